Context: an optimization exercise on an open-source flow, tuned for small area. The choices shown serve that exercise and are no tape-out recipe. Where RTL was checked, it was by simulation tests only, not by an equivalence proof against the original. The runs stand in the order in which they began. Some may have run side by side, so a run need not build on the results above it, and the first need not be the original design. The series may have gaps, and a smaller design here may also do less where the tests do not look. No functional check of the RTL was part of run 2. Power is estimated from default activity; no workload was simulated.

--- design/flow/design.v ---
module writeback_regfile #(
   parameter int XLEN = 32,
   parameter int NREG = 32
) (
   input  logic            clk,
   input  logic            rst,
   input  logic            regfile_we_w,
   input  logic [1:0]      regfile_src_sel_w,
   input  logic [XLEN-1:0] pc_plus4_w,
   input  logic [XLEN-1:0] alu_result_w,
   input  logic [XLEN-1:0] mem_data_w,
   input  logic [4:0]      wa_w,
   input  logic            retire_w,
   input  logic [4:0]      ra1,
   input  logic [4:0]      ra2,
   input  logic            instret_we,
   input  logic [63:0]     instret_wd,
   output logic [XLEN-1:0] rd1,
   output logic [XLEN-1:0] rd2,
   output logic [XLEN-1:0] wd_w,
   output logic [63:0]     instret
);
   logic [XLEN-1:0] mem [NREG];
   logic            bypass1;
   logic            bypass2;
   always_comb begin
      case (regfile_src_sel_w)
         2'b00:   wd_w = alu_result_w;
         2'b01:   wd_w = mem_data_w;
         2'b10:   wd_w = pc_plus4_w;
         default: wd_w = '0;
      endcase
   end
   assign bypass1 = regfile_we_w && (wa_w == ra1) && (ra1 != 5'd0);
   assign bypass2 = regfile_we_w && (wa_w == ra2) && (ra2 != 5'd0);
   always_comb begin
      rd1 = '0;
      if (bypass1)
         rd1 = wd_w;
      else if (ra1 != 5'd0)
         rd1 = mem[ra1];
   end
   always_comb begin
      rd2 = '0;
      if (bypass2)
         rd2 = wd_w;
      else if (ra2 != 5'd0)
         rd2 = mem[ra2];
   end
   always_ff @(posedge clk) begin
      if (rst) begin
         for (int i = 0; i < NREG; i++)
            mem[i] <= '0;
         instret <= '0;
      end else begin
         if (regfile_we_w && (wa_w != 5'd0))
            mem[wa_w] <= wd_w;
         if (instret_we)
            instret <= instret_wd;
         else if (retire_w)
            instret <= instret + 64'd1;
      end
   end
endmodule
--- design/flow/run.sh ---
#!/bin/bash
# synth_recipe.tcl (not shown) runs the flow's synth.tcl, then flattens the netlist and writes it again
# the make line also repeats each setting of config.mk as NAME=value (left out here)
make -C /OpenROAD-flow-scripts/flow DESIGN_CONFIG=/design/flow/config.mk WORK_HOME=/design/flow/orfs CLKGATE_MAP_FILE= SYNTH_SCRIPT=/design/flow/synth_recipe.tcl finish
--- design/flow/config.mk ---
export PLATFORM = sky130hd
export DESIGN_NAME = writeback_regfile
export DESIGN_NICKNAME = writeback_regfile
export VERILOG_FILES = /design/flow/design.v
export SDC_FILE = /design/flow/constraint.sdc
export NUM_CORES = 4
export LEC_CHECK = 0
export CAP_MARGIN = 20
export CORE_MARGIN = 2
export CORE_UTILIZATION = 40
export PLACE_DENSITY = 0.6
export SLEW_MARGIN = 20
--- design/flow/constraint.sdc ---
create_clock -name core_clock -period 7.0 [get_ports {clk}]
set_input_delay 1.4000 -clock core_clock [delete_from_list [all_inputs] [get_ports {clk}]]
set_output_delay 1.4000 -clock core_clock [all_outputs]
set_load 0.01 [all_outputs]
==> run notes, run 1 <==
initial antenna violation count 10; clock sinks approximately 1100; worst slew slack as a fraction of its limit 0.218; setup-violating endpoint count in the final report 0; internal reg-to-reg setup slack 3.99 ns; number of enable-type register cells in the synthesized netlist 1024; number of top-level pins 342; Die ar. between 0.1 and 0.15 sq mm; number of fill cells in the layout between 10000 and 15000; Post-CTS Resized 0; depth of the worst hold-timing path 2; Reg clk slew, reported paths 0.07 ns; Port Buf Inserts 341; beginning of the worst register-to-register path instret[30]; actual transition at the worst max-transition pin 1.17 ns; FF-to-FF End instret[51]; number of global-route vias before repair 42800; CTS tree done; final critical delay including setup and external delays roughly 6.5 ns; library cell used as clock root buffer sky130_fd_sc_hd__clkbuf_16; critical hold path startpoint instret[56]; total global-route track usage 0.305; maximum buffer depth of the clock tree 3; Synth Warn # 1; CTS Buf Count 118; top flip-flop cell by instance count after synthesis sky130_fd_sc_hd__edfxtp_1; type of the tightest min-delay check flip-flop to flip-flop; post-detailed-route count of antenna-violating nets 0; HPWL reported at the end of detailed placement 146000 microns; routed wire length per instance ~34 microns; final number of max-transition violations 0; initial cell density of the core 0.404; Worst Path Max Fanout 20; number of H-tree levels 3; pin count of the biggest net entering global routing 66; count of cell types in the netlist 63; Via-to-Cell Ratio 6.49; sequential cell area between 0.03 and 0.04 sq mm; number of remaining DRC errors 0; synthesized netlist cell count 4351; Via Count 43000; total number of placement rows 137; pwr/cell area 248 mW/mm^2; fin crit share 0.934; Worst Hold End instret[56]; area added between synthesis and finish 19.3%; kind of launch point of the worst setup path input port; CTS Hold Bufs 0; Avg Synthesized Cell Area 13.0 sq um; Pleak around 23 nW; detailed-router iteration count before antenna repair 6; Skew-Pair Late Insertion Delay 0.77 ns; die span in y approximately 380 microns; leading cell type in the layout, fill and taps excluded sky130_fd_sc_hd__nor2_1; width of the chip ~380 microns; sum of negative setup slack 0 ns; starting DRC count in detailed routing 6968; Worst Path Arrival 5.14 ns; data required time of the worst path 5.60 ns; share of cells above drive strength 1 0.216; total wire length 225000 microns; critical path class input port to primary output; global route overflow 0; Hold Fails Final Rpt 0; critical path capture point type primary output; run status timing/DRC/antenna clean; global-route wire length before repair 315000 microns; Post-layout nets 4830; ys async rst share 0; Max-Cap Viols 0; portion of the post-synthesis area used by sequential elements 0.567; core area between 0.1 and 0.15 sq mm; final estimated routing congestion in global placement 0.945; footprint of the multi-input gates roughly 0.023 sq mm; upper clock frequency limit approximately 150 MHz; final worst hold slack around 0.54 ns; setup repair after global routing missed its margin no; cell count of the worst reg-to-reg path 5; post-layout total power ~17 mW; commonest non-fill, non-tap cells in the layout sky130_fd_sc_hd__nor2_1 (1100), sky130_fd_sc_hd__edfxtp_1 (1024), sky130_fd_sc_hd__mux4_2 (388); register bit total from synthesis 1088; Layout Skew 0.0198 ns; post-CTS setup repair buffer count 0; netlist area before placement 0.0565 sq mm; largest vdd supply drop 0.245 mV
## power by group
part	switching [mW]	leakage (nW)	internal (mW)	total (mW)
combinational	1.47	10.9	1.00	2.48
clock	2.78	1.95	3.79	6.57
sequential	0.203	10.3	7.47	7.68
## synth_stat cells (58+ instances only)
| cell type | count | area, sq um |
|---|---|---|
| sky130_fd_sc_hd__mux4_2 | 388 | 8740 |
| sky130_fd_sc_hd__nand3_1 | 58 | 290 |
| sky130_fd_sc_hd__mux2i_1 | 235 | 2350 |
| sky130_fd_sc_hd__nand2_1 | 169 | 634 |
| sky130_fd_sc_hd__edfxtp_1 | 1024 | 30700 |
| sky130_fd_sc_hd__a211oi_1 | 64 | 480 |
| sky130_fd_sc_hd__a22oi_1 | 61 | 458 |
| sky130_fd_sc_hd__o22ai_1 | 61 | 382 |
| sky130_fd_sc_hd__clkbuf_1 | 337 | 1260 |
| sky130_fd_sc_hd__buf_2 | 84 | 420 |
| sky130_fd_sc_hd__a22o_1 | 62 | 543 |
| sky130_fd_sc_hd__dfxtp_1 | 64 | 1280 |
| sky130_fd_sc_hd__o221ai_1 | 60 | 526 |
| sky130_fd_sc_hd__nor2_1 | 1102 | 4140 |
## state kept, by name (all words and copies together), names as in the netlist
signal and count:
instret 64, mem 1024
## routing by layer
layer  track usage  wire (microns)
met1         0.410           83200
met2         0.464          100000
met3        0.0763           28500
met4         0.147           12500
met5             0              36
## final cells by class
type / count / area share
Timing Repair Buffer: 602 / 0.0840
Tap cell: 1876 / 0.0348
Antenna cell: 3 / 0.000111
Clock inverter: 84 / 0.0143
Clock buffer: 134 / 0.0447
Multi-Input combinational cell: 2795 / 0.344
Inverter: 42 / 0.00234
Sequential cell: 1088 / 0.476
## critical path, stage by stage
cell and delay [ns]:
sky130_fd_sc_hd__clkdlybuf4s50_1 0.86, sky130_fd_sc_hd__and2_4 0.61, sky130_fd_sc_hd__buf_4 0.39, sky130_fd_sc_hd__a22oi_1 0.14, sky130_fd_sc_hd__nand3_1 0.23, sky130_fd_sc_hd__o21ai_0 0.15
sky130_fd_sc_hd__o22ai_1 0.64, sky130_fd_sc_hd__clkdlybuf4s50_1 0.68
## cells by family (layout without fill, tap and decap cells)
family          Yosys count  after routing  share of synthesized area
other cells               1             35                  0.0000664
buf+inv                 499            862                     0.0359
mux                     676            676                      0.207
flops                  1088           1088                      0.567
compound gates          527            527                     0.0707
xor+xnor                 44             44                    0.00682
fa+ha+maj                 1              1                   0.000222
simple gates           1515           1515                      0.112
## metrics by stage
stage	instance area [sq um]	setup slack, ns	cells	utilization
detailed placement	63400	0.703	6403	0.453
finish	67400	0.462	6624	0.482
global route	67400	0.454	6624	0.482
global placement	63300	0.692	6403	0.453
floorplan	56600	2.26	4382	-
CTS	67300	0.697	6621	0.481
## how the worst max path moves through the flow
stage                start       to  slack, ns  depth (start not counted)
global route        ra2[2]  rd2[15]       0.45                          8
global placement    ra2[2]  rd2[15]       0.69                          8
detailed placement  ra2[2]  rd2[15]       0.70                          8
floorplan           ra1[0]  rd1[13]       2.26                          6
CTS                 ra2[2]  rd2[15]       0.70                          8
finish              ra2[3]  rd2[15]       0.46                          8
==> run 2, diff against run 1 <==
==> design/flow/design.v (replaced) <==
module wbrf_aoi222 (
   input  logic [2:0] a,
   input  logic [2:0] b,
   output logic       y
);
   assign y = ~|(a & b);
endmodule
module wbrf_nand2 (
   input  logic a,
   input  logic b,
   output logic y
);
   assign y = ~(a & b);
endmodule
module wbrf_ao22 (
   input  logic [1:0] a,
   input  logic [1:0] b,
   output logic       y
);
   assign y = |(a & b);
endmodule
module wbrf_nand4 (
   input  logic [3:0] a,
   output logic       y
);
   assign y = ~&a;
endmodule
module wbrf_or3 (
   input  logic [2:0] a,
   output logic       y
);
   assign y = |a;
endmodule
module wbrf_and2 (
   input  logic a,
   input  logic b,
   output logic y
);
   assign y = a & b;
endmodule
module wbrf_ha (
   input  logic a,
   input  logic b,
   output logic s,
   output logic co
);
   assign {co, s} = {1'b0, a} + {1'b0, b};
endmodule
module wbrf_and8 (
   input  logic [7:0] a,
   output logic       y
);
   assign y = &a;
endmodule
module wbrf_rdbit (
   input  logic [31:0] d,
   input  logic [31:0] s,
   output logic        y
);
   logic [11:0] n;
   logic [2:0]  m;
   for (genvar k = 0; k < 10; k++) begin : g_aoi
      wbrf_aoi222 u (.a(d[3*k+3:3*k+1]), .b(s[3*k+3:3*k+1]), .y(n[k]));
   end
   wbrf_nand2 u_n0 (.a(d[0]), .b(s[0]), .y(n[10]));
   wbrf_nand2 u_n31 (.a(d[31]), .b(s[31]), .y(n[11]));
   wbrf_nand4 u_m0 (.a(n[3:0]), .y(m[0]));
   wbrf_nand4 u_m1 (.a(n[7:4]), .y(m[1]));
   wbrf_nand4 u_m2 (.a(n[11:8]), .y(m[2]));
   wbrf_or3 u_y (.a(m), .y(y));
endmodule
module wbrf_wdbit (
   input  logic [2:0] src,
   input  logic [2:0] sel,
   input  logic       rst,
   output logic       wd,
   output logic       wdat
);
   logic n;
   wbrf_aoi222 u (.a(src), .b(sel), .y(n));
   assign wd   = ~n;
   assign wdat = ~(n | rst);
endmodule
module wbrf_inv (
   input  logic a,
   output logic y
);
   assign y = ~a;
endmodule
module wbrf_a21o (
   input  logic a1,
   input  logic a2,
   input  logic b,
   output logic y
);
   assign y = (a1 & a2) | b;
endmodule
module wbrf_rdpre (
   input  logic [4:0] ra,
   input  logic [4:0] wa,
   input  logic       we,
   output logic [3:0] lo,
   output logic [7:0] hi,
   output logic       byp
);
   assign byp = we && (wa == ra) && (ra != 5'd0);
   for (genvar k = 0; k < 4; k++) begin : g_lo
      assign lo[k] = !byp && (ra[1:0] == 2'(k));
   end
   for (genvar k = 0; k < 8; k++) begin : g_hi
      assign hi[k] = (ra[4:2] == 3'(k));
   end
endmodule
module wbrf_wrpre (
   input  logic [4:0] wa,
   input  logic       we,
   output logic [3:0] lo,
   output logic [7:0] hi
);
   for (genvar k = 0; k < 4; k++) begin : g_lo
      assign lo[k] = we && (wa[1:0] == 2'(k));
   end
   for (genvar k = 0; k < 8; k++) begin : g_hi
      assign hi[k] = (wa[4:2] == 3'(k));
   end
endmodule
module wbrf_rddec (
   input  logic [4:0]  ra,
   input  logic [4:0]  wa,
   input  logic        we,
   output logic [31:0] s
);
   logic [3:0] lo;
   logic [7:0] hi;
   wbrf_rdpre u_pre (.ra(ra), .wa(wa), .we(we), .lo(lo), .hi(hi), .byp(s[0]));
   for (genvar i = 1; i < 32; i++) begin : g_s
      wbrf_and2 u (.a(lo[i % 4]), .b(hi[i / 4]), .y(s[i]));
   end
endmodule
module writeback_regfile #(
   parameter int XLEN = 32,
   parameter int NREG = 32
) (
   input  logic            clk,
   input  logic            rst,
   input  logic            regfile_we_w,
   input  logic [1:0]      regfile_src_sel_w,
   input  logic [XLEN-1:0] pc_plus4_w,
   input  logic [XLEN-1:0] alu_result_w,
   input  logic [XLEN-1:0] mem_data_w,
   input  logic [4:0]      wa_w,
   input  logic            retire_w,
   input  logic [4:0]      ra1,
   input  logic [4:0]      ra2,
   input  logic            instret_we,
   input  logic [63:0]     instret_wd,
   output logic [XLEN-1:0] rd1,
   output logic [XLEN-1:0] rd2,
   output logic [XLEN-1:0] wd_w,
   output logic [63:0]     instret
);
   logic [XLEN-1:0] mem [1:NREG-1];
   logic [XLEN-1:0] wdat;
   logic [NREG-1:1] wen;
   logic [31:0]     sel1, sel2;
   logic [2:0]      srcsel;
   assign srcsel[0] = (regfile_src_sel_w == 2'b00);
   assign srcsel[1] = (regfile_src_sel_w == 2'b01);
   assign srcsel[2] = (regfile_src_sel_w == 2'b10);
   for (genvar b = 0; b < XLEN; b++) begin : g_wd
      wbrf_wdbit u (.src({pc_plus4_w[b], mem_data_w[b], alu_result_w[b]}), .sel(srcsel),
                    .rst(rst), .wd(wd_w[b]), .wdat(wdat[b]));
   end
   logic [3:0] wlo;
   logic [7:0] whi;
   wbrf_wrpre u_wpre (.wa(wa_w), .we(regfile_we_w), .lo(wlo), .hi(whi));
   for (genvar i = 1; i < NREG; i++) begin : g_wen
      wbrf_a21o u (.a1(wlo[i % 4]), .a2(whi[i / 4]), .b(rst), .y(wen[i]));
   end
   logic [XLEN-1:0] mem_d [1:NREG-1];
   for (genvar i = 1; i < NREG; i++) begin : g_reg
      logic wen_n;
      wbrf_inv u_wen_n (.a(wen[i]), .y(wen_n));
      for (genvar b = 0; b < XLEN; b++) begin : g_bit
         wbrf_ao22 u_hold (.a({wen_n, wen[i]}), .b({mem[i][b], wdat[b]}), .y(mem_d[i][b]));
      end
   end
   always_ff @(posedge clk) begin
      for (int i = 1; i < NREG; i++)
         mem[i] <= mem_d[i];
   end
   wbrf_rddec u_dec1 (.ra(ra1), .wa(wa_w), .we(regfile_we_w), .s(sel1));
   wbrf_rddec u_dec2 (.ra(ra2), .wa(wa_w), .we(regfile_we_w), .s(sel2));
   for (genvar b = 0; b < XLEN; b++) begin : g_rd
      logic [31:0] col;
      assign col[0] = wd_w[b];
      for (genvar i = 1; i < NREG; i++) begin : g_col
         assign col[i] = mem[i][b];
      end
      wbrf_rdbit u_rd1 (.d(col), .s(sel1), .y(rd1[b]));
      wbrf_rdbit u_rd2 (.d(col), .s(sel2), .y(rd2[b]));
   end
   logic [7:0]  grp_all;     
   logic [8:0]  grp_cin;     
   logic [64:0] cy;
   logic [63:0] sum;
   logic [63:0] instret_d;
   logic        ld, keep;
   assign grp_cin[0] = retire_w;
   for (genvar j = 0; j < 8; j++) begin : g_grp
      wbrf_and8 u_all (.a(instret[8*j+7:8*j]), .y(grp_all[j]));
      wbrf_and2 u_cin (.a(grp_cin[j]), .b(grp_all[j]), .y(grp_cin[j+1]));
      assign cy[8*j] = grp_cin[j];
      for (genvar k = 0; k < 8; k++) begin : g_bit
         logic co;
         wbrf_ha u_ha (.a(instret[8*j+k]), .b(cy[8*j+k]), .s(sum[8*j+k]), .co(co));
         if (k < 7) begin : g_c
            assign cy[8*j+k+1] = co;
         end
      end
   end
   assign ld   = instret_we & ~rst;
   assign keep = ~instret_we & ~rst;
   for (genvar i = 0; i < 64; i++) begin : g_cnt
      wbrf_ao22 u_mux (.a({keep, ld}), .b({sum[i], instret_wd[i]}), .y(instret_d[i]));
   end
   always_ff @(posedge clk)
      instret <= instret_d;
endmodule
==> design/flow/flow/run.sh (new file) <==
#!/bin/bash
# The standard layout (standard.sh, unchanged synthesis), with two changes:
# the port buffers use the smallest buffer cell, and clock tree synthesis clusters the
# flip-flops into larger leaf groups without dummy loads.
set -uo pipefail
export BUFFER_PORTS_ARGS="-buffer_cell sky130_fd_sc_hd__buf_1"
export CTS_ARGS="-sink_clustering_enable -repair_clock_nets -dont_use_dummy_load -sink_clustering_size 28 -sink_clustering_max_diameter 70"
bash standard.sh > flow_make.log 2>&1
==> design/flow/standard.sh (new file) <==
#!/bin/bash
# synth_recipe.tcl (not shown) runs the flow's synth.tcl, then flattens the netlist and writes it again
# the make line also repeats each setting of config.mk as NAME=value (left out here)
make -C /OpenROAD-flow-scripts/flow DESIGN_CONFIG=/design/flow/config.mk WORK_HOME=/design/flow/orfs CLKGATE_MAP_FILE= SYNTH_SCRIPT=/design/flow/synth_recipe.tcl "${@:-finish}"
==> design/flow/config.mk (replaced) <==
export PLATFORM = sky130hd
export DESIGN_NAME = writeback_regfile
export DESIGN_NICKNAME = writeback_regfile
export VERILOG_FILES = /design/flow/design.v
export SDC_FILE = /design/flow/constraint.sdc
export NUM_CORES = 4
export LEC_CHECK = 0
export CAP_MARGIN = 0
export CORE_MARGIN = 2
export CORE_UTILIZATION = 55
export PLACE_DENSITY = 0.7
export SLEW_MARGIN = 0
export SYNTH_HIERARCHICAL = 1
export SYNTH_MINIMUM_KEEP_SIZE = 0
removed: design/flow/run.sh
==> run 2 against run 1 <==
Now fails the layout checks on max-capacitance violations, max-slew violations. Combinational power decreased by 35%. Non-clock buffer count decreased by 74. Core utilization increased by 14 points. Worst hold slack got worse by 0.036 ns. Critical path depth increased by 1. Critical path type unchanged. Largest power group unchanged.
==> run notes, run 2 <==
run status failed layout checks; layout violations max-capacitance violations, max-slew violations; FF-to-FF End instret[63]; Max-Cap Viols 1; routed wire length per instance 37.2 microns; pwr/cell area 252 mW/mm^2; worst slew slack as a fraction of its limit -0.0305; total number of placement rows 101; register bit total from synthesis between 1000 and 1500; final worst hold slack between 0.5 and 0.6 ns; die span in y ~280 microns; Die ar. 0.0785 sq mm; fin crit share 0.977; Final Util 0.623; Worst Path Arrival 5.44 ns; detailed-router iteration count before antenna repair 20; proportion of netlist area held by the largest area contributor 0.504; data required time of the worst path 5.60 ns; largest vdd supply drop around 0.23 mV; number of global-route vias before repair 39200; area leader, netlist sky130_fd_sc_hd__dfxtp_1; count of cell types in the netlist 29; number of top-level pins between 300 and 400; number of H-tree levels 2; library cell used as clock root buffer sky130_fd_sc_hd__clkbuf_16; largest registers in the final layout mem x992, instret x64; Layout Skew 0.0438 ns; Skew-Pair Late Insertion Delay 0.66 ns; Via-to-Cell Ratio approximately 8.4; Worst Path Max Fanout 32; Post-CTS Resized 0; pin count of the biggest net entering global routing 65; internal reg-to-reg setup slack about 3.4 ns; maximum buffer depth of the clock tree 3; ys async rst share 0; final estimated routing congestion in global placement 1.01; core area 0.0757 sq mm; post-CTS setup repair buffer count 0; upper clock frequency limit 146 MHz; Worst Hold End mem[31][17]; total wire length 189000 microns; Hold Fails Final Rpt 0; number of remaining DRC errors 0; setup repair after global routing missed its margin no; register with the highest flop count mem; Via Count 42600; synthesized netlist cell count 3559; CTS Buf Count 53; Post-layout nets 4350; depth of the worst hold-timing path 1; beginning of the worst register-to-register path instret[2]; Reg clk slew, reported paths 0.08 ns; critical path class input port to primary output; most common library cells after synthesis sky130_fd_sc_hd__a22o_1 (1056), sky130_fd_sc_hd__dfxtp_1 (1056), sky130_fd_sc_hd__a222oi_1 (672), sky130_fd_sc_hd__nand4_1 (206), sky130_fd_sc_hd__nand2_1 (134); kind of launch point of the worst setup path input port; final number of max-transition violations 9; Avg Synthesized Cell Area 11.8 sq um; max reg flops 992; final critical delay including setup and external delays 6.84 ns; clock sinks 1056; Pleak 18.4 nW; portion of the post-synthesis area used by sequential elements 0.504; starting DRC count in detailed routing 10900; commonest non-fill, non-tap cells in the layout sky130_fd_sc_hd__a22o_1 (1056), sky130_fd_sc_hd__dfxtp_1 (1056), sky130_fd_sc_hd__a222oi_1 (672); number of enable-type register cells in the synthesized netlist 0; Port Buf Inserts roughly 340; top flip-flop cell by instance count after synthesis sky130_fd_sc_hd__dfxtp_1; sum of negative setup slack 0 ns; type of the tightest min-delay check flip-flop to flip-flop; initial antenna violation count 14; CTS Hold Bufs 0; HPWL reported at the end of detailed placement roughly 120000 microns; global route overflow 0; critical hold path startpoint mem[31][17]; actual transition at the worst max-transition pin roughly 1.5 ns; setup-violating endpoint count in the final report 0; width of the chip 280 microns; post-detailed-route count of antenna-violating nets 0; cell count of the worst reg-to-reg path 18; top post-synthesis cells by area sky130_fd_sc_hd__dfxtp_1 (50%), sky130_fd_sc_hd__a22o_1 (22%), sky130_fd_sc_hd__a222oi_1 (16%); initial cell density of the core 0.554; critical path capture point type primary output; global-route wire length before repair about 270000 microns; area added between synthesis and finish 12.4%; total global-route track usage 0.457; Synth Warn # 10; netlist area before placement approximately 0.042 sq mm; CTS tree done; share of cells above drive strength 1 0.0778
-- run 2: cell types whose count changed after synthesis, sizes merged, moves of 172 or more --
cell,before,now
mux2i,235,0
nand4,34,206
dfxtp,64,1056
clkbuf,338,0
nor2,1102,47
a22o,62,1056
edfxtp,1024,0
mux4,388,0
a222oi,0,672
-- run 2: layer usage --
layer | GRT usage | part of all wire | vias to the layer above
met5 | 0.00688 | 0.00075 | -
met4 | 0.265 | 0.073 | 12
li1 | - | - | 17200
met3 | 0.183 | 0.17 | 888
met2 | 0.650 | 0.40 | 4149
met1 | 0.584 | 0.36 | 20400
-- run 2: critical path, stage by stage --
cell and delay (ns):
sky130_fd_sc_hd__buf_1 0.32, sky130_fd_sc_hd__xor2_1 0.29, sky130_fd_sc_hd__nor4_4 0.10, sky130_fd_sc_hd__a311oi_1 1.21, sky130_fd_sc_hd__and2_2 1.05, sky130_fd_sc_hd__a222oi_1 0.21
sky130_fd_sc_hd__nand4_1 0.38, sky130_fd_sc_hd__or3_1 0.28, sky130_fd_sc_hd__buf_1 0.18
-- run 2: area by class of cell --
class,instances,area [sq um]
diodes,1,2.50
clock buffers,53,1330
fillers,6238,28500
inverters,69,259
multi-input cells,2396,20400
flip-flops and latches,1056,21100
well taps,978,1220
repair buffers,528,2800
-- run 2: worst max-delay path by stage --
stage	startpoint	cells after the start	endpoint	slack, ns
3_5_place_dp	wa_w[4]	10	rd1[10]	0.59
6_report	wa_w[3]	9	rd2[9]	0.16
2_1_floorplan	ra1[2]	8	rd1[0]	2.00
3_3_place_gp	wa_w[4]	10	rd1[10]	0.65
5_1_grt	wa_w[4]	10	rd1[10]	0.19
4_1_cts	wa_w[4]	10	rd1[10]	0.55
-- run 2: stage by stage --
stage / instances / power (mW) / area (sq um) / setup WS, ns
after floorplan: 3559 / 7.84 / 41900 / 2.00
after global placement: 5027 / 8.56 / 45800 / 0.650
after detailed placement: 5027 / 8.59 / 45800 / 0.591
after CTS: 5080 / 11.8 / 47100 / 0.551
after global routing: 5080 / 12.2 / 47100 / 0.188
final: 5081 / 11.9 / 47100 / 0.159
-- run 2: cell families (layout without fill, tap and decap cells) --
family	after synthesis	after routing	synth area share
AO/OA/AOI/OAI	1769	1769	0.388
flip-flops	1056	1056	0.504
AND/OR/NAND/NOR	555	555	0.0736
buffers and inverters	107	650	0.0130
adder cells (fa/ha/maj)	64	64	0.0191
XOR/XNOR	8	8	0.00203
other	0	1	0
-- run 2: Yosys stat by module (local to each module, per instance), a selection --
module             area, sq um  copies in the design  flip-flops and latches  cells
wbrf_and8                 16.3                     7                       0      3
wbrf_wrpre                96.3                     1                       0     12
wbrf_wdbit                7.51                    32                       0      2
wbrf_ha                   12.5                    64                       0      1
writeback_regfile        21400                     1                    1056   1093
wbrf_ao22                 8.76                  1056                       0      1
wbrf_aoi222               10.0                   672                       0      1
wbrf_or3                  6.26                    64                       0      1
wbrf_nand4                6.26                   192                       0      1
wbrf_and2                 6.26                    69                       0      1
wbrf_nand2                3.75                   128                       0      1
wbrf_a21o                 7.51                    31                       0      1
wbrf_rdpre                 225                     2                       0     31
wbrf_inv                  3.75                    31                       0      1
-- run 2: power by group --
part / leakage, nW / internal (mW) / switching (mW)
combinational: 9.04 / 0.576 / 1.05
clock: 0.653 / 1.35 / 1.95
sequential: 8.71 / 6.52 / 0.434
total: 18.4 / 8.44 / 3.44
==> run 3, diff against run 2 <==
--- a/design/flow/design.v
+++ b/design/flow/design.v
@@ -74,12 +74,20 @@
    input  logic [2:0] sel,
    input  logic       rst,
    output logic       wd,
-   output logic       wdat
+   output logic [1:0] wdat
 );
    logic n;
    wbrf_aoi222 u (.a(src), .b(sel), .y(n));
-   assign wd   = ~n;
-   assign wdat = ~(n | rst);
+   wbrf_inv u_wd (.a(n), .y(wd));
+   wbrf_nor2 u_w0 (.a(n), .b(rst), .y(wdat[0]));
+   wbrf_nor2 u_w1 (.a(n), .b(rst), .y(wdat[1]));
+endmodule
+module wbrf_nor2 (
+   input  logic a,
+   input  logic b,
+   output logic y
+);
+   assign y = ~(a | b);
 endmodule
 module wbrf_inv (
    input  logic a,
@@ -94,6 +102,20 @@
    output logic y
 );
    assign y = (a1 & a2) | b;
+endmodule
+module wbrf_and3 (
+   input  logic [2:0] a,
+   output logic       y
+);
+   assign y = &a;
+endmodule
+module wbrf_byp (
+   input  logic [4:0] ra,
+   input  logic [4:0] wa,
+   input  logic       we,
+   output logic       byp
+);
+   assign byp = we && (wa == ra) && (ra != 5'd0);
 endmodule
 module wbrf_rdpre (
    input  logic [4:0] ra,
@@ -103,12 +125,19 @@
    output logic [7:0] hi,
    output logic       byp
 );
-   assign byp = we && (wa == ra) && (ra != 5'd0);
+   logic [4:0] ra_n;
+   logic       byp_n;
+   for (genvar j = 0; j < 5; j++) begin : g_bit
+      wbrf_inv u_n (.a(ra[j]), .y(ra_n[j]));
+   end
+   wbrf_byp u_byp (.ra(ra), .wa(wa), .we(we), .byp(byp));
+   wbrf_inv u_byp_n (.a(byp), .y(byp_n));
    for (genvar k = 0; k < 4; k++) begin : g_lo
-      assign lo[k] = !byp && (ra[1:0] == 2'(k));
+      wbrf_and3 u (.a({byp_n, k[1] ? ra[1] : ra_n[1], k[0] ? ra[0] : ra_n[0]}), .y(lo[k]));
    end
    for (genvar k = 0; k < 8; k++) begin : g_hi
-      assign hi[k] = (ra[4:2] == 3'(k));
+      wbrf_and3 u (.a({k[2] ? ra[4] : ra_n[4], k[1] ? ra[3] : ra_n[3], k[0] ? ra[2] : ra_n[2]}),
+                   .y(hi[k]));
    end
 endmodule
 module wbrf_wrpre (
@@ -117,24 +146,32 @@
    output logic [3:0] lo,
    output logic [7:0] hi
 );
+   logic [4:0] wa_n;
+   for (genvar j = 0; j < 5; j++) begin : g_bit
+      wbrf_inv u_n (.a(wa[j]), .y(wa_n[j]));
+   end
    for (genvar k = 0; k < 4; k++) begin : g_lo
-      assign lo[k] = we && (wa[1:0] == 2'(k));
+      wbrf_and3 u (.a({we, k[1] ? wa[1] : wa_n[1], k[0] ? wa[0] : wa_n[0]}), .y(lo[k]));
    end
    for (genvar k = 0; k < 8; k++) begin : g_hi
-      assign hi[k] = (wa[4:2] == 3'(k));
+      wbrf_and3 u (.a({k[2] ? wa[4] : wa_n[4], k[1] ? wa[3] : wa_n[3], k[0] ? wa[2] : wa_n[2]}),
+                   .y(hi[k]));
    end
 endmodule
 module wbrf_rddec (
    input  logic [4:0]  ra,
    input  logic [4:0]  wa,
    input  logic        we,
-   output logic [31:0] s
+   output logic [31:0] sa,
+   output logic [31:0] sb
 );
    logic [3:0] lo;
    logic [7:0] hi;
-   wbrf_rdpre u_pre (.ra(ra), .wa(wa), .we(we), .lo(lo), .hi(hi), .byp(s[0]));
+   wbrf_rdpre u_pre (.ra(ra), .wa(wa), .we(we), .lo(lo), .hi(hi), .byp(sa[0]));
+   assign sb[0] = sa[0];
    for (genvar i = 1; i < 32; i++) begin : g_s
-      wbrf_and2 u (.a(lo[i % 4]), .b(hi[i / 4]), .y(s[i]));
+      wbrf_and2 u_a (.a(lo[i % 4]), .b(hi[i / 4]), .y(sa[i]));
+      wbrf_and2 u_b (.a(lo[i % 4]), .b(hi[i / 4]), .y(sb[i]));
    end
 endmodule
 module writeback_regfile #(
@@ -160,45 +197,48 @@
    output logic [63:0]     instret
 );
    logic [XLEN-1:0] mem [1:NREG-1];
-   logic [XLEN-1:0] wdat;
-   logic [NREG-1:1] wen;
-   logic [31:0]     sel1, sel2;
+   logic [1:0][XLEN-1:0] wdat;     
+   logic [1:0][NREG-1:1] wen;      
+   logic [1:0][31:0]     sel1, sel2;
    logic [2:0]      srcsel;
    assign srcsel[0] = (regfile_src_sel_w == 2'b00);
    assign srcsel[1] = (regfile_src_sel_w == 2'b01);
    assign srcsel[2] = (regfile_src_sel_w == 2'b10);
    for (genvar b = 0; b < XLEN; b++) begin : g_wd
       wbrf_wdbit u (.src({pc_plus4_w[b], mem_data_w[b], alu_result_w[b]}), .sel(srcsel),
-                    .rst(rst), .wd(wd_w[b]), .wdat(wdat[b]));
+                    .rst(rst), .wd(wd_w[b]), .wdat({wdat[1][b], wdat[0][b]}));
    end
    logic [3:0] wlo;
    logic [7:0] whi;
    wbrf_wrpre u_wpre (.wa(wa_w), .we(regfile_we_w), .lo(wlo), .hi(whi));
    for (genvar i = 1; i < NREG; i++) begin : g_wen
-      wbrf_a21o u (.a1(wlo[i % 4]), .a2(whi[i / 4]), .b(rst), .y(wen[i]));
+      wbrf_a21o u_0 (.a1(wlo[i % 4]), .a2(whi[i / 4]), .b(rst), .y(wen[0][i]));
+      wbrf_a21o u_1 (.a1(wlo[i % 4]), .a2(whi[i / 4]), .b(rst), .y(wen[1][i]));
    end
    logic [XLEN-1:0] mem_d [1:NREG-1];
    for (genvar i = 1; i < NREG; i++) begin : g_reg
-      logic wen_n;
-      wbrf_inv u_wen_n (.a(wen[i]), .y(wen_n));
+      logic [1:0] wen_n;
+      wbrf_inv u_wen_n0 (.a(wen[0][i]), .y(wen_n[0]));
+      wbrf_inv u_wen_n1 (.a(wen[1][i]), .y(wen_n[1]));
       for (genvar b = 0; b < XLEN; b++) begin : g_bit
-         wbrf_ao22 u_hold (.a({wen_n, wen[i]}), .b({mem[i][b], wdat[b]}), .y(mem_d[i][b]));
+         wbrf_ao22 u_hold (.a({wen_n[b / 16], wen[b / 16][i]}), .b({mem[i][b], wdat[i / 16][b]}),
+                           .y(mem_d[i][b]));
       end
    end
    always_ff @(posedge clk) begin
       for (int i = 1; i < NREG; i++)
          mem[i] <= mem_d[i];
    end
-   wbrf_rddec u_dec1 (.ra(ra1), .wa(wa_w), .we(regfile_we_w), .s(sel1));
-   wbrf_rddec u_dec2 (.ra(ra2), .wa(wa_w), .we(regfile_we_w), .s(sel2));
+   wbrf_rddec u_dec1 (.ra(ra1), .wa(wa_w), .we(regfile_we_w), .sa(sel1[0]), .sb(sel1[1]));
+   wbrf_rddec u_dec2 (.ra(ra2), .wa(wa_w), .we(regfile_we_w), .sa(sel2[0]), .sb(sel2[1]));
    for (genvar b = 0; b < XLEN; b++) begin : g_rd
       logic [31:0] col;
       assign col[0] = wd_w[b];
       for (genvar i = 1; i < NREG; i++) begin : g_col
          assign col[i] = mem[i][b];
       end
-      wbrf_rdbit u_rd1 (.d(col), .s(sel1), .y(rd1[b]));
-      wbrf_rdbit u_rd2 (.d(col), .s(sel2), .y(rd2[b]));
+      wbrf_rdbit u_rd1 (.d(col), .s(sel1[b / 16]), .y(rd1[b]));
+      wbrf_rdbit u_rd2 (.d(col), .s(sel2[b / 16]), .y(rd2[b]));
    end
    logic [7:0]  grp_all;     
    logic [8:0]  grp_cin;     
==> design/flow/flow/run.sh (replaced) <==
#!/bin/bash
# The standard layout (standard.sh, unchanged synthesis), with two changes:
# the port buffers use the smallest buffer cell, and clock tree synthesis builds its
# leaves from small clock buffers (clkbuf_4, up to 10 flip-flops each) without dummy loads.
set -uo pipefail
export BUFFER_PORTS_ARGS="-buffer_cell sky130_fd_sc_hd__buf_1"
export CTS_ARGS="-sink_clustering_enable -repair_clock_nets -dont_use_dummy_load -sink_clustering_size 10 -sink_clustering_max_diameter 40 -buf_list sky130_fd_sc_hd__clkbuf_4"
bash standard.sh > flow_make.log 2>&1
--- a/design/flow/config.mk
+++ b/design/flow/config.mk
@@ -5,10 +5,10 @@
 export SDC_FILE = /design/flow/constraint.sdc
 export NUM_CORES = 4
 export LEC_CHECK = 0
-export CAP_MARGIN = 0
+export CAP_MARGIN = 10
 export CORE_MARGIN = 2
 export CORE_UTILIZATION = 55
 export PLACE_DENSITY = 0.7
-export SLEW_MARGIN = 0
+export SLEW_MARGIN = 10
 export SYNTH_HIERARCHICAL = 1
 export SYNTH_MINIMUM_KEEP_SIZE = 0
==> run 3 against run 2 <==
Fails layout checks on negative setup slack. Final cell count up 4.2%. Sequential share of layout area up 0.40 points. Core utilization down 1.8 points. Critical path type unchanged.
==> run notes, run 3 <==
total global-route track usage 0.439; xor and xnor fraction of the mapped netlist area 0.00164; Avg Synthesized Cell Area 11.5 sq um; PnR worst setup slack -0.00245 ns; detailed-router iteration count before antenna repair 17; final critical delay including setup and external delays 7.00 ns; largest registers in the final layout mem x992, instret x64; number of fill cells in the layout 6624; final worst hold slack around 0.5 ns; initial antenna violation count 12; cell count of the worst reg-to-reg path 18; post-detailed-route count of antenna-violating nets 0; portion of the post-synthesis area used by sequential elements 0.495; Critical Path Most Common Cell sky130_fd_sc_hd__buf_1; synthesized netlist cell count 3716; global-route wire length before repair 263000 microns; netlist area before placement 0.0427 sq mm; combinational family with the most area after synthesis compound AO/OA/AOI/OAI gates; most common library cells after synthesis sky130_fd_sc_hd__a22o_1 (1056), sky130_fd_sc_hd__dfxtp_1 (1056), sky130_fd_sc_hd__a222oi_1 (672), sky130_fd_sc_hd__nand4_1 (206), sky130_fd_sc_hd__and2_1 (131); area added between synthesis and finish 9.42%; post-CTS setup repair buffer count 0; Crit. Startpoint wa_w[2]; global route overflow 0; Hold Fails Final Rpt 0; proportion of netlist area held by the largest area contributor 0.495; library cell used as clock root buffer sky130_fd_sc_hd__clkbuf_4; CTS tree done; Reg clk slew, reported paths approximately 0.060 ns; Worst Path Max Fanout 16; kind of launch point of the worst setup path input port; Cell Area, Placed 0.0456 sq mm; area leader, netlist sky130_fd_sc_hd__dfxtp_1; sequence of cells on the critical path buf_1 > nor4_1 > o21ai_0 > and4_1 > inv_1 > and3_1 > and2_1 > a222oi_1 > nand4_1 > or3_1 > buf_1; upper clock frequency limit 143 MHz; Pleak 18.5 nW; starting DRC count in detailed routing 10800; setup repair after global routing missed its margin no; critical path class input port to primary output; fin crit share 1.00; number of H-tree levels 4; Via-to-Cell Ratio slightly above 8; type of the tightest min-delay check flip-flop to flip-flop; layout violations negative setup slack; routed wire length per instance 34.5 microns; run status failed layout checks; FF-to-FF End instret[63]; number of remaining DRC errors 0; Synth Warn # 10; Skew-Pair Late Insertion Delay 1.06 ns; Post-layout nets 4487; initial cell density of the core 0.553; worst slew slack as a fraction of its limit 0.102; max reg flops about 990; count of cell types in the netlist 22; beginning of the worst register-to-register path instret[4]; critical hold path startpoint mem[26][25]; share of synthesized cell area in and, or, nand and nor gates 0.0836; Final Util 0.605; destination of the critical timing path rd1[30]; actual transition at the worst max-transition pin roughly 1.3 ns; final estimated routing congestion in global placement 1.07; final number of max-transition violations 0; CTS Buf Count 149; Max-Cap Viols 0; register bit total from synthesis 1056; library cell contributing the largest single delay on the critical path sky130_fd_sc_hd__a222oi_1; Worst Path Arrival 5.60 ns; area fraction in compound gates after synthesis 0.385; register with the highest flop count mem; max incr delay on CP ~0.82 ns; adder and majority cell fraction of the synthesized area 0.0188; largest vdd supply drop about 0.15 mV; pin count of the biggest net entering global routing between 60 and 70; commonest non-fill, non-tap cells in the layout sky130_fd_sc_hd__a22o_1 (1056), sky130_fd_sc_hd__dfxtp_1 (1056), sky130_fd_sc_hd__a222oi_1 (672); number of top-level pins around 340; maximum buffer depth of the clock tree 3; die span in y 283 microns; width of the chip 283 microns; Via Count 43100; number of enable-type register cells in the synthesized netlist 0; setup-violating endpoint count in the final report 1; share of cells above drive strength 1 0.0533; top post-synthesis cells by area sky130_fd_sc_hd__dfxtp_1 (50%), sky130_fd_sc_hd__a22o_1 (22%), sky130_fd_sc_hd__a222oi_1 (16%); sequential cell area 0.0211 sq mm; footprint of the multi-input gates approximately 0.021 sq mm; share of synthesized area spent on multiplexers 0; number of global-route vias before repair 39200; sum of negative setup slack -0.00245 ns; data required time of the worst path ~5.6 ns; Die ar. 0.0799 sq mm; core area 0.0772 sq mm; total wire length 182000 microns; clock sinks ~1100; Layout Skew about 0.050 ns; internal reg-to-reg setup slack about 3.4 ns; cell area after layout 0.0467 sq mm; HPWL reported at the end of detailed placement roughly 120000 microns; total number of placement rows 102; Port Buf Inserts 341; pwr/cell area 248 mW/mm^2; ys async rst share 0; critical path capture point type primary output; top flip-flop cell by instance count after synthesis sky130_fd_sc_hd__dfxtp_1
run 3: changes by cell type after synthesis, moves of 3 or more:
cell                       previous run  this run
sky130_fd_sc_hd__nor3b_1             10         0
sky130_fd_sc_hd__and3b_2              5         0
sky130_fd_sc_hd__and3_2               3         0
sky130_fd_sc_hd__nor2_1              47        73
sky130_fd_sc_hd__nand2_1            134       130
sky130_fd_sc_hd__and2_1              69       131
sky130_fd_sc_hd__a21o_1              31        62
sky130_fd_sc_hd__a311oi_1             8         0
sky130_fd_sc_hd__and3_1               3        36
sky130_fd_sc_hd__inv_1               69       111
run 3: stage by stage:
stage | total power, mW | std cells | worst slack (ns)
after CTS | 11.5 | 5278 | 0.475
after floorplan | 7.85 | 3716 | 1.86
final | 11.6 | 5293 | -0.00245
after global placement | 8.55 | 5129 | 0.455
after detailed placement | 8.57 | 5129 | 0.475
after global routing | 11.9 | 5282 | 0.00975
run 3: layer usage:
metal	vias to the layer above	wire [microns]	global-route usage
li1	17700	-	-
met1	20400	64900	0.574
met2	4179	75400	0.632
met3	885	27000	0.122
met4	6	15000	0.295
met5	-	43	0
run 3: where the power goes:
part	total (mW)	switching [mW]	leakage, nW	internal, mW
combinational	1.59	1.03	9.14	0.565
clock	3.02	2.05	0.686	0.977
sequential	6.96	0.440	8.71	6.52
total	11.6	3.52	18.5	8.06
run 3: worst min path at each step:
stage,endpoint,slack (ns),depth (start not counted)
after floorplan,mem[10][0],0.46,1
after global placement,mem[22][29],0.47,1
after detailed placement,mem[22][23],0.48,1
after CTS,instret[54],0.46,2
after global routing,mem[9][3],0.51,1
final,mem[26][25],0.50,1
run 3: kinds of logic (layout without fill, tap and decap cells):
family,count (synthesis),in the layout
AO/OA/AOI/OAI,1792,1792
flip-flops,1056,1056
AND/OR/NAND/NOR,651,651
buffers and inverters,145,668
adder cells (fa/ha/maj),64,64
XOR/XNOR,8,8
other,0,14
run 3: timing repair:
item,CTS,global route
endpoints found under the setup margin,0,2
resized for setup,0,2
hold endpoints to repair,0,0
hold buffers,0,0
run 3: Yosys stat by module (local to each module, per instance), a selection:
module             flops+latches  area [sq um]  cells inside
wbrf_and2                      0          6.26             1
wbrf_a21o                      0          7.51             1
wbrf_or3                       0          6.26             1
wbrf_ao22                      0          8.76             1
writeback_regfile           1056         21400          1093
wbrf_rddec                     0          7.51             1
wbrf_and8                      0          16.3             3
wbrf_nand4                     0          6.26             1
wbrf_aoi222                    0          10.0             1
wbrf_nor2                      0          3.75             1
wbrf_ha                        0          12.5             1
wbrf_inv                       0          3.75             1
wbrf_nand2                     0          3.75             1
wbrf_and3                      0          6.26             1
wbrf_byp                       0          70.1            10
run 3: area by class of cell:
type	count	area share
diodes	14	0.000750
clock buffers	149	0.0239
inverters	111	0.00892
multi-input cells	2515	0.448
flip-flops and latches	1056	0.452
well taps	1040	0.0278
repair buffers	408	0.0382
run 3: worst max-delay path: cells and delay by family:
family | cells | cell delay [ns]
compound gates | 2 | 0.99
buf+inv | 3 | 0.63
simple gates | 6 | 2.58
==> run 4, diff against run 3 <==
--- a/design/flow/design.v
+++ b/design/flow/design.v
@@ -74,13 +74,12 @@
    input  logic [2:0] sel,
    input  logic       rst,
    output logic       wd,
-   output logic [1:0] wdat
+   output logic       wdat
 );
    logic n;
    wbrf_aoi222 u (.a(src), .b(sel), .y(n));
    wbrf_inv u_wd (.a(n), .y(wd));
-   wbrf_nor2 u_w0 (.a(n), .b(rst), .y(wdat[0]));
-   wbrf_nor2 u_w1 (.a(n), .b(rst), .y(wdat[1]));
+   wbrf_nor2 u_w (.a(n), .b(rst), .y(wdat));
 endmodule
 module wbrf_nor2 (
    input  logic a,
@@ -197,7 +196,7 @@
    output logic [63:0]     instret
 );
    logic [XLEN-1:0] mem [1:NREG-1];
-   logic [1:0][XLEN-1:0] wdat;     
+   logic [XLEN-1:0]      wdat;
    logic [1:0][NREG-1:1] wen;      
    logic [1:0][31:0]     sel1, sel2;
    logic [2:0]      srcsel;
@@ -206,7 +205,7 @@
    assign srcsel[2] = (regfile_src_sel_w == 2'b10);
    for (genvar b = 0; b < XLEN; b++) begin : g_wd
       wbrf_wdbit u (.src({pc_plus4_w[b], mem_data_w[b], alu_result_w[b]}), .sel(srcsel),
-                    .rst(rst), .wd(wd_w[b]), .wdat({wdat[1][b], wdat[0][b]}));
+                    .rst(rst), .wd(wd_w[b]), .wdat(wdat[b]));
    end
    logic [3:0] wlo;
    logic [7:0] whi;
@@ -221,7 +220,7 @@
       wbrf_inv u_wen_n0 (.a(wen[0][i]), .y(wen_n[0]));
       wbrf_inv u_wen_n1 (.a(wen[1][i]), .y(wen_n[1]));
       for (genvar b = 0; b < XLEN; b++) begin : g_bit
-         wbrf_ao22 u_hold (.a({wen_n[b / 16], wen[b / 16][i]}), .b({mem[i][b], wdat[i / 16][b]}),
+         wbrf_ao22 u_hold (.a({wen_n[b / 16], wen[b / 16][i]}), .b({mem[i][b], wdat[b]}),
                            .y(mem_d[i][b]));
       end
    end
--- a/design/flow/config.mk
+++ b/design/flow/config.mk
@@ -5,10 +5,10 @@
 export SDC_FILE = /design/flow/constraint.sdc
 export NUM_CORES = 4
 export LEC_CHECK = 0
-export CAP_MARGIN = 10
+export CAP_MARGIN = 20
 export CORE_MARGIN = 2
 export CORE_UTILIZATION = 55
 export PLACE_DENSITY = 0.7
-export SLEW_MARGIN = 10
+export SLEW_MARGIN = 20
 export SYNTH_HIERARCHICAL = 1
 export SYNTH_MINIMUM_KEEP_SIZE = 0
==> run 4 against run 3 <==
Clock skew grew 0.020 ns. Worst hold slack improved by 0.0011 ns. Global-route usage rose by 0.57 points. Setup slack lost 0.059 ns. Largest power group unchanged. Clock power hardly changed. Routed wire length is 1.3% higher. Final cell count down 1.3%. Critical path depth rose by 1. Final area shrank 0.39%. Largest cell class unchanged. Non-clock buffer count down 28. The layout still fails its checks (negative setup slack). First-iteration DRC count increased by 7.7%. Sequential share of layout area rose by 0.18 points.
==> run notes, run 4 <==
portion of the post-synthesis area used by sequential elements 0.496; routed wire length per instance 35.3 microns; Max-Cap Viols 0; type of the tightest min-delay check flip-flop to flip-flop; Avg Synthesized Cell Area 11.6 sq um; CTS Buf Count ~150; cell type group with the largest total delay on the critical path simple AND/OR/NAND/NOR gates; pwr/cell area 248 mW/mm^2; area added between synthesis and finish 9.31%; initial antenna violation count 10; Hold Fails Final Rpt 0; post-detailed-route count of antenna-violating nets 0; post-layout total power 11.5 mW; count of cell types in the netlist 22; largest registers in the final layout mem x992, instret x64; Via Count 43100; number of global-route vias before repair 38900; top post-synthesis cells by area sky130_fd_sc_hd__dfxtp_1 (50%), sky130_fd_sc_hd__a22o_1 (22%), sky130_fd_sc_hd__a222oi_1 (16%); CP bufs+invs 4; Port Buf Inserts 341; sequence of cells on the critical path buf_1 > xor2_1 > nor3_1 > and4_1 > inv_1 > and3_1 > buf_4 > and2_1 > a222oi_1 > nand4_1 > or3_1 > buf_1; number of H-tree levels 4; commonest non-fill, non-tap cells in the layout sky130_fd_sc_hd__a22o_1 (1056), sky130_fd_sc_hd__dfxtp_1 (1056), sky130_fd_sc_hd__a222oi_1 (672); area leader, netlist sky130_fd_sc_hd__dfxtp_1; number of remaining DRC errors 0; actual transition at the worst max-transition pin 1.20 ns; CTS tree done; worst slew slack as a fraction of its limit 0.199; number of fill cells in the layout between 6000 and 7000; Reg clk slew, reported paths approximately 0.060 ns; data required time of the worst path 5.60 ns; post-CTS setup repair buffer count 0; setup repair after global routing missed its margin no; final critical delay including setup and external delays 7.06 ns; netlist area before placement about 0.043 sq mm; global-route wire length before repair 266000 microns; pin count of the biggest net entering global routing 65; kind of launch point of the worst setup path input port; Worst Path Arrival 5.66 ns; total wire length approximately 180000 microns; top flip-flop cell by instance count after synthesis sky130_fd_sc_hd__dfxtp_1; layout violations negative setup slack; run status failed layout checks; Post-CTS Resized 0; most common library cells after synthesis sky130_fd_sc_hd__a22o_1 (1056), sky130_fd_sc_hd__dfxtp_1 (1056), sky130_fd_sc_hd__a222oi_1 (672), sky130_fd_sc_hd__nand4_1 (206), sky130_fd_sc_hd__and2_1 (131); Skew-Pair Late Insertion Delay between 1 and 1.5 ns; number of enable-type register cells in the synthesized netlist 0; total number of placement rows 102; DP Worst Slack around 0.53 ns; width of the chip roughly 280 microns; beginning of the worst register-to-register path instret[6]; initial cell density of the core 0.552; library cell used as clock root buffer sky130_fd_sc_hd__clkbuf_4; clock sinks 1056; max incr delay on CP about 0.67 ns; synthesized netlist cell count 3684; critical hold path startpoint mem[20][30]; detailed-router iteration count before antenna repair 28; max reg flops 992; total global-route track usage 0.445; core area between 0.07 and 0.08 sq mm; Crit. Startpoint ra2[1]; fin crit share 1.01; die span in y 282 microns; upper clock frequency limit 142 MHz; Die ar. 0.0797 sq mm; number of top-level pins 342; critical path capture point type primary output; share of cells above drive strength 1 0.0539; Post-layout nets 4426; Via-to-Cell Ratio 8.25; proportion of netlist area held by the largest area contributor 0.496; critical path class input port to primary output; CTS Hold Bufs 0; final worst hold slack 0.503 ns; final number of max-transition violations 0; library cell contributing the largest single delay on the critical path sky130_fd_sc_hd__a222oi_1; Synth Warn # 10; ys async rst share 0; final estimated routing congestion in global placement 1.04; register bit total from synthesis around 1100; Layout Skew 0.0702 ns; starting DRC count in detailed routing 11600; maximum buffer depth of the clock tree 3; setup-violating endpoint count in the final report 2; Pleak approximately 18 nW; Critical Path Most Common Cell sky130_fd_sc_hd__buf_1; largest vdd supply drop about 0.17 mV; PnR worst setup slack -0.0616 ns; register with the highest flop count mem; Worst Path Max Fanout 16; HPWL reported at the end of detailed placement 120000 microns; global route overflow 0
-- run 4: cell types whose count changed in the layout (fill, tap and decap cells not counted), sizes merged --
| cell | previous run | this run |
|---|---|---|
| diode | 14 | 7 |
| buf | 407 | 379 |
| nor2 | 73 | 41 |
| clkbuf | 150 | 149 |
-- run 4: layout make-up --
cell class | count | area [sq um] | share of cell area
Sequential cell | 1056 | 21100 | 0.454
Multi-Input combinational cell | 2483 | 21000 | 0.451
Timing Repair Buffer | 380 | 1590 | 0.0341
Tap cell | 1040 | 1300 | 0.0280
Clock buffer | 148 | 1110 | 0.0239
Inverter | 111 | 417 | 0.00895
Antenna cell | 7 | 17.5 | 0.000376
-- run 4: cells by family after synthesis --
group / count (synthesis) / synth area share
compound gates: 1792 / 0.386
xor+xnor: 8 / 0.00165
flops: 1056 / 0.496
fa+ha+maj: 64 / 0.0188
simple gates: 619 / 0.0810
buf+inv: 145 / 0.0158
-- run 4: power breakdown --
group / internal [mW] / switching, mW / leakage, nW
logic: 0.549 / 1.01 / 8.95
registers: 6.52 / 0.464 / 8.71
clock network: 0.972 / 2.03 / 0.681
-- run 4: stage by stage --
stage	area, sq um	utilization	setup TNS (ns)	cells
after floorplan	42600	-	0	3684
after global placement	45400	0.589	0	5070
after detailed placement	45400	0.589	0	5070
after CTS	46500	0.604	0	5218
after global routing	46500	0.604	0	5220
final	46500	0.604	-0.123	5225
-- run 4: final timing paths --
path                               endpoint  slack [ns]  cells past startpoint
worst max-delay path                 rd2[0]       -0.06                     12
worst min-delay path            mem[20][30]        0.50                      1
worst max register to register  instret[63]        3.37                     18
worst min register to register  mem[20][30]        0.50                      1
-- run 4: worst reg2reg max path, cell delays in order (launching register included) --
cell and delay, ns:
sky130_fd_sc_hd__dfxtp_1 0.35, sky130_fd_sc_hd__nand4_1 0.10, sky130_fd_sc_hd__nor2_1 0.05, sky130_fd_sc_hd__and2_1 0.19, sky130_fd_sc_hd__and2_1 0.21, sky130_fd_sc_hd__and2_1 0.18, sky130_fd_sc_hd__and2_1 0.18, sky130_fd_sc_hd__and2_1 0.23
sky130_fd_sc_hd__and2_1 0.20, sky130_fd_sc_hd__and2_1 0.16, sky130_fd_sc_hd__ha_1 0.18, sky130_fd_sc_hd__ha_1 0.18, sky130_fd_sc_hd__ha_1 0.18, sky130_fd_sc_hd__ha_1 0.19, sky130_fd_sc_hd__ha_1 0.18, sky130_fd_sc_hd__ha_1 0.18
sky130_fd_sc_hd__ha_1 0.18, sky130_fd_sc_hd__ha_1 0.27, sky130_fd_sc_hd__a22o_1 0.17
-- run 4: modules after synthesis, one instance, submodules excluded, a selection --
module             cells  copies in the design  cell area, sq um
wbrf_and8              3                     7              16.3
wbrf_inv               1                   111              3.75
wbrf_ao22              1                  1056              8.76
wbrf_a21o              1                    62              7.51
wbrf_nand4             1                   192              6.26
wbrf_and2              1                   131              6.26
wbrf_byp              10                     2              70.1
writeback_regfile   1093                     1             21400
wbrf_and3              1                    36              6.26
wbrf_nor2              1                    32              3.75
wbrf_aoi222            1                   672              10.0
wbrf_nand2             1                   128              3.75
wbrf_or3               1                    64              6.26
-- run 4: metal layers --
metal | share of wire | global-route usage
met1 | 0.37 | 0.595
met2 | 0.40 | 0.621
met3 | 0.16 | 0.160
met4 | 0.069 | 0.245
met5 | 0.00077 | 0.00611
==> run 5, diff against run 4 <==
--- a/design/flow/config.mk
+++ b/design/flow/config.mk
@@ -9,6 +9,7 @@
 export CORE_MARGIN = 2
 export CORE_UTILIZATION = 55
 export PLACE_DENSITY = 0.7
+export SETUP_SLACK_MARGIN = 0.15
 export SLEW_MARGIN = 20
 export SYNTH_HIERARCHICAL = 1
 export SYNTH_MINIMUM_KEEP_SIZE = 0
==> run 5 against run 4 <==
The run now finishes clean. Fmax is 2.4% higher. Critical path depth is 1 lower. Core utilization hardly changed. Synthesized cell count stayed put. Final area hardly changed.
==> run notes, run 5 <==
run status timing/DRC/antenna clean; total number of placement rows 102; Worst Path Max Fanout 16; max reg flops 992; register bit total from synthesis 1056; Int Pwr 8.04 mW; worst slew slack as a fraction of its limit 0.199; Synth Warn # 10; total wire length between 150000 and 200000 microns; share of synthesized cell area in and, or, nand and nor gates 0.0810; Via-to-Cell Ratio between 8 and 9; portion of the post-synthesis area used by sequential elements 0.496; number of H-tree levels 4; synthesized netlist cell count 3684; CP bufs+invs 3; largest vdd supply drop 0.173 mV; most common library cells after synthesis sky130_fd_sc_hd__a22o_1 (1056), sky130_fd_sc_hd__dfxtp_1 (1056), sky130_fd_sc_hd__a222oi_1 (672), sky130_fd_sc_hd__nand4_1 (206), sky130_fd_sc_hd__and2_1 (131); starting DRC count in detailed routing about 12000; critical hold path startpoint mem[31][28]; proportion of netlist area held by the largest area contributor 0.496; combinational family with the most area after synthesis compound AO/OA/AOI/OAI gates; fin crit share 0.985; post-detailed-route count of antenna-violating nets 0; share of cells above drive strength 1 0.0546; upper clock frequency limit 145 MHz; data required time of the worst path 5.60 ns; width of the chip 282 microns; setup repair after global routing missed its margin no; commonest non-fill, non-tap cells in the layout sky130_fd_sc_hd__a22o_1 (1056), sky130_fd_sc_hd__dfxtp_1 (1056), sky130_fd_sc_hd__a222oi_1 (672); max incr delay on CP 0.86 ns; Max-Cap Viols 0; netlist area before placement roughly 0.043 sq mm; ys async rst share 0; Skew-Pair Late Insertion Delay between 1 and 1.5 ns; die span in y 282 microns; CTS Buf Count 148; Avg Synthesized Cell Area 11.6 sq um; number of global-route vias before repair a little under 40000; pwr/cell area roughly 250 mW/mm^2; Reg clk slew, reported paths roughly 0.10 ns; sequence of cells on the critical path buf_1 > xor2_1 > nor3_1 > and4_1 > inv_1 > and3_1 > and2_1 > a222oi_1 > nand4_1 > or3_1 > buf_1; beginning of the worst register-to-register path instret[6]; CTS tree done; xor and xnor fraction of the mapped netlist area 0.00165; final critical delay including setup and external delays between 6 and 7 ns; actual transition at the worst max-transition pin between 1 and 1.5 ns; clock sinks 1056; Die ar. roughly 0.08 sq mm; Worst Path Arrival around 5.5 ns; final number of max-transition violations 0; cell type group with the largest total delay on the critical path simple AND/OR/NAND/NOR gates; DP Worst Slack 0.532 ns; pin count of the biggest net entering global routing 65; global-route wire length before repair 266000 microns; core area 0.0771 sq mm; switching share of power 0.304; HPWL reported at the end of detailed placement approximately 120000 microns; total global-route track usage 0.445; Port Buf Inserts between 300 and 400; critical path class input port to primary output; Via Count 43200; Crit. Startpoint ra2[1]; number of top-level pins 342; adder and majority cell fraction of the synthesized area 0.0188; Clock Power Share 0.260; setup-violating endpoint count in the final report 0; kind of launch point of the worst setup path input port; top flip-flop cell by instance count after synthesis sky130_fd_sc_hd__dfxtp_1; final estimated routing congestion in global placement 1.04; maximum buffer depth of the clock tree 3; library cell used as clock root buffer sky130_fd_sc_hd__clkbuf_4; number of remaining DRC errors 0; largest registers in the final layout mem x992, instret x64; routed wire length per instance 35.3 microns; register with the highest flop count mem; library cell contributing the largest single delay on the critical path sky130_fd_sc_hd__a222oi_1; sum of negative setup slack 0 ns; Layout Skew 0.0615 ns; global route overflow 0; initial antenna violation count 10; count of cell types in the netlist 22; Pleak 18.3 nW; Critical Path Most Common Cell sky130_fd_sc_hd__buf_1; Post-layout nets 4426; part of the power in registers 0.605; Combinational Power Share 0.135; detailed-router iteration count before antenna repair 22; total net switching power 3.50 mW; PnR worst setup slack 0.106 ns; critical path capture point type primary output; type of the tightest min-delay check flip-flop to flip-flop; area added between synthesis and finish 9.34%; number of enable-type register cells in the synthesized netlist 0; top post-synthesis cells by area sky130_fd_sc_hd__dfxtp_1 (50%), sky130_fd_sc_hd__a22o_1 (22%), sky130_fd_sc_hd__a222oi_1 (16%); initial cell density of the core 0.552; area leader, netlist sky130_fd_sc_hd__dfxtp_1; area fraction in compound gates after synthesis 0.386; share of synthesized area spent on multiplexers 0; Hold Fails Final Rpt 0
[run 5: timing repair]
item / 4_1_cts / 5_1_grt
endpoints found under the setup margin: 0 / 4
setup buffers: 0 / 0
hold buffers: 0 / 0
gates resized for setup: 0 / 3
[run 5: area by class of cell]
class	count	area [sq um]
Antenna cell	11	27.5
Fill cell	6545	30500
Clock buffer	148	1110
Multi-Input combinational cell	2483	21000
Tap cell	1040	1300
Inverter	111	417
Timing Repair Buffer	380	1590
Sequential cell	1056	21100
[run 5: cell families after synthesis]
group,Yosys count
AO/OA/AOI/OAI,1792
flip-flops,1056
AND/OR/NAND/NOR,619
buffers and inverters,145
XOR/XNOR,8
adder cells (fa/ha/maj),64
[run 5: power by group through the flow]
| stage | clock (mW) | sequential [mW] | combinational (mW) |
|---|---|---|---|
| after global placement | 0 | 7.08 | 1.46 |
| after detailed placement | 0 | 7.07 | 1.48 |
| after floorplan | 0 | 6.95 | 0.904 |
| final | 3.00 | 6.98 | 1.56 |
| after global routing | 3.25 | 7.02 | 1.61 |
| after CTS | 3.01 | 6.95 | 1.48 |
[run 5: modules after synthesis, one instance, submodules excluded, a selection]
| module | copies in the design | cell area [sq um] | flops+latches | cells |
|---|---|---|---|---|
| wbrf_a21o | 62 | 7.51 | 0 | 1 |
| wbrf_and2 | 131 | 6.26 | 0 | 1 |
| wbrf_and3 | 36 | 6.26 | 0 | 1 |
| wbrf_and8 | 7 | 16.3 | 0 | 3 |
| wbrf_ao22 | 1056 | 8.76 | 0 | 1 |
| wbrf_byp | 2 | 70.1 | 0 | 10 |
| wbrf_nand2 | 128 | 3.75 | 0 | 1 |
| wbrf_nand4 | 192 | 6.26 | 0 | 1 |
| wbrf_rddec | 2 | 7.51 | 0 | 1 |
| writeback_regfile | 1 | 21400 | 1056 | 1093 |
[run 5: metal layers]
layer	GRT usage	vias up	routed length (microns)
met5	0.00611	-	138
met4	0.245	12	12800
met3	0.160	770	30400
met2	0.621	4334	74000
met1	0.595	20600	67500
li1	-	17500	-
[run 5: worst paths after layout]
check | to | slack, ns | cells past startpoint
setup / recovery | rd2[15] | 0.11 | 11
hold reg to reg | mem[31][28] | 0.50 | 1
setup reg to reg | instret[63] | 3.37 | 18
hold / removal | mem[31][28] | 0.50 | 1
[run 5: through the flow]
step / cell area, sq um / std cells / util / total power [mW] / hold slack (ns)
floorplan: 42600 / 3684 / - / 7.85 / 0.461
global placement: 45400 / 5070 / 0.589 / 8.53 / 0.474
detailed placement: 45400 / 5070 / 0.589 / 8.55 / 0.476
CTS: 46500 / 5218 / 0.604 / 11.4 / 0.498
global route: 46500 / 5220 / 0.604 / 11.9 / 0.513
finish: 46600 / 5229 / 0.604 / 11.5 / 0.505
[run 5: worst register-to-register path, cell delays in order (launching register included)]
cell and delay [ns]:
sky130_fd_sc_hd__dfxtp_1 0.35, sky130_fd_sc_hd__nand4_1 0.10, sky130_fd_sc_hd__nor2_1 0.05, sky130_fd_sc_hd__and2_1 0.19
sky130_fd_sc_hd__and2_1 0.20, sky130_fd_sc_hd__and2_1 0.18, sky130_fd_sc_hd__and2_1 0.18, sky130_fd_sc_hd__and2_1 0.23
sky130_fd_sc_hd__and2_1 0.20, sky130_fd_sc_hd__and2_1 0.16, sky130_fd_sc_hd__ha_1 0.18, sky130_fd_sc_hd__ha_1 0.18
sky130_fd_sc_hd__ha_1 0.18, sky130_fd_sc_hd__ha_1 0.18, sky130_fd_sc_hd__ha_1 0.18, sky130_fd_sc_hd__ha_1 0.18
sky130_fd_sc_hd__ha_1 0.18, sky130_fd_sc_hd__ha_1 0.27, sky130_fd_sc_hd__a22o_1 0.17
==> run 6, diff against run 5 <==
--- a/design/flow/config.mk
+++ b/design/flow/config.mk
@@ -9,7 +9,7 @@
 export CORE_MARGIN = 2
 export CORE_UTILIZATION = 55
 export PLACE_DENSITY = 0.7
-export SETUP_SLACK_MARGIN = 0.15
+export SETUP_SLACK_MARGIN = 0.4
 export SLEW_MARGIN = 20
 export SYNTH_HIERARCHICAL = 1
 export SYNTH_MINIMUM_KEEP_SIZE = 0
==> run 6 against run 5 <==
Still clean on timing, DRC and antenna. Core utilization barely moved. Clock power barely moved. Routed wire length fell by 0.15%. Power barely moved. Die area did not move. Clock-buffer cell count did not move. Fmax rose by 2.9%. Worst hold slack got worse by 0.0025 ns. Final area barely moved. Largest cell class unchanged.
==> run notes, run 6 <==
final cell count without fillers 5226; largest vdd supply drop 0.173 mV; footprint of the multi-input gates 0.0210 sq mm; Via-to-Cell Ratio 8.23; data required time of the worst path about 5.6 ns; Worst Path Arrival 5.30 ns; Reg clk slew, reported paths 0.10 ns; largest registers in the final layout mem x992, instret x64; kind of launch point of the worst setup path input port; register bit total from synthesis ~1100; top post-synthesis cells by area sky130_fd_sc_hd__dfxtp_1 (50%), sky130_fd_sc_hd__a22o_1 (22%), sky130_fd_sc_hd__a222oi_1 (16%); count of cell types in the netlist 22; most common library cells after synthesis sky130_fd_sc_hd__a22o_1 (1056), sky130_fd_sc_hd__dfxtp_1 (1056), sky130_fd_sc_hd__a222oi_1 (672), sky130_fd_sc_hd__nand4_1 (206), sky130_fd_sc_hd__and2_1 (131); setup-violating endpoint count in the final report 0; Routed met3 length 30100 microns; CTS tree done; commonest non-fill, non-tap cells in the layout sky130_fd_sc_hd__a22o_1 (1056), sky130_fd_sc_hd__dfxtp_1 (1056), sky130_fd_sc_hd__a222oi_1 (672); top flip-flop cell by instance count after synthesis sky130_fd_sc_hd__dfxtp_1; number of global-route vias before repair between 30000 and 40000; final estimated routing congestion in global placement 1.04; Via Count 43000; Placed Instances approximately 5100; number of fill cells in the layout 6552; number of H-tree levels 4; number of remaining DRC errors 0; routed wire length per instance 35.3 microns; clock sinks 1056; type of the tightest min-delay check flip-flop to flip-flop; critical path class input port to primary output; total number of placement rows 102; Worst Path Max Fanout 16; netlist area before placement 0.0426 sq mm; number of enable-type register cells in the synthesized netlist 0; total routed wire length on the met1 layer about 67000 microns; Die ar. 0.0797 sq mm; proportion of netlist area held by the largest area contributor 0.496; register with the highest flop count mem; maximum buffer depth of the clock tree 3; share of cells above drive strength 1 0.0572; WL met2 73900 microns; actual transition at the worst max-transition pin 1.23 ns; Pleak roughly 18 nW; width of the chip 282 microns; library cell used as clock root buffer sky130_fd_sc_hd__clkbuf_4; final critical delay including setup and external delays 6.70 ns; Avg Synthesized Cell Area 11.6 sq um; critical path capture point type primary output; initial antenna violation count 10; Synth Warn # 10; total wire length 185000 microns; Post-layout nets 4426; sum of negative setup slack 0 ns; number of top-level pins 342; global route overflow 0; setup repair after global routing missed its margin no; portion of the post-synthesis area used by sequential elements 0.496; pin count of the biggest net entering global routing 65; area leader, netlist sky130_fd_sc_hd__dfxtp_1; run status timing/DRC/antenna clean; core area ~0.077 sq mm; final number of max-transition violations 0; pwr/cell area ~250 mW/mm^2; die span in y 282 microns; starting DRC count in detailed routing 11700; global-route wire length before repair 266000 microns; Layout Skew 0.0624 ns; fin crit share 0.957; Hold Fails Final Rpt 0; area added between synthesis and finish 9.37%; synthesized netlist cell count 3684; max reg flops 992; CTS Buf Count 148; post-detailed-route count of antenna-violating nets 0; Port Buf Inserts around 340; Skew-Pair Late Insertion Delay 1.03 ns; Max-Cap Viols 0; HPWL reported at the end of detailed placement 120000 microns; total global-route track usage 0.445; detailed-router iteration count before antenna repair 22; sequential cell area 0.0211 sq mm; initial cell density of the core 0.552; worst slew slack as a fraction of its limit 0.182; top layer reached by signal wires met5; upper clock frequency limit between 100 and 150 MHz; ys async rst share 0
==> run 6: cell types whose count changed in the layout (fill, tap and decap cells not counted), sizes merged <==
cell and change:
buf -3, clkbuf +3, diode -3
==> run 6: path summary, 6_finish.rpt <==
check | slack (ns) | cells after the start | from | end
max | 0.30 | 11 | ra1[3] | rd1[31]
min | 0.50 | 1 | mem[31][28] | mem[31][28]
min reg2reg | 0.50 | 1 | mem[31][28] | mem[31][28]
max reg2reg | 3.37 | 18 | instret[6] | instret[63]
==> run 6: critical path: stages <==
cell,delay [ns]
sky130_fd_sc_hd__buf_1,0.30
sky130_fd_sc_hd__xor2_1,0.11
sky130_fd_sc_hd__nor3_1,0.22
sky130_fd_sc_hd__and4_1,0.25
sky130_fd_sc_hd__inv_1,0.07
sky130_fd_sc_hd__and3_1,0.48
sky130_fd_sc_hd__and2_1,0.55
sky130_fd_sc_hd__a222oi_1,0.95
sky130_fd_sc_hd__nand4_1,0.27
sky130_fd_sc_hd__or3_1,0.52
sky130_fd_sc_hd__buf_1,0.16
==> run 6: Yosys stat by module, one instance, submodules excluded, excerpt <==
module / times used / cell area (sq um) / flip-flops and latches
wbrf_and8: 7 / 16.3 / 0
wbrf_nand4: 192 / 6.26 / 0
wbrf_ha: 64 / 12.5 / 0
wbrf_and2: 131 / 6.26 / 0
writeback_regfile: 1 / 21400 / 1056
wbrf_nor2: 32 / 3.75 / 0
wbrf_and3: 36 / 6.26 / 0
wbrf_byp: 2 / 70.1 / 0
wbrf_inv: 111 / 3.75 / 0
wbrf_rddec: 2 / 7.51 / 0
wbrf_a21o: 62 / 7.51 / 0
==> run 6: power by group <==
part | switching [mW] | internal [mW] | total [mW]
Combinational | 1.01 | 0.550 | 1.56
Clock | 2.02 | 0.972 | 2.99
Sequential | 0.464 | 6.52 | 6.98
Total | 3.50 | 8.04 | 11.5
==> run 6: per-layer routing <==
layer  GRT usage  vias up
met5     0.00611        -
met1       0.595    20500
met2       0.621     4272
li1            -    17500
met3       0.160      787
met4       0.245       14
==> run 6: repair_timing <==
action	in CTS	in global routing
setup endpoints to repair	0	34
resized for setup	0	16
setup buffers	0	0
hold buffers	0	0
==> run 6: area by class of cell <==
cell class                      instances  share of cell area
Tap cell                             1040              0.0279
Sequential cell                      1056               0.454
Timing Repair Buffer                  380              0.0342
Clock buffer                          148              0.0239
Antenna cell                            8            0.000430
Multi-Input combinational cell       2483               0.451
Inverter                              111             0.00895
==> run 6: kinds of logic (layout without fill, tap and decap cells) <==
kind of cell,Yosys count,in the layout,synth area share
AO/OA/AOI/OAI,1792,1792,0.386
XOR/XNOR,8,8,0.00165
adder cells (fa/ha/maj),64,64,0.0188
buffers and inverters,145,639,0.0158
flip-flops,1056,1056,0.496
other,0,8,0
AND/OR/NAND/NOR,619,619,0.0810
==> run 6: per-stage QoR <==
stage	util	area (sq um)	setup slack, ns	total power, mW	hold WS [ns]
global route	0.604	46600	0.419	11.9	0.513
floorplan	-	42600	1.86	7.85	0.461
CTS	0.604	46500	0.506	11.4	0.498
detailed placement	0.589	45400	0.532	8.55	0.476
finish	0.604	46600	0.303	11.5	0.502
global placement	0.589	45400	0.528	8.53	0.474

==> port drivers added, routing unchanged <==
The flow's constraints put no driver on any port. The routed layouts listed below were extracted and timed again, unchanged, in two steps. Step 1 assumes that a clkbuf_16 drives the clock port and a buf_2 every other input. Step 2, shift: input delay + t, output delay - t, t = (earliest + latest rising clock arrival at the registers) / 2. This alone moves slack from input paths to output paths. Three values: ideal ports, drivers, drivers and shift; two values: the first two.
run	t (ns)	slack for setup (ns)	hold slack, ns
run 1	0.837	0.462 / 0.432 / 0.432	0.537 / 0.537 / 0.537
run 2	0.729	0.159 / 0.133 / 0.133	0.501 / 0.501 / 0.501
run 3	1.085	-0.002 / -0.033 / -0.033	0.502 / 0.502 / 0.502
run 4	1.071	-0.062 / -0.091 / -0.091	0.503 / 0.503 / 0.503
run 5	1.071	0.106 / 0.061 / 0.061	0.505 / 0.505 / 0.505
run 6	1.063	0.303 / 0.273 / 0.273	0.502 / 0.502 / 0.502
The setup slack of run 5, which loses most, moves by -0.045 ns with the drivers and by -0.045 ns with both steps.
